What follows belongs to an exercise in optimizing a design on an open flow for small area, a short achievable clock period and few clock cycles per item; a production flow would make more cautious choices. The RTL was checked by simulation tests, not by an equivalence proof against the original design. Order is by start time. A run may have started before the one above it ended, and the first run may already hold edits. Not every run is shown, and edits may drop behaviour that the tests do not exercise.

`design/flow/config.mk`:
```
export PLATFORM = sky130hd
export DESIGN_NAME = postfix_stack_evaluator
export DESIGN_NICKNAME = postfix_stack_evaluator
export VERILOG_FILES = /design/flow/design.v
export SDC_FILE = /design/flow/constraint.sdc
export NUM_CORES = 4
export LEC_CHECK = 0
export CAP_MARGIN = 20
export CORE_MARGIN = 2
export CORE_UTILIZATION = 40
export SLEW_MARGIN = 20
```
`design/flow/constraint.sdc`:
```
create_clock -name core_clock -period 11.0 [get_ports {clk_i}]
set_input_delay 2.2000 -clock core_clock [delete_from_list [all_inputs] [get_ports {clk_i}]]
set_output_delay 2.2000 -clock core_clock [all_outputs]
set_load 0.01 [all_outputs]
```
`design/flow/design.v`:
```
`timescale 1ns / 1ps
package pse_pkg;
  localparam int STACK_DEPTH = 16;
  localparam int STACK_AW    = (STACK_DEPTH > 1) ? $clog2(STACK_DEPTH) : 1;
  localparam int SP_W        = $clog2(STACK_DEPTH + 1);
  localparam int LIT_W  = 24;
  localparam int FRAC_W = 24;
  localparam int Q_W    = LIT_W + FRAC_W;
  localparam int HALF_W = Q_W / 2;
  localparam int ACC_W  = Q_W + HALF_W + 3;
  localparam int MAG_W  = ACC_W - FRAC_W;
  localparam int DIV_STEPS = Q_W + FRAC_W;
  localparam int CNT_W  = $clog2(DIV_STEPS);
  localparam int TYPE_W = 3;
  localparam int STAT_W = 3;
  localparam int IN_TDATA_W  = ((LIT_W + 7) / 8) * 8;
  localparam int OUT_TDATA_W = ((Q_W + SP_W + 7) / 8) * 8;
  localparam logic [Q_W-1:0] Q_MAX_U = {1'b0, {(Q_W-1){1'b1}}};
  localparam logic [Q_W-1:0] Q_MIN_U = {1'b1, {(Q_W-1){1'b0}}};
  typedef enum logic [TYPE_W-1:0] {
    REQ_PUSH = 3'd0,
    REQ_ADD  = 3'd1,
    REQ_SUB  = 3'd2,
    REQ_MUL  = 3'd3,
    REQ_DIV  = 3'd4
  } req_type_e;
  typedef enum logic [STAT_W-1:0] {
    ST_OK    = 3'd0,
    ST_UNDER = 3'd1,
    ST_OVER  = 3'd2,
    ST_DIV0  = 3'd3,
    ST_SAT   = 3'd4
  } status_e;
  typedef struct packed {
    logic done;
    logic sat;
    logic dz;
  } alu_stat_t;
endpackage
`timescale 1ns / 1ps
module pse_ram #(
  parameter int WIDTH = 48,
  parameter int DEPTH = 16
) (
  input  logic                                     clk_i,
  input  logic                                     we_i,
  input  logic [((DEPTH > 1) ? $clog2(DEPTH) : 1)-1:0] addr_i,
  input  logic [WIDTH-1:0]                         wdata_i,
  output logic [WIDTH-1:0]                         rdata_o
);
  logic [WIDTH-1:0] mem [DEPTH];
  always_ff @(posedge clk_i) begin
    if (we_i) begin
      mem[addr_i] <= wdata_i;
    end
    rdata_o <= mem[addr_i];
  end
endmodule
`timescale 1ns / 1ps
module pse_alu (
  input  logic                  clk_i,
  input  logic                  rst_ni,
  input  logic                  start_i,
  input  logic [pse_pkg::TYPE_W-1:0]     op_i,
  input  logic signed [pse_pkg::Q_W-1:0] a_i,
  input  logic signed [pse_pkg::Q_W-1:0] b_i,
  output logic [pse_pkg::Q_W-1:0]        res_o,
  output pse_pkg::alu_stat_t             stat_o
);
  typedef enum logic [3:0] {
    A_IDLE = 4'b0001,
    A_MUL  = 4'b0010,
    A_DIV  = 4'b0100,
    A_FIN  = 4'b1000
  } alu_state_e;
  alu_state_e state_q, state_d;
  logic [pse_pkg::CNT_W-1:0]  cnt_q, cnt_d;
  logic              done_q, done_d;
  logic              sat_q, sat_d;
  logic              dz_q, dz_d;
  logic [pse_pkg::Q_W-1:0]    res_q, res_d;
  logic              neg_q, neg_d;
  logic              is_mul_q, is_mul_d;
  logic              big_q, big_d;
  logic [pse_pkg::Q_W-1:0]    ma_q, ma_d;
  logic [pse_pkg::Q_W-1:0]    mb_q, mb_d;
  logic [pse_pkg::ACC_W-1:0]  acc_q, acc_d;
  logic [pse_pkg::Q_W-1:0]    prod_q, prod_d;
  logic [pse_pkg::Q_W-1:0]    rem_q, rem_d;
  logic [pse_pkg::Q_W-1:0]    quo_q, quo_d;
  logic [pse_pkg::Q_W-1:0]    num_q, num_d;
  logic [pse_pkg::Q_W-1:0]    ma_c, mb_c;
  logic [pse_pkg::Q_W:0]      sum_c;
  logic [pse_pkg::HALF_W-1:0] mx_c, my_c;
  logic [pse_pkg::ACC_W-1:0]  addend_c;
  logic [pse_pkg::Q_W:0]      rem_sh_c;
  logic [pse_pkg::Q_W+1:0]    diff_c;
  logic [pse_pkg::MAG_W-1:0]  mag_c;
  assign ma_c = a_i[pse_pkg::Q_W-1] ? pse_pkg::Q_W'(-a_i) : pse_pkg::Q_W'(a_i);
  assign mb_c = b_i[pse_pkg::Q_W-1] ? pse_pkg::Q_W'(-b_i) : pse_pkg::Q_W'(b_i);
  always_comb begin
    case (cnt_q[1:0])
      2'd0:    begin mx_c = ma_q[pse_pkg::HALF_W-1:0];   my_c = mb_q[pse_pkg::HALF_W-1:0];   end
      2'd1:    begin mx_c = ma_q[pse_pkg::HALF_W-1:0];   my_c = mb_q[pse_pkg::Q_W-1:pse_pkg::HALF_W]; end
      2'd2:    begin mx_c = ma_q[pse_pkg::Q_W-1:pse_pkg::HALF_W]; my_c = mb_q[pse_pkg::HALF_W-1:0];   end
      default: begin mx_c = ma_q[pse_pkg::Q_W-1:pse_pkg::HALF_W]; my_c = mb_q[pse_pkg::Q_W-1:pse_pkg::HALF_W]; end
    endcase
  end
  always_comb begin
    case (cnt_q[2:0])
      3'd1:    addend_c = pse_pkg::ACC_W'(prod_q);
      3'd4:    addend_c = pse_pkg::ACC_W'(prod_q) << pse_pkg::Q_W;
      default: addend_c = pse_pkg::ACC_W'(prod_q) << pse_pkg::HALF_W;
    endcase
  end
  assign rem_sh_c = {rem_q, num_q[pse_pkg::Q_W-1]};
  assign diff_c   = {1'b0, rem_sh_c} - {2'b00, mb_q};
  assign mag_c    = is_mul_q ? acc_q[pse_pkg::ACC_W-1:pse_pkg::FRAC_W] : pse_pkg::MAG_W'(quo_q);
  always_comb begin
    state_d  = state_q;
    cnt_d    = cnt_q;
    done_d   = 1'b0;
    sat_d    = sat_q;
    dz_d     = dz_q;
    res_d    = res_q;
    neg_d    = neg_q;
    is_mul_d = is_mul_q;
    big_d    = big_q;
    ma_d     = ma_q;
    mb_d     = mb_q;
    acc_d    = acc_q;
    prod_d   = prod_q;
    rem_d    = rem_q;
    quo_d    = quo_q;
    num_d    = num_q;
    sum_c    = '0;
    case (state_q)
      A_IDLE: begin
        if (start_i) begin
          sat_d    = 1'b0;
          dz_d     = 1'b0;
          neg_d    = a_i[pse_pkg::Q_W-1] ^ b_i[pse_pkg::Q_W-1];
          ma_d     = ma_c;
          mb_d     = mb_c;
          cnt_d    = '0;
          big_d    = 1'b0;
          acc_d    = '0;
          rem_d    = '0;
          quo_d    = '0;
          num_d    = ma_c;
          is_mul_d = (op_i == pse_pkg::REQ_MUL);
          if (op_i == pse_pkg::REQ_ADD || op_i == pse_pkg::REQ_SUB) begin
            sum_c = (op_i == pse_pkg::REQ_ADD) ? {a_i[pse_pkg::Q_W-1], a_i} + {b_i[pse_pkg::Q_W-1], b_i}
                                      : {a_i[pse_pkg::Q_W-1], a_i} - {b_i[pse_pkg::Q_W-1], b_i};
            if (sum_c[pse_pkg::Q_W] != sum_c[pse_pkg::Q_W-1]) begin
              sat_d = 1'b1;
              res_d = sum_c[pse_pkg::Q_W] ? pse_pkg::Q_MIN_U : pse_pkg::Q_MAX_U;
            end else begin
              res_d = sum_c[pse_pkg::Q_W-1:0];
            end
            done_d = 1'b1;
          end else if (op_i == pse_pkg::REQ_MUL) begin
            state_d = A_MUL;
          end else if (b_i == '0) begin
            dz_d   = 1'b1;
            res_d  = a_i[pse_pkg::Q_W-1] ? pse_pkg::Q_MIN_U : pse_pkg::Q_MAX_U;
            done_d = 1'b1;
          end else begin
            state_d = A_DIV;
          end
        end
      end
      A_MUL: begin
        prod_d = pse_pkg::Q_W'(mx_c * my_c);
        if (cnt_q != '0) begin
          acc_d = acc_q + addend_c;
        end
        if (cnt_q == pse_pkg::CNT_W'(4)) begin
          big_d   = |prod_q[pse_pkg::Q_W-1:pse_pkg::FRAC_W-1];
          state_d = A_FIN;
        end
        cnt_d = cnt_q + 1'b1;
      end
      A_DIV: begin
        big_d = big_q | quo_q[pse_pkg::Q_W-1];
        num_d = {num_q[pse_pkg::Q_W-2:0], 1'b0};
        if (!diff_c[pse_pkg::Q_W+1]) begin
          rem_d = diff_c[pse_pkg::Q_W-1:0];
          quo_d = {quo_q[pse_pkg::Q_W-2:0], 1'b1};
        end else begin
          rem_d = rem_sh_c[pse_pkg::Q_W-1:0];
          quo_d = {quo_q[pse_pkg::Q_W-2:0], 1'b0};
        end
        if (cnt_q == pse_pkg::CNT_W'(pse_pkg::DIV_STEPS - 1)) begin
          state_d = A_FIN;
        end
        cnt_d = cnt_q + 1'b1;
      end
      A_FIN: begin
        if (neg_q) begin
          if (big_q || mag_c > pse_pkg::MAG_W'(pse_pkg::Q_MIN_U)) begin
            sat_d = 1'b1;
            res_d = pse_pkg::Q_MIN_U;
          end else begin
            res_d = pse_pkg::Q_W'(-mag_c[pse_pkg::Q_W-1:0]);
          end
        end else begin
          if (big_q || mag_c > pse_pkg::MAG_W'(pse_pkg::Q_MAX_U)) begin
            sat_d = 1'b1;
            res_d = pse_pkg::Q_MAX_U;
          end else begin
            res_d = mag_c[pse_pkg::Q_W-1:0];
          end
        end
        done_d  = 1'b1;
        state_d = A_IDLE;
      end
      default: state_d = A_IDLE;
    endcase
  end
  always_ff @(posedge clk_i or negedge rst_ni) begin
    if (!rst_ni) begin
      state_q <= A_IDLE;
      done_q  <= 1'b0;
      cnt_q   <= '0;
    end else begin
      state_q <= state_d;
      done_q  <= done_d;
      cnt_q   <= cnt_d;
    end
  end
  always_ff @(posedge clk_i) begin
    sat_q    <= sat_d;
    dz_q     <= dz_d;
    res_q    <= res_d;
    neg_q    <= neg_d;
    is_mul_q <= is_mul_d;
    big_q    <= big_d;
    ma_q     <= ma_d;
    mb_q     <= mb_d;
    acc_q    <= acc_d;
    prod_q   <= prod_d;
    rem_q    <= rem_d;
    quo_q    <= quo_d;
    num_q    <= num_d;
  end
  assign res_o       = res_q;
  assign stat_o.done = done_q;
  assign stat_o.sat  = sat_q;
  assign stat_o.dz   = dz_q;
endmodule
`timescale 1ns / 1ps
module postfix_stack_evaluator (
  input  logic                   clk_i,
  input  logic                   rst_ni,
  input  logic                   s_axis_tvalid,
  output logic                   s_axis_tready,
  input  logic [pse_pkg::IN_TDATA_W-1:0]  s_axis_tdata,   
  input  logic [pse_pkg::TYPE_W-1:0]      s_axis_tuser,   
  input  logic                   s_axis_tlast,   
  output logic                   m_axis_tvalid,
  input  logic                   m_axis_tready,
  output logic [pse_pkg::OUT_TDATA_W-1:0] m_axis_tdata,   
  output logic [pse_pkg::STAT_W-1:0]      m_axis_tuser,   
  output logic                   m_axis_tlast    
);
  typedef enum logic [4:0] {
    S_IDLE   = 5'b00001,
    S_DECODE = 5'b00010,
    S_LOAD   = 5'b00100,
    S_ALU    = 5'b01000,
    S_FINISH = 5'b10000
  } state_e;
  state_e state_q, state_d;
  logic [pse_pkg::TYPE_W-1:0]  kind_q, kind_d;
  logic [pse_pkg::LIT_W-1:0]   lit_q, lit_d;
  logic               last_q, last_d;
  logic [pse_pkg::SP_W-1:0]    sp_q, sp_d;
  logic [pse_pkg::Q_W-1:0]     top_q, top_d;
  logic [pse_pkg::STAT_W-1:0]  status_q, status_d;
  logic               out_valid_q, out_valid_d;
  logic [pse_pkg::Q_W-1:0]     out_top_q, out_top_d;
  logic [pse_pkg::SP_W-1:0]    out_depth_q, out_depth_d;
  logic [pse_pkg::STAT_W-1:0]  out_status_q, out_status_d;
  logic               out_last_q, out_last_d;
  logic               ram_we;
  logic [pse_pkg::STACK_AW-1:0] ram_addr;
  logic [pse_pkg::Q_W-1:0]     ram_wdata, ram_rdata;
  logic [pse_pkg::SP_W-1:0]    sp_m2;
  logic               alu_start;
  logic [pse_pkg::Q_W-1:0]     alu_res;
  pse_pkg::alu_stat_t          alu_st;
  assign sp_m2 = sp_q - pse_pkg::SP_W'(2);
  pse_ram #(
    .WIDTH (pse_pkg::Q_W),
    .DEPTH (pse_pkg::STACK_DEPTH)
  ) u_stack (
    .clk_i   (clk_i),
    .we_i    (ram_we),
    .addr_i  (ram_addr),
    .wdata_i (ram_wdata),
    .rdata_o (ram_rdata)
  );
  pse_alu u_alu (
    .clk_i  (clk_i),
    .rst_ni (rst_ni),
    .start_i(alu_start),
    .op_i   (kind_q),
    .a_i    (ram_rdata),
    .b_i    (top_q),
    .res_o  (alu_res),
    .stat_o (alu_st)
  );
  always_comb begin
    state_d      = state_q;
    kind_d       = kind_q;
    lit_d        = lit_q;
    last_d       = last_q;
    sp_d         = sp_q;
    top_d        = top_q;
    status_d     = status_q;
    out_valid_d  = out_valid_q & ~m_axis_tready;
    out_top_d    = out_top_q;
    out_depth_d  = out_depth_q;
    out_status_d = out_status_q;
    out_last_d   = out_last_q;
    ram_we       = 1'b0;
    ram_addr     = sp_m2[pse_pkg::STACK_AW-1:0];
    ram_wdata    = alu_res;
    alu_start    = 1'b0;
    case (state_q)
      S_IDLE: begin
        if (s_axis_tvalid) begin
          kind_d  = s_axis_tuser;
          lit_d   = s_axis_tdata[pse_pkg::LIT_W-1:0];
          last_d  = s_axis_tlast;
          state_d = S_DECODE;
        end
      end
      S_DECODE: begin
        status_d = pse_pkg::ST_OK;
        state_d  = S_FINISH;
        if (kind_q == pse_pkg::REQ_PUSH) begin
          if (sp_q == pse_pkg::SP_W'(pse_pkg::STACK_DEPTH)) begin
            status_d = pse_pkg::ST_OVER;
          end else begin
            ram_we    = 1'b1;
            ram_addr  = sp_q[pse_pkg::STACK_AW-1:0];
            ram_wdata = {lit_q, {pse_pkg::FRAC_W{1'b0}}};
            top_d     = {lit_q, {pse_pkg::FRAC_W{1'b0}}};
            sp_d      = sp_q + 1'b1;
          end
        end else if (kind_q == pse_pkg::REQ_ADD || kind_q == pse_pkg::REQ_SUB ||
                     kind_q == pse_pkg::REQ_MUL || kind_q == pse_pkg::REQ_DIV) begin
          if (sp_q < pse_pkg::SP_W'(2)) begin
            status_d = pse_pkg::ST_UNDER;
          end else begin
            state_d = S_LOAD;
          end
        end
      end
      S_LOAD: begin
        alu_start = 1'b1;
        state_d   = S_ALU;
      end
      S_ALU: begin
        if (alu_st.done) begin
          ram_we   = 1'b1;
          top_d    = alu_res;
          sp_d     = sp_q - 1'b1;
          status_d = alu_st.dz ? pse_pkg::ST_DIV0 : (alu_st.sat ? pse_pkg::ST_SAT : pse_pkg::ST_OK);
          state_d  = S_FINISH;
        end
      end
      S_FINISH: begin
        if (!out_valid_q || m_axis_tready) begin
          out_valid_d  = 1'b1;
          out_top_d    = (sp_q != '0) ? top_q : '0;
          out_depth_d  = sp_q;
          out_status_d = status_q;
          out_last_d   = last_q;
          if (last_q) begin
            sp_d = '0;
          end
          state_d = S_IDLE;
        end
      end
      default: state_d = S_IDLE;
    endcase
  end
  always_ff @(posedge clk_i or negedge rst_ni) begin
    if (!rst_ni) begin
      state_q     <= S_IDLE;
      sp_q        <= '0;
      out_valid_q <= 1'b0;
    end else begin
      state_q     <= state_d;
      sp_q        <= sp_d;
      out_valid_q <= out_valid_d;
    end
  end
  always_ff @(posedge clk_i) begin
    kind_q       <= kind_d;
    lit_q        <= lit_d;
    last_q       <= last_d;
    top_q        <= top_d;
    status_q     <= status_d;
    out_top_q    <= out_top_d;
    out_depth_q  <= out_depth_d;
    out_status_q <= out_status_d;
    out_last_q   <= out_last_d;
  end
  assign s_axis_tready = (state_q == S_IDLE);
  assign m_axis_tvalid = out_valid_q;
  assign m_axis_tdata  = pse_pkg::OUT_TDATA_W'({out_depth_q, out_top_q});
  assign m_axis_tuser  = out_status_q;
  assign m_axis_tlast  = out_last_q;
endmodule
```
`design/flow/run.sh`:
```
#!/bin/bash
# synth_recipe.tcl (not shown) runs the flow's synth.tcl, then flattens the netlist and writes it again
# the make line also repeats each setting of config.mk as NAME=value (left out here)
make -C /OpenROAD-flow-scripts/flow DESIGN_CONFIG=/design/flow/config.mk WORK_HOME=/design/flow/orfs CLKGATE_MAP_FILE= SYNTH_SCRIPT=/design/flow/synth_recipe.tcl finish
```
==> key figures, run 1 <==
Clocking
  – Clock transition at the registers of the reported paths: 60 ps
  – Post-cts hold buffer count: 0
  – CTS resizes: 0
  – Number of levels the H-tree was split into: 4
  – Worst-Skew Late Latency: 840 ps
  – Buffers inserted during post-CTS setup optimization: 0
  – Sinks on the clock net: approximately 1.4k
  – Clock buffer depth: 3
  – Total CTS buffers: around 150
  – TritonCTS clock tree: built
  – Cell chosen for the clock root: sky130_fd_sc_hd__clkbuf_16

Critical path
  – Type of destination of the critical path: flip-flop
  – Data arrival, critical path: roughly 10000 ps
  – Startpoint type of the worst setup path: flip-flop
  – Worst path slowest cell: sky130_fd_sc_hd__a2111oi_0
  – Worst-path maximum fanout: 44
  – Required @ worst endpoint: 11520 ps
  – Crit path kind: reg2reg
  – Biggest cell delay along the critical path: 760 ps

Yosys
  – Main synth FF type: sky130_fd_sc_hd__edfxtp_1
  – Top area cells in the synthesized netlist: sky130_fd_sc_hd__edfxtp_1 (46%), sky130_fd_sc_hd__fa_1 (11%), sky130_fd_sc_hd__ha_1 (5.2%)
  – Post-synth ARST share: 1.65%
  – Register bit total from synthesis: 1391
  – Number of warnings issued by yosys: 3
  – Post-synthesis cell type count: 108
  – EDFF count, synth: about 1.3k
  – Sequential cell area fraction in the yosys report: between 40% and 50%
  – Cell count after synthesis: approximately 7.4k
  – Cell with the most instances after synthesis: sky130_fd_sc_hd__edfxtp_1
  – Post-synthesis instance area: between 80000 and 90000 sq um
  – Most area-hungry cell type in the Yosys netlist: sky130_fd_sc_hd__edfxtp_1
  – Fraction of post-synthesis cell area in the top cell type by area: a little under half
  – Synth top cells by count: sky130_fd_sc_hd__edfxtp_1 (1320), sky130_fd_sc_hd__nand2_1 (772), sky130_fd_sc_hd__inv_1 (693), sky130_fd_sc_hd__nor2_1 (658), sky130_fd_sc_hd__fa_1 (486)
  – Mean Syn Cell Area: about 12 sq um

Floorplanning
  – Die area: roughly 220000 sq um
  – Initial cell density of the core: between 40% and 50%
  – Number of ports placed on the die boundary: 94
  – Overall die width: roughly 470 microns
  – Std-Cell Rows: 170
  – Die Span Y: 469 microns
  – Core Footprint: ~210000 sq um

STA
  – Highest attainable clock frequency: around 100 MHz
  – Total count of hold-check failures in the final report: 0
  – Setup repair after global routing missed its margin: false
  – Fin crit share: roughly nine tenths
  – Worst path setup slack after routing: ~1000 ps
  – Tightest Pin Transition: around 1100 ps
  – Worst clock skew on the final layout: 71.8 ps
  – Total Neg Setup Slack: 0 ps
  – Tightest slew margin relative to the limit: 23.8%
  – Final setup violation count: 0
  – Final period demand of the worst path: roughly 10000 ps
  – Final number of max-transition violations: 0

GRT
  – Global-route wire length before repair: 395 mm
  – Largest net degree at the start of global routing: 76
  – Vias in the first global route: roughly 59k
  – Number of antenna violations at the first check in global routing: 6
  – GRT Overall Usage: 24.4%
  – Remaining global-route overflow: 0

Route
  – Number of design-rule violations left by the first detailed-router iteration: 6123
  – Final routed wire length divided by cell count: 26.1 microns
  – Final wirelength: about 270 mm
  – Antenna Nets Post-Route: 0
  – Routed vias: just under 60k
  – Vias per cell: between 5 and 6
  – First-pass detailed-route iteration total: 6
  – Post-route DRC violation count: 0

Layout
  – Layout overhead on the synthesized area: 11.1%
  – Fillcell total: ~20k
  – Final Util: between 40% and 50%
  – Area of the multi-input gates: about 42000 sq um
  – Share of layout cells above drive strength 1: under 10%
  – Number of nets in the layout: 8281
  – Sequential cell area in the final layout: between 40000 and 50000 sq um

Outcome
  – Run status: no timing/DRC/antenna violations

Placement
  – Port bufs: 90
  – Routability congestion estimate from global placement: about 0.99
  – Post-Place Setup Slack: about 970 ps
  – HPWL after detailed placement: 195 mm

Worst hold path
  – HP Class: reg2reg

Job
  – Max cap viols: 0
==> logic make-up after synthesis <==
group / synth area share [%]
AND/OR/NAND/NOR: 11.3
flip-flops: 47.6
AO/OA/AOI/OAI: 10.0
buffers and inverters: 4.60
adder cells (fa/ha/maj): 16.4
multiplexers: 6.70
XOR/XNOR: 3.31
other: 0.00434
==> sequential cells by signal, summed over array words and instances (netlist names), 4 cells and up <==
| signal | count |
|---|---|
| lit_q | 24 |
| out_depth_q | 5 |
| out_top_q | 48 |
| sp_q | 5 |
| state_q | 5 |
| top_q | 48 |
| u_alu.acc_q | 75 |
| u_alu.cnt_q | 7 |
| u_alu.ma_q | 48 |
| u_alu.mb_q | 48 |
| u_alu.num_q | 48 |
| u_alu.prod_q | 48 |
| u_alu.quo_q | 48 |
| u_alu.rem_q | 48 |
| u_alu.res_q | 48 |
| u_alu.state_q | 4 |
| u_stack.mem | 768 |
| u_stack.rdata_o | 48 |
==> per-stage QoR <==
step	instance area (sq um)	cells	hold WS (ps)
after detailed placement	90900	10100	416
final	96000	10400	454
after CTS	96000	10400	451
after floorplan	86400	7372	400
after global placement	90900	10100	428
after global routing	96000	10400	459
==> path summary, 6_finish.rpt <==
path / startpoint / to / slack, ps / cells past startpoint
worst max-delay path: u_alu.cnt_q[0] / u_alu.prod_q[47] / 1040 / 32
worst min-delay path: status_q[2] / out_status_q[2] / 450 / 0
worst max register to register: u_alu.cnt_q[0] / u_alu.prod_q[47] / 1040 / 32
worst min register to register: status_q[2] / out_status_q[2] / 450 / 0
max in group asynchronous: rst_ni / sp_q[0] / 8780 / 2
min in group asynchronous: rst_ni / u_alu.done_q / 1810 / 2
==> critical path, delay by kind of cell, from the launching register on <==
kind            cells  cell delay, ps
compound gates      9            2600
xor+xnor            1              90
fa+ha+maj           9            4240
buf+inv             9            1190
flops               1             430
mux                 1             250
simple gates        3             860
==> metal layers <==
metal | track usage, % | up-vias | wire (microns)
met2 | 39.3 | 2393 | 126000
met4 | 11.0 | 2 | 13400
met1 | 32.6 | 30300 | 112000
met3 | 3.65 | 520 | 19000
li1 | - | 26300 | -
met5 | 0 | - | 13
==> cell usage in the layout (no fill, tap or decap), drive strengths merged, types with 94 or more instances in the layout <==
| cell type | Yosys | routed |
|---|---|---|
| edfxtp | 1320 | 1320 |
| nand2 | 772 | 772 |
| inv | 694 | 703 |
| nor2 | 658 | 658 |
| fa | 486 | 486 |
| a21oi | 371 | 371 |
| ha | 356 | 356 |
| o21ai | 261 | 261 |
| xnor2 | 230 | 230 |
| mux4 | 192 | 192 |
| clkbuf | 301 | 184 |
| and2 | 150 | 150 |
| buf | 48 | 140 |
| a21o | 138 | 138 |
| mux2i | 101 | 101 |
| a22o | 97 | 97 |
| xor2 | 94 | 94 |
==> area by class of cell <==
class                      instances  area share, %
multi-input combinational       4937           43.3
antenna                            6         0.0156
clock buffer                     184           4.13
sequential                      1391           42.9
inverter                         695           2.72
tap                             2838           3.70
timing repair buffer             230           2.07
clock inverter                    93           1.16
Testbench counts, summed over its fixed seeds: cycles 302,086, tokens 24,125.
Power of run 1 is left out: the tool's default activity adds up to more than one toggle a clock period on the data nets, which glitch-free logic cannot reach.
==> run 2, diff against run 1 <==
==> design/flow/design.v (replaced) <==
`timescale 1ns / 1ps
package pse_pkg;
  localparam int STACK_DEPTH = 16;
  localparam int SP_W        = 5;
  localparam int LIT_W       = 24;
  localparam int FRAC_W      = 24;
  localparam int Q_W         = 48;
  localparam int TYPE_W      = 3;
  localparam int STAT_W      = 3;
  localparam int IN_TDATA_W  = 24;
  localparam int OUT_TDATA_W = 56;
  localparam int RAM_DEPTH   = STACK_DEPTH - 2;
  localparam logic [Q_W-1:0] Q_MAX_U = {1'b0, {(Q_W-1){1'b1}}};
  localparam logic [Q_W-1:0] Q_MIN_U = {1'b1, {(Q_W-1){1'b0}}};
  localparam logic [STAT_W-1:0] ST_OK    = 3'd0;
  localparam logic [STAT_W-1:0] ST_UNDER = 3'd1;
  localparam logic [STAT_W-1:0] ST_OVER  = 3'd2;
  localparam logic [STAT_W-1:0] ST_DIV0  = 3'd3;
  localparam logic [STAT_W-1:0] ST_SAT   = 3'd4;
endpackage
`timescale 1ns / 1ps
module pse_ram #(
  parameter int WIDTH = 48,
  parameter int DEPTH = 14
) (
  input  logic             clk_i,
  input  logic             we_i,
  input  logic [3:0]       waddr_i,
  input  logic [WIDTH-1:0] wdata_i,
  input  logic [3:0]       raddr_i,
  output logic [WIDTH-1:0] rdata_o
);
  logic [DEPTH-1:0][WIDTH-1:0] mem;
  for (genvar j = 0; j < DEPTH; j++) begin : g_ent
    always_ff @(posedge clk_i) begin
      if (we_i && waddr_i == 4'(j)) mem[j] <= wdata_i;
    end
  end
  always_comb begin
    rdata_o = '0;
    for (int j = 0; j < DEPTH; j++) begin
      if (raddr_i == 4'(j)) rdata_o = mem[j];
    end
  end
endmodule
`timescale 1ns / 1ps
module pse_lzc48 (
  input  logic [47:0] x_i,
  output logic [5:0]  cnt_o
);
  logic [63:0] x;
  assign x = {x_i, 16'hFFFF};
  logic [31:0] v1;  logic [31:0][0:0] c1;
  logic [15:0] v2;  logic [15:0][1:0] c2;
  logic [7:0]  v3;  logic [7:0][2:0]  c3;
  logic [3:0]  v4;  logic [3:0][3:0]  c4;
  logic [1:0]  v5;  logic [1:0][4:0]  c5;
  for (genvar i = 0; i < 32; i++) begin : g1
    assign v1[i] = x[2*i+1] | x[2*i];
    assign c1[i] = ~x[2*i+1];
  end
  for (genvar i = 0; i < 16; i++) begin : g2
    assign v2[i] = v1[2*i+1] | v1[2*i];
    assign c2[i] = v1[2*i+1] ? {1'b0, c1[2*i+1]} : {1'b1, c1[2*i]};
  end
  for (genvar i = 0; i < 8; i++) begin : g3
    assign v3[i] = v2[2*i+1] | v2[2*i];
    assign c3[i] = v2[2*i+1] ? {1'b0, c2[2*i+1]} : {1'b1, c2[2*i]};
  end
  for (genvar i = 0; i < 4; i++) begin : g4
    assign v4[i] = v3[2*i+1] | v3[2*i];
    assign c4[i] = v3[2*i+1] ? {1'b0, c3[2*i+1]} : {1'b1, c3[2*i]};
  end
  for (genvar i = 0; i < 2; i++) begin : g5
    assign v5[i] = v4[2*i+1] | v4[2*i];
    assign c5[i] = v4[2*i+1] ? {1'b0, c4[2*i+1]} : {1'b1, c4[2*i]};
  end
  assign cnt_o = v5[1] ? {1'b0, c5[1]} : {1'b1, c5[0]};
endmodule
`timescale 1ns / 1ps
module postfix_stack_evaluator (
  input  logic                   clk_i,
  input  logic                   rst_ni,
  input  logic                   s_axis_tvalid,
  output logic                   s_axis_tready,
  input  logic [pse_pkg::IN_TDATA_W-1:0]  s_axis_tdata,   
  input  logic [pse_pkg::TYPE_W-1:0]      s_axis_tuser,   
  input  logic                   s_axis_tlast,   
  output logic                   m_axis_tvalid,
  input  logic                   m_axis_tready,
  output logic [pse_pkg::OUT_TDATA_W-1:0] m_axis_tdata,   
  output logic [pse_pkg::STAT_W-1:0]      m_axis_tuser,   
  output logic                   m_axis_tlast    
);
  localparam int W = pse_pkg::Q_W;
  localparam logic [1:0] S_IDLE = 2'd0;
  localparam logic [1:0] S_PREP = 2'd1;
  localparam logic [1:0] S_ITER = 2'd2;
  localparam logic [1:0] S_FIN  = 2'd3;
  logic [1:0]   st_q, st_d;
  logic [4:0]   sp_q, sp_d;           
  logic [W-1:0] t_q, t_d;             
  logic [W-1:0] n_q, n_d;             
  logic [W-1:0] q_q, q_d;             
  logic [1:0]   nb_q, nb_d;           
  logic [4:0]   cnt_q, cnt_d;         
  logic         div_q, div_d;         
  logic         neg_q, neg_d;         
  logic         int_q, int_d;         
  logic         esat_q, esat_d;       
  logic         ezero_q, ezero_d;     
  logic         last_q, last_d;       
  logic         ovalid_q, ovalid_d;
  logic [4:0]   odep_q, odep_d;
  logic         onz_q, onz_d;
  logic [2:0]   ost_q, ost_d;
  logic         olast_q, olast_d;
  logic         ram_we;
  logic [3:0]   ram_waddr, ram_raddr;
  logic [W-1:0] ram_rdata;
  assign ram_waddr = 4'(sp_q - 5'd2);
  assign ram_raddr = 4'(sp_q - 5'd3);
  pse_ram #(
    .WIDTH (W),
    .DEPTH (pse_pkg::RAM_DEPTH)
  ) u_stack (
    .clk_i   (clk_i),
    .we_i    (ram_we),
    .waddr_i (ram_waddr),
    .wdata_i (n_q),
    .raddr_i (ram_raddr),
    .rdata_o (ram_rdata)
  );
  logic [W:0]   sum_c, dif_c;
  logic [W-1:0] add_res, sub_res;
  logic         add_sat, sub_sat;
  assign sum_c   = {n_q[W-1], n_q} + {t_q[W-1], t_q};
  assign dif_c   = {n_q[W-1], n_q} - {t_q[W-1], t_q};
  assign add_sat = sum_c[W] ^ sum_c[W-1];
  assign sub_sat = dif_c[W] ^ dif_c[W-1];
  assign add_res = add_sat ? (sum_c[W] ? pse_pkg::Q_MIN_U : pse_pkg::Q_MAX_U) : sum_c[W-1:0];
  assign sub_res = sub_sat ? (dif_c[W] ? pse_pkg::Q_MIN_U : pse_pkg::Q_MAX_U) : dif_c[W-1:0];
  logic t_zero, n_zero;
  assign t_zero = (t_q == '0);
  assign n_zero = (n_q == '0);
  logic [W-1:0] t_abs, n_abs;
  assign t_abs = t_q[W-1] ? (~t_q + 1'b1) : t_q;
  assign n_abs = n_q[W-1] ? (~n_q + 1'b1) : n_q;
  logic [5:0]   lz_n, lz_t;
  logic [W-1:0] n_nrm, t_nrm;
  pse_lzc48 u_lzn (.x_i(n_q), .cnt_o(lz_n));
  pse_lzc48 u_lzt (.x_i(t_q), .cnt_o(lz_t));
  assign n_nrm = n_q << lz_n;
  assign t_nrm = t_q << lz_t;
  logic [7:0] e_c;       
  assign e_c = 8'd24 + {2'b0, lz_t} - {2'b0, lz_n};
  logic [W+1:0] r4;
  logic [W+3:0] d1, d2, d3, cs_s, cs_c;
  assign r4   = {n_q, nb_q};
  assign d1   = {2'b0, r4} - {4'b0, t_q};
  assign d2   = {2'b0, r4} - {3'b0, t_q, 1'b0};
  logic [W+3:0] xa, xb, xc;
  assign xa   = {2'b0, r4};
  assign xb   = ~{3'b0, t_q, 1'b0};
  assign xc   = ~{4'b0, t_q};
  assign cs_s = xa ^ xb ^ xc;
  assign cs_c = {((xa & xb) | (xa & xc) | (xb & xc)), 1'b1} ;
  assign d3   = cs_s + cs_c[W+3:0] + 1'b1;
  logic [1:0]   qdig;
  logic [W-1:0] r_sel;
  always_comb begin
    if (!d3[W+3]) begin
      qdig = 2'd3; r_sel = d3[W-1:0];
    end else if (!d2[W+3]) begin
      qdig = 2'd2; r_sel = d2[W-1:0];
    end else if (!d1[W+3]) begin
      qdig = 2'd1; r_sel = d1[W-1:0];
    end else begin
      qdig = 2'd0; r_sel = r4[W-1:0];
    end
  end
  logic [W+3:0] mac;
  logic [W+3:0] pp0, pp1, pp2, pp3, pp4, s1, c1, s2, c2, s3, c3;
  assign pp0 = {4'b0, t_q};
  assign pp1 = {4'b0, n_q} & {(W+4){q_q[0]}};
  assign pp2 = {3'b0, n_q, 1'b0} & {(W+4){q_q[1]}};
  assign pp3 = {2'b0, n_q, 2'b0} & {(W+4){q_q[2]}};
  assign pp4 = {1'b0, n_q, 3'b0} & {(W+4){q_q[3]}};
  assign s1  = pp0 ^ pp1 ^ pp2;
  assign c1  = {((pp0 & pp1) | (pp0 & pp2) | (pp1 & pp2)), 1'b0};
  assign s2  = s1 ^ c1 ^ pp3;
  assign c2  = {((s1 & c1) | (s1 & pp3) | (c1 & pp3)), 1'b0};
  assign s3  = s2 ^ c2 ^ pp4;
  assign c3  = {((s2 & c2) | (s2 & pp4) | (c2 & pp4)), 1'b0};
  assign mac = s3 + c3;
  logic [W-1:0] fmag, fmag_neg, fin_res;
  logic         fin_sat;
  always_comb begin
    if (div_q) begin
      fmag    = q_q;
      fin_sat = neg_q ? (q_q[W-1] & |q_q[W-2:0]) : q_q[W-1];
    end else begin
      fmag    = {t_q[23:0], q_q[W-1:24]};
      fin_sat = neg_q ? (|t_q[W-1:24] | (t_q[23] & (|t_q[22:0] | |q_q[W-1:24] | int_q)))
                      : |t_q[W-1:23];
    end
    if (ezero_q) fin_sat = 1'b0;
    if (esat_q)  fin_sat = 1'b1;
  end
  assign fmag_neg = ~fmag + 1'b1;
  assign fin_res  = fin_sat ? (neg_q ? pse_pkg::Q_MIN_U : pse_pkg::Q_MAX_U)
                  : ezero_q ? '0
                            : (neg_q ? fmag_neg : fmag);
  logic esat_mul, esat_div, ezero_div;
  assign esat_mul  = ({1'b0, lz_n} + {1'b0, lz_t} <= 7'd23);   
  assign esat_div  = !e_c[7] && e_c >= 8'd48;
  assign ezero_div = e_c[7];
  logic         take, fresh, ofree;
  logic [2:0]   kind;
  logic [4:0]   dep;        
  logic [2:0]   stat;       
  logic         lastf;      
  assign kind  = s_axis_tuser;
  assign ofree = ~ovalid_q | m_axis_tready;
  assign take  = s_axis_tvalid & ofree & (st_q == S_IDLE);
  always_comb begin
    st_d    = st_q;
    sp_d    = sp_q;
    t_d     = t_q;
    n_d     = n_q;
    q_d     = q_q;
    nb_d    = nb_q;
    cnt_d   = cnt_q;
    div_d   = div_q;
    neg_d   = neg_q;
    int_d   = int_q;
    esat_d  = esat_q;
    ezero_d = ezero_q;
    last_d  = last_q;
    ram_we  = 1'b0;
    fresh   = 1'b0;
    dep     = sp_q;
    stat    = pse_pkg::ST_OK;
    lastf   = s_axis_tlast;
    case (st_q)
      S_IDLE: begin
        if (take) begin
          fresh = 1'b1;
          if (kind == 3'd0) begin
            if (sp_q == 5'd16) begin
              stat = pse_pkg::ST_OVER;
            end else begin
              t_d    = {s_axis_tdata, {pse_pkg::FRAC_W{1'b0}}};
              n_d    = t_q;
              ram_we = (sp_q >= 5'd2);
              dep    = sp_q + 5'd1;
            end
          end else if (kind <= 3'd4) begin
            if (sp_q < 5'd2) begin
              stat = pse_pkg::ST_UNDER;
            end else begin
              dep = sp_q - 5'd1;
              n_d = ram_rdata;
              case (kind)
                3'd1: begin
                  t_d  = add_res;
                  stat = add_sat ? pse_pkg::ST_SAT : pse_pkg::ST_OK;
                end
                3'd2: begin
                  t_d  = sub_res;
                  stat = sub_sat ? pse_pkg::ST_SAT : pse_pkg::ST_OK;
                end
                3'd3: begin
                  if (t_zero || n_zero) begin
                    t_d = '0;
                  end else begin
                    fresh = 1'b0;
                    dep   = sp_q;
                    st_d  = S_PREP;
                    t_d   = t_abs;
                    n_d   = n_abs;
                  end
                end
                default: begin
                  if (t_zero) begin
                    t_d  = n_q[W-1] ? pse_pkg::Q_MIN_U : pse_pkg::Q_MAX_U;
                    stat = pse_pkg::ST_DIV0;
                  end else if (n_zero) begin
                    t_d = '0;
                  end else begin
                    fresh = 1'b0;
                    dep   = sp_q;
                    st_d  = S_PREP;
                    t_d   = t_abs;
                    n_d   = n_abs;
                  end
                end
              endcase
            end
          end
          div_d  = (kind == 3'd4);
          neg_d  = n_q[W-1] ^ t_q[W-1];
          int_d  = (t_q[23:0] == '0) && (n_q[23:0] == '0);
          last_d = s_axis_tlast;
          if (fresh) sp_d = s_axis_tlast ? 5'd0 : dep;
        end
      end
      S_PREP: begin
        esat_d  = div_q ? esat_div : esat_mul;
        ezero_d = div_q & ezero_div;
        if (div_q) begin
          st_d = (esat_div || ezero_div) ? S_FIN : S_ITER;
          t_d  = t_nrm;
          q_d  = '0;
          if (e_c[0]) begin
            n_d  = {1'b0, n_nrm[W-1:1]};
            nb_d = {n_nrm[0], 1'b0};
          end else begin
            n_d  = {2'b0, n_nrm[W-1:2]};
            nb_d = n_nrm[1:0];
          end
          cnt_d = e_c[5:1] + 5'd1;
        end else begin
          st_d = esat_mul ? S_FIN : S_ITER;
          t_d  = '0;
          if (t_q[23:0] == '0) begin
            q_d   = {24'b0, t_q[W-1:24]};
            cnt_d = 5'd6;
          end else if (n_q[23:0] == '0) begin
            q_d   = {24'b0, n_q[W-1:24]};
            n_d   = t_q;
            cnt_d = 5'd6;
          end else begin
            q_d   = t_q;
            cnt_d = 5'd12;
          end
        end
      end
      S_ITER: begin
        if (div_q) begin
          n_d  = r_sel;
          q_d  = {q_q[W-3:0], qdig};
          nb_d = 2'b0;
        end else begin
          t_d = mac[W+3:4];
          q_d = {mac[3:0], q_q[W-1:4]};
        end
        cnt_d   = cnt_q - 5'd1;
        if (cnt_q == 5'd1) st_d = S_FIN;
      end
      default: begin   
        fresh = 1'b1;
        t_d   = fin_res;
        n_d   = ram_rdata;
        dep   = sp_q - 5'd1;
        stat  = fin_sat ? pse_pkg::ST_SAT : pse_pkg::ST_OK;
        lastf = last_q;
        sp_d  = last_q ? 5'd0 : dep;
        st_d  = S_IDLE;
      end
    endcase
    ovalid_d = fresh | (ovalid_q & ~m_axis_tready);
    odep_d   = fresh ? dep          : odep_q;
    onz_d    = fresh ? (dep != '0)  : onz_q;
    ost_d    = fresh ? stat         : ost_q;
    olast_d  = fresh ? lastf        : olast_q;
  end
  always_ff @(posedge clk_i or negedge rst_ni) begin
    if (!rst_ni) begin
      st_q     <= S_IDLE;
      sp_q     <= '0;
      ovalid_q <= 1'b0;
    end else begin
      st_q     <= st_d;
      sp_q     <= sp_d;
      ovalid_q <= ovalid_d;
    end
  end
  always_ff @(posedge clk_i) begin
    t_q     <= t_d;
    n_q     <= n_d;
    q_q     <= q_d;
    nb_q    <= nb_d;
    cnt_q   <= cnt_d;
    div_q   <= div_d;
    neg_q   <= neg_d;
    int_q   <= int_d;
    esat_q  <= esat_d;
    ezero_q <= ezero_d;
    last_q  <= last_d;
    odep_q  <= odep_d;
    onz_q   <= onz_d;
    ost_q   <= ost_d;
    olast_q <= olast_d;
  end
  assign s_axis_tready = ofree & (st_q == S_IDLE);
  assign m_axis_tvalid = ovalid_q;
  assign m_axis_tdata  = {3'b000, odep_q, t_q & {W{onz_q}}};
  assign m_axis_tuser  = ost_q;
  assign m_axis_tlast  = olast_q;
endmodule
==> run 2 against run 1 <==
- still clean on timing, DRC and antenna
- synthesized area decreased by 16%
- via count increased by 23%
- routed wire length increased by 51%
- final cell count increased by 1.3%
- global-route usage increased by 18 points
- clock skew increased by 16 ps
==> key figures, run 2 <==
Outcome
  – Run status: no timing/DRC/antenna violations (unchanged)

Route
  – Routed vias: 72.9k (was 59.5k)
  – Post-route DRC violation count: 0 (unchanged)
  – Number of design-rule violations left by the first detailed-router iteration: 11.3k (was 6123)
  – Vias per cell: 6.94 (was 5.73)
  – Antenna Nets Post-Route: 0 (unchanged)
  – Final routed wire length divided by cell count: 38.7 microns (was 26.1 microns)
  – Final wirelength: 407 mm (was 270 mm)
  – First-pass detailed-route iteration total: 10 (was 6)

STA
  – Final period demand of the worst path: 7720 ps (was 9960 ps)
  – Final number of max-transition violations: 0 (unchanged)
  – Total count of hold-check failures in the final report: 0 (unchanged)
  – Total Neg Setup Slack: 0 ps (unchanged)
  – Setup repair after global routing missed its margin: false (unchanged)
  – Tightest slew margin relative to the limit: 13.3% (was 23.8%)
  – Tightest Pin Transition: 1280 ps (was 1130 ps)
  – Worst clock skew on the final layout: 87.6 ps (was 71.8 ps)
  – Final setup violation count: 0 (unchanged)
  – Highest attainable clock frequency: 130 MHz (was 100 MHz)
  – Fin crit share: 70.2% (was 90.5%)

Yosys
  – Main synth FF type: sky130_fd_sc_hd__edfxtp_1 (unchanged)
  – Adder-Cell Fraction of Synth Area: 11.1% (was 16.4%)
  – Top area cells in the synthesized netlist: sky130_fd_sc_hd__edfxtp_1 (35%), sky130_fd_sc_hd__a21oi_1 (6.1%), sky130_fd_sc_hd__ha_1 (5.7%) (was sky130_fd_sc_hd__edfxtp_1 (46%), sky130_fd_sc_hd__fa_1 (11%), sky130_fd_sc_hd__ha_1 (5.2%))
  – Synth top cells by count: sky130_fd_sc_hd__a21oi_1 (884), sky130_fd_sc_hd__edfxtp_1 (839), sky130_fd_sc_hd__nand2_1 (711), sky130_fd_sc_hd__nor2_1 (553), sky130_fd_sc_hd__o21ai_0 (521) (was sky130_fd_sc_hd__edfxtp_1 (1320), sky130_fd_sc_hd__nand2_1 (772), sky130_fd_sc_hd__inv_1 (693), sky130_fd_sc_hd__nor2_1 (658), sky130_fd_sc_hd__fa_1 (486))
  – Xor and xnor area share after synthesis: 4.78% (was 3.31%)
  – Post-synth ARST share: 0.945% (was 1.65%)
  – Post-synthesis instance area: 72900 sq um (was 86400 sq um)
  – Fraction of post-synthesis cell area in the top cell type by area: 34.6% (was 45.9%)
  – Mean Syn Cell Area: 8.95 sq um (was 11.7 sq um)
  – Sequential cell area fraction in the yosys report: 34.8% (was 47.6%)
  – Cell with the most instances after synthesis: sky130_fd_sc_hd__a21oi_1 (was sky130_fd_sc_hd__edfxtp_1)
  – EDFF count, synth: 839 (was 1320)
  – Most area-hungry cell type in the Yosys netlist: sky130_fd_sc_hd__edfxtp_1 (unchanged)
  – Compound-gate portion of the synthesized area: 25.7% (was 10.0%)
  – Register bit total from synthesis: 847 (was 1391)
  – Number of warnings issued by yosys: 2 (was 3)
  – Dominant combinational cell family by area after synthesis: compound AO/OA/AOI/OAI gates (was adder cells)
  – Cell count after synthesis: 8140 (was 7370)
  – Simple-gate portion of the synthesized area: 14.9% (was 11.3%)
  – Post-synthesis cell type count: 112 (was 108)
  – Mux cell area share after synthesis: 3.35% (was 6.70%)

Layout
  – Flip-flop count of the largest register, all copies and words added: 672 (was 768)
  – Number of nets in the layout: 8603 (was 8281)
  – Most common cell after layout, fill and taps aside: sky130_fd_sc_hd__a21oi_1 (was sky130_fd_sc_hd__edfxtp_1)
  – Area of the multi-input gates: 44100 sq um (was 41600 sq um)
  – Reg with most FFs: u_stack.mem (unchanged)
  – Fillcell total: 17.7k (was 19.5k)
  – Commonest cells after routing, fill and taps aside: sky130_fd_sc_hd__a21oi_1 (881), sky130_fd_sc_hd__edfxtp_1 (839), sky130_fd_sc_hd__nand2_1 (709) (was sky130_fd_sc_hd__edfxtp_1 (1320), sky130_fd_sc_hd__nand2_1 (769), sky130_fd_sc_hd__inv_1 (690))
  – Layout overhead on the synthesized area: 10.4% (was 11.1%)
  – Sequential cell area in the final layout: 25400 sq um (was 41200 sq um)
  – Share of layout cells above drive strength 1: 8.36% (was 9.55%)

Critical path
  – Worst-path maximum fanout: 30 (was 44)
  – Data arrival, critical path: 8170 ps (was 10470 ps)
  – Startpoint type of the worst setup path: flip-flop (unchanged)
  – Required @ worst endpoint: 11450 ps (was 11520 ps)
  – Type of destination of the critical path: flip-flop (unchanged)
  – Crit path kind: reg2reg (unchanged)

Placement
  – Port bufs: 90 (unchanged)
  – Routability congestion estimate from global placement: 1.06 (was 0.985)
  – HPWL after detailed placement: 294 mm (was 195 mm)

GRT
  – Global-route wire length before repair: 558 mm (was 395 mm)
  – Largest net degree at the start of global routing: 69 (was 76)
  – Vias in the first global route: 68.5k (was 59.2k)
  – Number of antenna violations at the first check in global routing: 40 (was 6)
  – GRT Overall Usage: 42.6% (was 24.4%)
  – Remaining global-route overflow: 0 (unchanged)

Floorplanning
  – Core Footprint: 181000 sq um (was 215000 sq um)
  – Std-Cell Rows: 156 (was 170)
  – Die Span Y: 431 microns (was 469 microns)
  – Number of ports placed on the die boundary: 94 (unchanged)
  – Initial cell density of the core: 40.3% (about the same)
  – Die area: 186000 sq um (was 220000 sq um)
  – Overall die width: 431 microns (was 469 microns)

Clocking
  – Clock buffer depth: 3 (unchanged)
  – Post-cts hold buffer count: 0 (unchanged)
  – Clock transition at the registers of the reported paths: 70 ps (was 60 ps)
  – Buffers inserted during post-CTS setup optimization: 0 (unchanged)
  – Number of levels the H-tree was split into: 3 (was 4)
  – Worst-Skew Late Latency: 770 ps (was 840 ps)
  – Sinks on the clock net: 847 (was 1391)
  – CTS resizes: 0 (unchanged)
  – Cell chosen for the clock root: sky130_fd_sc_hd__clkbuf_16 (unchanged)
  – Total CTS buffers: 94 (was 152)
  – TritonCTS clock tree: built (unchanged)

Worst hold path
  – HP Class: reg2reg (unchanged)

Job
  – Max cap viols: 0 (unchanged)
-- run 2: final timing paths --
kind	start	end	slack, ps	cells past startpoint
worst min-delay path	ovalid_q	ovalid_q	550	2
worst max register to register	t_q[0]	n_q[36]	3280	16
worst min register to register	ovalid_q	ovalid_q	550	2
min in group asynchronous	rst_ni	st_q[1]	1780	1
max in group asynchronous	rst_ni	sp_q[4]	8890	1
worst max-delay path	t_q[0]	n_q[36]	3280	16
-- run 2: layout make-up --
| type | count | share of cell area, % |
|---|---|---|
| Multi-Input combinational cell | 6302 | 54.9 |
| Inverter | 392 | 1.83 |
| Sequential cell | 847 | 31.6 |
| Clock inverter | 56 | 0.733 |
| Clock buffer | 112 | 3.04 |
| Tap cell | 2370 | 3.69 |
| Antenna cell | 24 | 0.0747 |
| Timing Repair Buffer | 405 | 4.19 |
-- run 2: stage by stage --
step           setup slack (ps)  instance area (sq um)  std cells  util [%]  hold slack, ps
3_3_place_gp               3580                  77100      10300      42.6             521
5_1_grt                    3290                  80400      10500      44.4             586
4_1_cts                    3740                  80300      10500      44.4             554
2_1_floorplan              3460                  72900       8142         -             501
6_report                   3280                  80400      10500      44.5             552
3_5_place_dp               3760                  77300      10300      42.7             536
-- run 2: kinds of logic after synthesis --
group | after synthesis
AOI/OAI and AO/OA | 2870
and+or+nand+nor | 2267
buffers and inverters | 993
DFF | 847
adders and majority gates | 529
xor gates and xnor gates | 398
muxes | 235
other | 1
-- run 2: per-layer routing --
layer | routed length (microns) | track usage, % | vias to the layer above
li1 | - | - | 30200
met1 | 150000 | 52.5 | 36100
met2 | 175000 | 64.1 | 5236
met3 | 44500 | 10.7 | 1380
met4 | 37600 | 32.6 | 12
met5 | 79 | 0 | -
-- run 2: worst max-delay path, cell delays in order, from the launching register on --
cell and delay (ps):
sky130_fd_sc_hd__edfxtp_1 840, sky130_fd_sc_hd__inv_1 480, sky130_fd_sc_hd__ha_1 270, sky130_fd_sc_hd__nor3b_1 840
sky130_fd_sc_hd__and4_1 490, sky130_fd_sc_hd__nand3_2 630, sky130_fd_sc_hd__buf_4 540, sky130_fd_sc_hd__o32a_1 630
sky130_fd_sc_hd__buf_4 370, sky130_fd_sc_hd__nand2_1 110, sky130_fd_sc_hd__buf_4 350, sky130_fd_sc_hd__nor2_2 200
sky130_fd_sc_hd__buf_4 300, sky130_fd_sc_hd__a221oi_1 370, sky130_fd_sc_hd__o221ai_1 180, sky130_fd_sc_hd__a211oi_1 520
sky130_fd_sc_hd__a32oi_1 170
Testbench counts for the RTL of run 2, summed over its fixed seeds: cycles 74,499, tokens 24,125.
Power of run 2 is left out for the same reason.
==> run 3, diff against run 2 <==
--- a/design/flow/design.v
+++ b/design/flow/design.v
@@ -93,11 +93,12 @@
   output logic                   m_axis_tlast    
 );
   localparam int W = pse_pkg::Q_W;
-  localparam logic [1:0] S_IDLE = 2'd0;
-  localparam logic [1:0] S_PREP = 2'd1;
-  localparam logic [1:0] S_ITER = 2'd2;
-  localparam logic [1:0] S_FIN  = 2'd3;
-  logic [1:0]   st_q, st_d;
+  localparam logic [2:0] S_IDLE = 3'd0;
+  localparam logic [2:0] S_PREP = 3'd1;
+  localparam logic [2:0] S_ITER = 3'd2;
+  localparam logic [2:0] S_FIN  = 3'd3;
+  localparam logic [2:0] S_MRES = 3'd4;
+  logic [2:0]   st_q, st_d;
   logic [4:0]   sp_q, sp_d;           
   logic [W-1:0] t_q, t_d;             
   logic [W-1:0] n_q, n_d;             
@@ -109,6 +110,10 @@
   logic         int_q, int_d;         
   logic         esat_q, esat_d;       
   logic         ezero_q, ezero_d;     
+  logic         edz_q, edz_d;         
+  logic         nsg_q, nsg_d;         
+  logic [W-1:0] mc_q, mc_d;           
+  logic         cin_q, cin_d;         
   logic         last_q, last_d;       
   logic         ovalid_q, ovalid_d;
   logic [4:0]   odep_q, odep_d;
@@ -179,20 +184,25 @@
       qdig = 2'd0; r_sel = r4[W-1:0];
     end
   end
-  logic [W+3:0] mac;
-  logic [W+3:0] pp0, pp1, pp2, pp3, pp4, s1, c1, s2, c2, s3, c3;
+  logic [W+3:0] pp0, pp1, pp2, pp3, pp4, pp5, s1, c1, s2, c2, s3, c3, s4, c4;
   assign pp0 = {4'b0, t_q};
-  assign pp1 = {4'b0, n_q} & {(W+4){q_q[0]}};
-  assign pp2 = {3'b0, n_q, 1'b0} & {(W+4){q_q[1]}};
-  assign pp3 = {2'b0, n_q, 2'b0} & {(W+4){q_q[2]}};
-  assign pp4 = {1'b0, n_q, 3'b0} & {(W+4){q_q[3]}};
+  assign pp1 = {4'b0, mc_q};
+  assign pp2 = {4'b0, n_q} & {(W+4){q_q[0]}};
+  assign pp3 = {3'b0, n_q, 1'b0} & {(W+4){q_q[1]}};
+  assign pp4 = {2'b0, n_q, 2'b0} & {(W+4){q_q[2]}};
+  assign pp5 = {1'b0, n_q, 3'b0} & {(W+4){q_q[3]}};
   assign s1  = pp0 ^ pp1 ^ pp2;
   assign c1  = {((pp0 & pp1) | (pp0 & pp2) | (pp1 & pp2)), 1'b0};
-  assign s2  = s1 ^ c1 ^ pp3;
-  assign c2  = {((s1 & c1) | (s1 & pp3) | (c1 & pp3)), 1'b0};
-  assign s3  = s2 ^ c2 ^ pp4;
-  assign c3  = {((s2 & c2) | (s2 & pp4) | (c2 & pp4)), 1'b0};
-  assign mac = s3 + c3;
+  assign s2  = pp3 ^ pp4 ^ pp5;
+  assign c2  = {((pp3 & pp4) | (pp3 & pp5) | (pp4 & pp5)), 1'b0};
+  assign s3  = s1 ^ c1 ^ s2;
+  assign c3  = {((s1 & c1) | (s1 & s2) | (c1 & s2)), 1'b0};
+  assign s4  = s3 ^ c3 ^ c2;
+  assign c4  = {((s3 & c3) | (s3 & c2) | (c3 & c2)), 1'b0};
+  logic [4:0] mlo;
+  assign mlo = {1'b0, s4[3:0]} + {1'b0, c4[3:0]} + {4'b0, cin_q};
+  logic [W-1:0] mres;
+  assign mres = t_q + mc_q + {{(W-1){1'b0}}, cin_q};
   logic [W-1:0] fmag, fmag_neg, fin_res;
   logic         fin_sat;
   always_comb begin
@@ -208,7 +218,8 @@
     if (esat_q)  fin_sat = 1'b1;
   end
   assign fmag_neg = ~fmag + 1'b1;
-  assign fin_res  = fin_sat ? (neg_q ? pse_pkg::Q_MIN_U : pse_pkg::Q_MAX_U)
+  assign fin_res  = edz_q   ? (nsg_q ? pse_pkg::Q_MIN_U : pse_pkg::Q_MAX_U)
+                  : fin_sat ? (neg_q ? pse_pkg::Q_MIN_U : pse_pkg::Q_MAX_U)
                   : ezero_q ? '0
                             : (neg_q ? fmag_neg : fmag);
   logic esat_mul, esat_div, ezero_div;
@@ -236,6 +247,10 @@
     int_d   = int_q;
     esat_d  = esat_q;
     ezero_d = ezero_q;
+    edz_d   = edz_q;
+    nsg_d   = nsg_q;
+    mc_d    = mc_q;
+    cin_d   = cin_q;
     last_d  = last_q;
     ram_we  = 1'b0;
     fresh   = 1'b0;
@@ -270,46 +285,32 @@
                   t_d  = sub_res;
                   stat = sub_sat ? pse_pkg::ST_SAT : pse_pkg::ST_OK;
                 end
-                3'd3: begin
-                  if (t_zero || n_zero) begin
-                    t_d = '0;
-                  end else begin
-                    fresh = 1'b0;
-                    dep   = sp_q;
-                    st_d  = S_PREP;
-                    t_d   = t_abs;
-                    n_d   = n_abs;
-                  end
-                end
-                default: begin
-                  if (t_zero) begin
-                    t_d  = n_q[W-1] ? pse_pkg::Q_MIN_U : pse_pkg::Q_MAX_U;
-                    stat = pse_pkg::ST_DIV0;
-                  end else if (n_zero) begin
-                    t_d = '0;
-                  end else begin
-                    fresh = 1'b0;
-                    dep   = sp_q;
-                    st_d  = S_PREP;
-                    t_d   = t_abs;
-                    n_d   = n_abs;
-                  end
+                default: begin   
+                  fresh = 1'b0;
+                  dep   = sp_q;
+                  st_d  = S_PREP;
+                  t_d   = t_abs;
+                  n_d   = n_abs;
                 end
               endcase
             end
           end
           div_d  = (kind == 3'd4);
           neg_d  = n_q[W-1] ^ t_q[W-1];
+          nsg_d  = n_q[W-1];
           int_d  = (t_q[23:0] == '0) && (n_q[23:0] == '0);
           last_d = s_axis_tlast;
           if (fresh) sp_d = s_axis_tlast ? 5'd0 : dep;
         end
       end
       S_PREP: begin
-        esat_d  = div_q ? esat_div : esat_mul;
-        ezero_d = div_q & ezero_div;
+        edz_d   = div_q & t_zero;
+        ezero_d = (div_q ? (n_zero | ezero_div) : (n_zero | t_zero)) & ~(div_q & t_zero);
+        esat_d  = (div_q ? esat_div : esat_mul) & ~t_zero & ~n_zero;
+        mc_d    = '0;
+        cin_d   = 1'b0;
         if (div_q) begin
-          st_d = (esat_div || ezero_div) ? S_FIN : S_ITER;
+          st_d = (t_zero || n_zero || esat_div || ezero_div) ? S_FIN : S_ITER;
           t_d  = t_nrm;
           q_d  = '0;
           if (e_c[0]) begin
@@ -321,7 +322,7 @@
           end
           cnt_d = e_c[5:1] + 5'd1;
         end else begin
-          st_d = esat_mul ? S_FIN : S_ITER;
+          st_d = (t_zero || n_zero || esat_mul) ? S_FIN : S_ITER;
           t_d  = '0;
           if (t_q[23:0] == '0) begin
             q_d   = {24'b0, t_q[W-1:24]};
@@ -342,18 +343,24 @@
           q_d  = {q_q[W-3:0], qdig};
           nb_d = 2'b0;
         end else begin
-          t_d = mac[W+3:4];
-          q_d = {mac[3:0], q_q[W-1:4]};
+          t_d   = s4[W+3:4];
+          mc_d  = c4[W+3:4];
+          cin_d = mlo[4];
+          q_d   = {mlo[3:0], q_q[W-1:4]};
         end
         cnt_d   = cnt_q - 5'd1;
-        if (cnt_q == 5'd1) st_d = S_FIN;
+        if (cnt_q == 5'd1) st_d = div_q ? S_FIN : S_MRES;
+      end
+      S_MRES: begin
+        t_d  = mres;
+        st_d = S_FIN;
       end
       default: begin   
         fresh = 1'b1;
         t_d   = fin_res;
         n_d   = ram_rdata;
         dep   = sp_q - 5'd1;
-        stat  = fin_sat ? pse_pkg::ST_SAT : pse_pkg::ST_OK;
+        stat  = edz_q ? pse_pkg::ST_DIV0 : fin_sat ? pse_pkg::ST_SAT : pse_pkg::ST_OK;
         lastf = last_q;
         sp_d  = last_q ? 5'd0 : dep;
         st_d  = S_IDLE;
@@ -387,6 +394,10 @@
     int_q   <= int_d;
     esat_q  <= esat_d;
     ezero_q <= ezero_d;
+    edz_q   <= edz_d;
+    nsg_q   <= nsg_d;
+    mc_q    <= mc_d;
+    cin_q   <= cin_d;
     last_q  <= last_d;
     odep_q  <= odep_d;
     onz_q   <= onz_d;
==> run 3 against run 2 <==
- worst hold slack gained 120 ps
- clock skew shrank 28 ps
- cell area grew 3.1%
- worst setup slack gained 38 ps
- synthesized cell count shrank 1.9%
- maximum frequency grew 0.49%
- sequential share of layout area grew 0.94 points
- flip-flop and latch count grew 52
- clock-buffer cell count grew 16
- die area grew 2.6%
- routed wire length grew 1.1%
==> key figures, run 3 <==
Outcome
  – Run status: no timing/DRC/antenna violations (unchanged)

GRT
  – Busiest layer in global routing: met1 (was met2)
  – Met2 layer usage reported by global route: 57.2% (was 64.1%)
  – Remaining global-route overflow: 0 (unchanged)
  – Number of antenna violations at the first check in global routing: 45 (was 40)
  – Fraction of met3 tracks used by global routing: 12.9% (was 10.7%)
  – Vias in the first global route: 66.9k (was 68.5k)
  – Global-route wire length before repair: 561 mm (was 558 mm)
  – Met1 GRT Util: 59.9% (was 52.5%)
  – Largest net degree at the start of global routing: 145 (was 69)
  – GRT Overall Usage: 41.8% (was 42.6%)

Floorplanning
  – Core Footprint: 186000 sq um (was 181000 sq um)
  – Std-Cell Rows: 158 (was 156)
  – Die area: 190000 sq um (was 186000 sq um)
  – Die Span Y: 436 microns (was 431 microns)
  – Initial cell density of the core: 40.3% (about the same)
  – Overall die width: 436 microns (was 431 microns)
  – Number of ports placed on the die boundary: 94 (unchanged)

Layout
  – Sequential cell area in the final layout: 27000 sq um (was 25400 sq um)
  – Share of layout cells above drive strength 1: 8.38% (was 8.36%)
  – Commonest cells after routing, fill and taps aside: sky130_fd_sc_hd__edfxtp_1 (890), sky130_fd_sc_hd__a21oi_1 (711), sky130_fd_sc_hd__nand2_1 (556) (was sky130_fd_sc_hd__a21oi_1 (881), sky130_fd_sc_hd__edfxtp_1 (839), sky130_fd_sc_hd__nand2_1 (709))
  – Reg with most FFs: u_stack.mem (unchanged)
  – Fillcell total: 17.9k (was 17.7k)
  – Number of nets in the layout: 8538 (was 8603)
  – Most common cell after layout, fill and taps aside: sky130_fd_sc_hd__edfxtp_1 (was sky130_fd_sc_hd__a21oi_1)
  – Layout overhead on the synthesized area: 10.9% (was 10.4%)
  – Area of the multi-input gates: 44600 sq um (was 44100 sq um)
  – Flip-flop count of the largest register, all copies and words added: 672 (unchanged)

Clocking
  – Clock transition at the registers of the reported paths: 70 ps (about the same)
  – Number of levels the H-tree was split into: 3 (unchanged)
  – Post-cts hold buffer count: 0 (unchanged)
  – Sinks on the clock net: 899 (was 847)
  – TritonCTS clock tree: built (unchanged)
  – Cell chosen for the clock root: sky130_fd_sc_hd__clkbuf_16 (unchanged)
  – CTS resizes: 0 (unchanged)
  – Total CTS buffers: 103 (was 94)
  – Buffers inserted during post-CTS setup optimization: 0 (unchanged)
  – Worst-Skew Late Latency: 790 ps (was 770 ps)
  – Clock buffer depth: 3 (unchanged)

STA
  – Tightest slew margin relative to the limit: 11.9% (was 13.3%)
  – Final number of max-transition violations: 0 (unchanged)
  – Worst clock skew on the final layout: 59.4 ps (was 87.6 ps)
  – Tightest Pin Transition: 1320 ps (was 1280 ps)
  – Fin crit share: 69.8% (was 70.2%)
  – Setup repair after global routing missed its margin: false (unchanged)
  – Total count of hold-check failures in the final report: 0 (unchanged)
  – Highest attainable clock frequency: 130 MHz (about the same)
  – Final setup violation count: 0 (unchanged)
  – Total Neg Setup Slack: 0 ps (unchanged)
  – Final period demand of the worst path: 7680 ps (was 7720 ps)

Critical path
  – Critical R2R Launch: t_q[21] (was t_q[0])
  – Required @ worst endpoint: 11480 ps (was 11450 ps)
  – Worst-path maximum fanout: 44 (was 30)
  – Crit. Startpoint: t_q[21] (was t_q[0])
  – R2R setup slack: 3320 ps (was 3280 ps)
  – Crit path kind: reg2reg (unchanged)
  – Critical Path Sink: t_q[34] (was n_q[36])
  – Data arrival, critical path: 8160 ps (was 8170 ps)
  – Register-to-Register Path Depth: 14 (was 16)
  – Startpoint type of the worst setup path: flip-flop (unchanged)
  – Type of destination of the critical path: flip-flop (unchanged)
  – Worst r2r dst: t_q[34] (was n_q[36])

Placement
  – Routability congestion estimate from global placement: 1.10 (was 1.06)
  – Port bufs: 90 (unchanged)
  – HPWL after detailed placement: 301 mm (was 294 mm)

Yosys
  – Fraction of post-synthesis cell area in the top cell type by area: 35.7% (was 34.6%)
  – Post-synthesis instance area: 74800 sq um (was 72900 sq um)
  – Most area-hungry cell type in the Yosys netlist: sky130_fd_sc_hd__edfxtp_1 (unchanged)
  – Main synth FF type: sky130_fd_sc_hd__edfxtp_1 (unchanged)
  – EDFF count, synth: 890 (was 839)
  – Cell count after synthesis: 7987 (was 8140)
  – Register bit total from synthesis: 899 (was 847)
  – Number of warnings issued by yosys: 2 (unchanged)
  – Mean Syn Cell Area: 9.36 sq um (was 8.95 sq um)
  – Post-synthesis cell type count: 122 (was 112)
  – Post-synth ARST share: 1.00% (was 0.945%)
  – Sequential cell area fraction in the yosys report: 36.1% (was 34.8%)
  – Top area cells in the synthesized netlist: sky130_fd_sc_hd__edfxtp_1 (36%), sky130_fd_sc_hd__fa_1 (6.6%), sky130_fd_sc_hd__ha_1 (5.5%) (was sky130_fd_sc_hd__edfxtp_1 (35%), sky130_fd_sc_hd__a21oi_1 (6.1%), sky130_fd_sc_hd__ha_1 (5.7%))
  – Synth top cells by count: sky130_fd_sc_hd__edfxtp_1 (890), sky130_fd_sc_hd__a21oi_1 (714), sky130_fd_sc_hd__nor2_1 (578), sky130_fd_sc_hd__nand2_1 (560), sky130_fd_sc_hd__o21ai_0 (528) (was sky130_fd_sc_hd__a21oi_1 (884), sky130_fd_sc_hd__edfxtp_1 (839), sky130_fd_sc_hd__nand2_1 (711), sky130_fd_sc_hd__nor2_1 (553), sky130_fd_sc_hd__o21ai_0 (521))
  – Cell with the most instances after synthesis: sky130_fd_sc_hd__edfxtp_1 (was sky130_fd_sc_hd__a21oi_1)

Worst hold path
  – Start point of the worst min-delay path: u_stack.mem[643] (was ovalid_q)
  – HP Class: reg2reg (unchanged)

Route
  – Final routed wire length divided by cell count: 39.1 microns (was 38.7 microns)
  – Post-route DRC violation count: 0 (unchanged)
  – Routed vias: 72.6k (was 72.9k)
  – First-pass detailed-route iteration total: 8 (was 10)
  – Final wirelength: 412 mm (was 407 mm)
  – Vias per cell: 6.90 (was 6.94)
  – Antenna Nets Post-Route: 0 (unchanged)
  – Number of design-rule violations left by the first detailed-router iteration: 11.7k (was 11.3k)

Job
  – Max cap viols: 0 (unchanged)
## run 3: cell count changes in the layout (fill, tap and decap cells not counted), sizes merged, moves of 55 or more
| cell | before | now |
|---|---|---|
| a21oi | 887 | 716 |
| a221oi | 168 | 234 |
| mux2i | 188 | 276 |
| nand2 | 713 | 562 |
| nor3 | 150 | 221 |
| o31ai | 118 | 63 |
## run 3: stage by stage
stage | std cells | instance area, sq um | utilization (%) | hold WS, ps | setup slack [ps]
after CTS | 10500 | 82800 | 44.6 | 648 | 3820
after global routing | 10500 | 82900 | 44.6 | 680 | 3490
after detailed placement | 10300 | 79300 | 42.7 | 629 | 3820
final | 10500 | 82900 | 44.7 | 669 | 3320
after global placement | 10300 | 79300 | 42.7 | 624 | 3780
after floorplan | 7989 | 74800 | - | 562 | 3600
## run 3: critical path, stage by stage (launching register included)
cell and delay (ps):
sky130_fd_sc_hd__edfxtp_1 1110, sky130_fd_sc_hd__inv_1 640, sky130_fd_sc_hd__ha_1 740, sky130_fd_sc_hd__and3_1 320, sky130_fd_sc_hd__o21ai_0 170, sky130_fd_sc_hd__nand3b_1 220
sky130_fd_sc_hd__a32o_1 380, sky130_fd_sc_hd__o21ai_0 410, sky130_fd_sc_hd__o31ai_1 970, sky130_fd_sc_hd__nand3_1 320, sky130_fd_sc_hd__o311ai_4 170, sky130_fd_sc_hd__buf_4 560
sky130_fd_sc_hd__a21oi_1 110, sky130_fd_sc_hd__o31ai_1 1020, sky130_fd_sc_hd__a21oi_1 170
## run 3: metal layers
| metal | vias up | wire length, microns |
|---|---|---|
| met1 | 36600 | 173000 |
| met5 | - | 165 |
| li1 | 30000 | - |
| met3 | 898 | 53000 |
| met2 | 5032 | 164000 |
| met4 | 24 | 21200 |
## run 3: logic make-up (layout without fill, tap and decap cells)
logic type	Yosys count	count (layout)	share of synthesized area, %
flip-flops	899	899	36.1
other	1	28	0.00502
multiplexers	310	310	4.28
XOR/XNOR	351	351	4.11
adder cells (fa/ha/maj)	574	574	12.1
AND/OR/NAND/NOR	2250	2250	14.7
buffers and inverters	929	955	4.98
AO/OA/AOI/OAI	2673	2673	23.8
## run 3: worst min path at each step
stage / to / slack, ps / cells past startpoint
after floorplan: olast_q / 560 / 2
after global placement: n_q[19] / 620 / 2
after detailed placement: n_q[19] / 630 / 2
after CTS: n_q[19] / 650 / 2
after global routing: n_q[19] / 680 / 2
final: n_q[19] / 670 / 2
## run 3: layout make-up
class | count | area share, %
antenna | 25 | 0.0755
multi-input combinational | 6161 | 53.8
clock buffer | 128 | 3.22
tap | 2480 | 3.74
clock inverter | 60 | 0.996
timing repair buffer | 404 | 3.98
sequential | 899 | 32.5
inverter | 363 | 1.66
Testbench counts for the RTL of run 3, summed over its fixed seeds: cycles 76,441, tokens 24,125.
Power of run 3 is left out for the same reason.
==> run 4, diff against run 3 <==
==> design/flow/design.v: back to that of run 2 <==
--- a/design/flow/config.mk
+++ b/design/flow/config.mk
@@ -8,4 +8,5 @@
 export CAP_MARGIN = 20
 export CORE_MARGIN = 2
 export CORE_UTILIZATION = 40
+export SETUP_SLACK_MARGIN = 4
 export SLEW_MARGIN = 20
==> run 4 against run 3 <==
- non-clock buffer count shrank 17
- worst setup slack better by 610 ps
- clock-buffer cell count decreased by 11
- first-iteration DRC count is 5.3% lower
- still clean
- via count rose by 0.42%
- critical path depth is the same
- final cell count decreased by 0.17%
- cell area shrank 3.3%
==> key figures, run 4 <==
Outcome
  – Run status: no timing/DRC/antenna violations (unchanged)

Floorplanning
  – Die area: 186000 sq um (was 190000 sq um)
  – Initial cell density of the core: 40.3% (about the same)
  – Std-Cell Rows: 156 (was 158)
  – Die Span Y: 431 microns (was 436 microns)
  – Overall die width: 431 microns (was 436 microns)
  – Number of ports placed on the die boundary: 94 (unchanged)
  – Core Footprint: 181000 sq um (was 186000 sq um)

Critical path
  – Worst path slowest cell: sky130_fd_sc_hd__or4_1 (was sky130_fd_sc_hd__edfxtp_1)
  – Crit path kind: reg2reg (unchanged)
  – R2R setup slack: 3930 ps (was 3320 ps)
  – Cells traversed along the worst timing path: buf_4 -> inv_1 -> ha_1 -> nand4_1 -> or2_2 -> or4_1 -> a211oi_1 -> o21ai_0 -> a21oi_4 -> buf_4 -> mux2i_1 -> o21ai_0 -> a32oi_1 -> a32oi_1 (was inv_1 -> ha_1 -> and3_1 -> o21ai_0 -> nand3b_1 -> a32o_1 -> o21ai_0 -> o31ai_1 -> nand3_1 -> o311ai_4 -> buf_4 -> a21oi_1 -> o31ai_1 -> a21oi_1)
  – Worst path depth: 14 (unchanged)
  – Worst r2r dst: n_q[9] (was t_q[34])
  – Register-to-Register Path Depth: 14 (unchanged)
  – Startpoint type of the worst setup path: flip-flop (unchanged)
  – Data arrival, critical path: 7500 ps (was 8160 ps)
  – Required @ worst endpoint: 11430 ps (was 11480 ps)
  – Type of destination of the critical path: flip-flop (unchanged)
  – Worst-path maximum fanout: 35 (was 44)
  – Biggest cell delay along the critical path: 660 ps (was 1110 ps)
  – Crit. Startpoint: t_q[32] (was t_q[21])
  – Family of cells with the greatest summed delay on the critical path: compound AO/OA/AOI/OAI gates (unchanged)
  – Worst path buffer plus inverter count: 3 (was 2)
  – Critical Path Sink: n_q[9] (was t_q[34])
  – Critical R2R Launch: t_q[32] (was t_q[21])

GRT
  – Global-route wire length before repair: 533 mm (was 561 mm)
  – Number of antenna violations at the first check in global routing: 26 (was 45)
  – Remaining global-route overflow: 0 (unchanged)
  – Largest net degree at the start of global routing: 92 (was 145)
  – GRT Overall Usage: 40.2% (was 41.8%)
  – Vias in the first global route: 68.7k (was 66.9k)

Yosys
  – Register bit total from synthesis: 847 (was 899)
  – Post-synth ARST share: 0.945% (was 1.00%)
  – Top area cells in the synthesized netlist: sky130_fd_sc_hd__edfxtp_1 (35%), sky130_fd_sc_hd__a21oi_1 (6.1%), sky130_fd_sc_hd__ha_1 (5.7%) (was sky130_fd_sc_hd__edfxtp_1 (36%), sky130_fd_sc_hd__fa_1 (6.6%), sky130_fd_sc_hd__ha_1 (5.5%))
  – EDFF count, synth: 839 (was 890)
  – Main synth FF type: sky130_fd_sc_hd__edfxtp_1 (unchanged)
  – Cell count after synthesis: 8140 (was 7987)
  – Post-synthesis cell type count: 112 (was 122)
  – Synth top cells by count: sky130_fd_sc_hd__a21oi_1 (884), sky130_fd_sc_hd__edfxtp_1 (839), sky130_fd_sc_hd__nand2_1 (711), sky130_fd_sc_hd__nor2_1 (553), sky130_fd_sc_hd__o21ai_0 (521) (was sky130_fd_sc_hd__edfxtp_1 (890), sky130_fd_sc_hd__a21oi_1 (714), sky130_fd_sc_hd__nor2_1 (578), sky130_fd_sc_hd__nand2_1 (560), sky130_fd_sc_hd__o21ai_0 (528))
  – Fraction of post-synthesis cell area in the top cell type by area: 34.6% (was 35.7%)
  – Mean Syn Cell Area: 8.95 sq um (was 9.36 sq um)
  – Post-synthesis instance area: 72900 sq um (was 74800 sq um)
  – Number of warnings issued by yosys: 2 (unchanged)
  – Cell with the most instances after synthesis: sky130_fd_sc_hd__a21oi_1 (was sky130_fd_sc_hd__edfxtp_1)
  – Sequential cell area fraction in the yosys report: 34.8% (was 36.1%)
  – Most area-hungry cell type in the Yosys netlist: sky130_fd_sc_hd__edfxtp_1 (unchanged)

Layout
  – Share of layout cells above drive strength 1: 8.22% (was 8.38%)
  – Final Util: 44.3% (was 44.7%)
  – Layout overhead on the synthesized area: 10.0% (was 10.9%)
  – Non-filler cells in the finished layout: 10.5k (about the same)
  – Commonest cells after routing, fill and taps aside: sky130_fd_sc_hd__a21oi_1 (877), sky130_fd_sc_hd__edfxtp_1 (839), sky130_fd_sc_hd__nand2_1 (707) (was sky130_fd_sc_hd__edfxtp_1 (890), sky130_fd_sc_hd__a21oi_1 (711), sky130_fd_sc_hd__nand2_1 (556))
  – Fillcell total: 17.8k (was 17.9k)
  – Final standard cell area without fillers: 80200 sq um (was 82900 sq um)
  – Reg with most FFs: u_stack.mem (unchanged)
  – Most common cell after layout, fill and taps aside: sky130_fd_sc_hd__a21oi_1 (was sky130_fd_sc_hd__edfxtp_1)
  – Number of nets in the layout: 8586 (was 8538)
  – Flip-flop count of the largest register, all copies and words added: 672 (unchanged)

Placement
  – Instance area at placement: 77000 sq um (was 79300 sq um)
  – HPWL after detailed placement: 279 mm (was 301 mm)
  – Port bufs: 90 (unchanged)
  – # placed instances: 10.3k (about the same)
  – Routability congestion estimate from global placement: 1.07 (was 1.10)

Route
  – Met3 wire len: 44.5 mm (was 53.0 mm)
  – Post-route met1 wirelength: 141 mm (was 173 mm)
  – Number of design-rule violations left by the first detailed-router iteration: 11.0k (was 11.7k)
  – Final wirelength: 386 mm (was 412 mm)
  – Met2 wire length: 166 mm (was 164 mm)
  – Highest routing layer actually used: met5 (unchanged)
  – Routed vias: 72.9k (was 72.6k)
  – Vias per cell: 6.94 (was 6.90)
  – Post-route DRC violation count: 0 (unchanged)
  – Antenna Nets Post-Route: 0 (unchanged)
  – Final routed wire length divided by cell count: 36.7 microns (was 39.1 microns)
  – First-pass detailed-route iteration total: 8 (unchanged)

Clocking
  – Sinks on the clock net: 847 (was 899)
  – Total CTS buffers: 95 (was 103)
  – Clock buffer depth: 3 (unchanged)
  – Number of levels the H-tree was split into: 3 (unchanged)
  – Cell chosen for the clock root: sky130_fd_sc_hd__clkbuf_16 (unchanged)
  – Worst-Skew Late Latency: 770 ps (was 790 ps)
  – Post-cts hold buffer count: 0 (unchanged)
  – Clock transition at the registers of the reported paths: 70 ps (about the same)
  – TritonCTS clock tree: built (unchanged)

STA
  – Highest attainable clock frequency: 141 MHz (was 130 MHz)
  – Total count of hold-check failures in the final report: 0 (unchanged)
  – Tightest Pin Transition: 1270 ps (was 1320 ps)
  – Fin crit share: 64.3% (was 69.8%)
  – Total Neg Setup Slack: 0 ps (unchanged)
  – Setup repair after global routing missed its margin: false (unchanged)
  – Final setup violation count: 0 (unchanged)
  – Final period demand of the worst path: 7070 ps (was 7680 ps)
  – Worst clock skew on the final layout: 67.8 ps (was 59.4 ps)
  – Tightest slew margin relative to the limit: 15.5% (was 11.9%)
  – Final number of max-transition violations: 0 (unchanged)

Worst hold path
  – HP Class: reg2reg (unchanged)

Job
  – Max cap viols: 0 (unchanged)
[run 4: cell types whose count changed after synthesis, moves of 26 or more]
cell and change:
sky130_fd_sc_hd__a21oi_1 +170, sky130_fd_sc_hd__a221oi_1 -63, sky130_fd_sc_hd__and3_1 -42, sky130_fd_sc_hd__nand2_1 +151, sky130_fd_sc_hd__fa_1 -48, sky130_fd_sc_hd__xor2_1 +36, sky130_fd_sc_hd__edfxtp_1 -51, sky130_fd_sc_hd__nor3_1 -70
sky130_fd_sc_hd__o31ai_1 +56, sky130_fd_sc_hd__buf_1 +26, sky130_fd_sc_hd__inv_1 +30, sky130_fd_sc_hd__and2_1 -50, sky130_fd_sc_hd__nor2b_1 +48, sky130_fd_sc_hd__mux2i_1 -86
[run 4: worst reg2reg max path, delay by kind of cell, from the launching register on]
kind | cells | cell delay, ps
flops | 1 | 370
mux | 1 | 500
simple gates | 3 | 1180
buf+inv | 3 | 1520
fa+ha+maj | 1 | 560
compound gates | 6 | 2630
[run 4: worst min-delay path by stage]
stage	to	slack, ps	start	cells past startpoint
6_report	ovalid_q	550	ovalid_q	2
5_1_grt	ovalid_q	600	ovalid_q	2
4_1_cts	ovalid_q	550	ovalid_q	2
3_5_place_dp	ovalid_q	540	ovalid_q	2
3_3_place_gp	ovalid_q	530	ovalid_q	2
2_1_floorplan	st_q[0]	500	st_q[0]	2
[run 4: per-stage QoR]
step,setup WS (ps),hold WS (ps)
floorplan,4750,501
CTS,3980,555
finish,3930,548
global route,4020,603
detailed placement,2990,539
global placement,2580,525
[run 4: kinds of logic after synthesis]
kind of cell,synth area share (%)
xor+xnor,4.78
fa+ha+maj,11.1
buf+inv,5.29
flops,34.8
compound gates,25.7
other cells,0.00515
mux,3.35
simple gates,14.9
[run 4: layout make-up]
| cell class | count | area [sq um] | area share, % |
|---|---|---|---|
| Antenna cell | 25 | 62.6 | 0.0780 |
| Clock buffer | 117 | 2520 | 3.15 |
| Tap cell | 2370 | 2970 | 3.70 |
| Multi-Input combinational cell | 6302 | 44100 | 55.1 |
| Sequential cell | 847 | 25400 | 31.7 |
| Timing Repair Buffer | 387 | 3150 | 3.93 |
| Inverter | 392 | 1480 | 1.84 |
| Clock inverter | 62 | 445 | 0.556 |
[run 4: layer usage]
metal  GRT usage, %  vias to the layer above
met1           48.9                    35800
met3           10.9                     1398
met4           29.0                       10
met5              0                        -
met2           61.4                     5436
li1               -                    30200
[run 4: what timing repair did]
item	4_1_cts	5_1_grt
pin swaps	1	0
gates resized for setup	7	9
setup buffers	2	4
setup endpoints to repair	44	17
Testbench counts for the RTL of run 4, summed over its fixed seeds: cycles 74,499, tokens 24,125.
Power of run 4 is left out for the same reason.
==> run 5, diff against run 4 <==
--- a/design/flow/design.v
+++ b/design/flow/design.v
@@ -104,6 +104,7 @@
   logic [W-1:0] q_q, q_d;             
   logic [1:0]   nb_q, nb_d;           
   logic [4:0]   cnt_q, cnt_d;         
+  logic [2:0]   msh_q, msh_d;         
   logic         div_q, div_d;         
   logic         neg_q, neg_d;         
   logic         int_q, int_d;         
@@ -193,6 +194,11 @@
   assign s3  = s2 ^ c2 ^ pp4;
   assign c3  = {((s2 & c2) | (s2 & pp4) | (c2 & pp4)), 1'b0};
   assign mac = s3 + c3;
+  logic [2*W-1:0] mprod;
+  logic [W-1:0]   mhi, mlo;
+  assign mprod = {t_q, q_q} >> {msh_q, 2'b00};
+  assign mhi   = mprod[2*W-1:W];
+  assign mlo   = mprod[W-1:0];
   logic [W-1:0] fmag, fmag_neg, fin_res;
   logic         fin_sat;
   always_comb begin
@@ -200,9 +206,9 @@
       fmag    = q_q;
       fin_sat = neg_q ? (q_q[W-1] & |q_q[W-2:0]) : q_q[W-1];
     end else begin
-      fmag    = {t_q[23:0], q_q[W-1:24]};
-      fin_sat = neg_q ? (|t_q[W-1:24] | (t_q[23] & (|t_q[22:0] | |q_q[W-1:24] | int_q)))
-                      : |t_q[W-1:23];
+      fmag    = {mhi[23:0], mlo[W-1:24]};
+      fin_sat = neg_q ? (|mhi[W-1:24] | (mhi[23] & (|mhi[22:0] | |mlo[W-1:24] | int_q)))
+                      : |mhi[W-1:23];
     end
     if (ezero_q) fin_sat = 1'b0;
     if (esat_q)  fin_sat = 1'b1;
@@ -211,6 +217,9 @@
   assign fin_res  = fin_sat ? (neg_q ? pse_pkg::Q_MIN_U : pse_pkg::Q_MAX_U)
                   : ezero_q ? '0
                             : (neg_q ? fmag_neg : fmag);
+  logic [2:0] grp_t, grp_n;
+  assign grp_t = 3'((6'd27 - lz_t) >> 2);
+  assign grp_n = 3'((6'd27 - lz_n) >> 2);
   logic esat_mul, esat_div, ezero_div;
   assign esat_mul  = ({1'b0, lz_n} + {1'b0, lz_t} <= 7'd23);   
   assign esat_div  = !e_c[7] && e_c >= 8'd48;
@@ -231,6 +240,7 @@
     q_d     = q_q;
     nb_d    = nb_q;
     cnt_d   = cnt_q;
+    msh_d   = msh_q;
     div_d   = div_q;
     neg_d   = neg_q;
     int_d   = int_q;
@@ -321,15 +331,18 @@
           end
           cnt_d = e_c[5:1] + 5'd1;
         end else begin
-          st_d = esat_mul ? S_FIN : S_ITER;
-          t_d  = '0;
-          if (t_q[23:0] == '0) begin
+          st_d  = esat_mul ? S_FIN : S_ITER;
+          t_d   = '0;
+          msh_d = 3'd0;
+          if (t_q[23:0] == '0 && (n_q[23:0] != '0 || grp_t <= grp_n)) begin
             q_d   = {24'b0, t_q[W-1:24]};
-            cnt_d = 5'd6;
+            cnt_d = {2'b0, grp_t};
+            msh_d = 3'd6 - grp_t;
           end else if (n_q[23:0] == '0) begin
             q_d   = {24'b0, n_q[W-1:24]};
             n_d   = t_q;
-            cnt_d = 5'd6;
+            cnt_d = {2'b0, grp_n};
+            msh_d = 3'd6 - grp_n;
           end else begin
             q_d   = t_q;
             cnt_d = 5'd12;
@@ -382,6 +395,7 @@
     q_q     <= q_d;
     nb_q    <= nb_d;
     cnt_q   <= cnt_d;
+    msh_q   <= msh_d;
     div_q   <= div_d;
     neg_q   <= neg_d;
     int_q   <= int_d;
==> run 5 against run 4 <==
- first-iteration DRC count increased by 7.9%
- synthesized cell count increased by 2.9%
- routed wire length grew 3.4%
- still clean
- die area grew 3.8%
- utilization is 0.053 points higher
- sequential share of layout area is 1.1 points lower
==> key figures, run 5 <==
Yosys
  – Synth top cells by count: sky130_fd_sc_hd__edfxtp_1 (842), sky130_fd_sc_hd__nand2_1 (717), sky130_fd_sc_hd__a21oi_1 (714), sky130_fd_sc_hd__nor2_1 (604), sky130_fd_sc_hd__o21ai_0 (536) (was sky130_fd_sc_hd__a21oi_1 (884), sky130_fd_sc_hd__edfxtp_1 (839), sky130_fd_sc_hd__nand2_1 (711), sky130_fd_sc_hd__nor2_1 (553), sky130_fd_sc_hd__o21ai_0 (521))
  – Main synth FF type: sky130_fd_sc_hd__edfxtp_1 (unchanged)
  – Cell with the most instances after synthesis: sky130_fd_sc_hd__edfxtp_1 (was sky130_fd_sc_hd__a21oi_1)
  – Post-synthesis instance area: 75600 sq um (was 72900 sq um)
  – Mean Syn Cell Area: 9.03 sq um (was 8.95 sq um)
  – Register bit total from synthesis: 850 (was 847)
  – Cell count after synthesis: 8378 (was 8140)
  – Top area cells in the synthesized netlist: sky130_fd_sc_hd__edfxtp_1 (33%), sky130_fd_sc_hd__ha_1 (5.6%), sky130_fd_sc_hd__fa_1 (5.2%) (was sky130_fd_sc_hd__edfxtp_1 (35%), sky130_fd_sc_hd__a21oi_1 (6.1%), sky130_fd_sc_hd__ha_1 (5.7%))
  – Post-synth ARST share: 0.941% (was 0.945%)
  – EDFF count, synth: 842 (was 839)
  – Number of warnings issued by yosys: 2 (unchanged)
  – Most area-hungry cell type in the Yosys netlist: sky130_fd_sc_hd__edfxtp_1 (unchanged)
  – Fraction of post-synthesis cell area in the top cell type by area: 33.4% (was 34.6%)
  – Post-synthesis cell type count: 98 (was 112)
  – Sequential cell area fraction in the yosys report: 33.7% (was 34.8%)

Layout
  – Final standard cell area without fillers: 83300 sq um (was 80200 sq um)
  – Number of nets in the layout: 8824 (was 8586)
  – Flip-flop count of the largest register, all copies and words added: 672 (unchanged)
  – Share of layout cells above drive strength 1: 8.43% (was 8.22%)
  – Area of the multi-input gates: 46600 sq um (was 44100 sq um)
  – Layout overhead on the synthesized area: 10.1% (was 10.0%)
  – Non-filler cells in the finished layout: 10.9k (was 10.5k)
  – Fillcell total: 18.3k (was 17.8k)
  – Commonest cells after routing, fill and taps aside: sky130_fd_sc_hd__edfxtp_1 (842), sky130_fd_sc_hd__nand2_1 (712), sky130_fd_sc_hd__a21oi_1 (708) (was sky130_fd_sc_hd__a21oi_1 (877), sky130_fd_sc_hd__edfxtp_1 (839), sky130_fd_sc_hd__nand2_1 (707))
  – Sequential cell area in the final layout: 25500 sq um (was 25400 sq um)
  – Reg with most FFs: u_stack.mem (unchanged)
  – Most common cell after layout, fill and taps aside: sky130_fd_sc_hd__edfxtp_1 (was sky130_fd_sc_hd__a21oi_1)

Clocking
  – Number of levels the H-tree was split into: 3 (unchanged)
  – Sinks on the clock net: 850 (was 847)
  – Post-cts hold buffer count: 0 (unchanged)
  – Total CTS buffers: 96 (was 95)
  – Clock buffer depth: 3 (unchanged)
  – Cell chosen for the clock root: sky130_fd_sc_hd__clkbuf_16 (unchanged)
  – TritonCTS clock tree: built (unchanged)
  – Clock transition at the registers of the reported paths: 60 ps (was 70 ps)
  – Worst-Skew Late Latency: 810 ps (was 770 ps)

Outcome
  – Run status: no timing/DRC/antenna violations (unchanged)

STA
  – Total Neg Setup Slack: 0 ps (unchanged)
  – Worst clock skew on the final layout: 103 ps (was 67.8 ps)
  – Tightest slew margin relative to the limit: 15.2% (was 15.5%)
  – Final period demand of the worst path: 7210 ps (was 7070 ps)
  – Total count of hold-check failures in the final report: 0 (unchanged)
  – Final number of max-transition violations: 0 (unchanged)
  – Setup repair after global routing missed its margin: true (was false)
  – Fin crit share: 65.5% (was 64.3%)
  – Tightest Pin Transition: 1270 ps (about the same)
  – Worst path setup slack after routing: 3790 ps (was 3930 ps)
  – Final setup violation count: 0 (unchanged)
  – Highest attainable clock frequency: 139 MHz (was 141 MHz)

GRT
  – Largest net degree at the start of global routing: 160 (was 92)
  – Number of antenna violations at the first check in global routing: 34 (was 26)
  – Remaining global-route overflow: 0 (unchanged)
  – GRT Overall Usage: 40.0% (was 40.2%)
  – Global-route wire length before repair: 553 mm (was 533 mm)
  – Vias in the first global route: 71.6k (was 68.7k)

Critical path
  – Type of destination of the critical path: flip-flop (unchanged)
  – Cells traversed along the worst timing path: buf_4 -> inv_1 -> ha_1 -> o21a_1 -> o21ai_0 -> a21oi_1 -> o31ai_1 -> a2111oi_1 -> o221a_2 -> o21a_1 -> a211o_2 -> o21ai_0 -> o221ai_1 -> a31oi_1 (was buf_4 -> inv_1 -> ha_1 -> nand4_1 -> or2_2 -> or4_1 -> a211oi_1 -> o21ai_0 -> a21oi_4 -> buf_4 -> mux2i_1 -> o21ai_0 -> a32oi_1 -> a32oi_1)
  – Family of cells with the greatest summed delay on the critical path: compound AO/OA/AOI/OAI gates (unchanged)
  – Worst path buffer plus inverter count: 2 (was 3)
  – Worst-path maximum fanout: 39 (was 35)
  – Required @ worst endpoint: 11470 ps (was 11430 ps)
  – Startpoint type of the worst setup path: flip-flop (unchanged)
  – Worst path slowest cell: sky130_fd_sc_hd__o221ai_1 (was sky130_fd_sc_hd__or4_1)
  – Crit path kind: reg2reg (unchanged)
  – Data arrival, critical path: 7670 ps (was 7500 ps)
  – Biggest cell delay along the critical path: 930 ps (was 660 ps)

Route
  – Routed vias: 76.8k (was 72.9k)
  – Number of design-rule violations left by the first detailed-router iteration: 11.9k (was 11.0k)
  – Antenna Nets Post-Route: 0 (unchanged)
  – First-pass detailed-route iteration total: 8 (unchanged)
  – Final routed wire length divided by cell count: 36.7 microns (about the same)
  – Vias per cell: 7.07 (was 6.94)
  – Final wirelength: 399 mm (was 386 mm)
  – Post-route DRC violation count: 0 (unchanged)

Placement
  – Port bufs: 90 (unchanged)
  – Routability congestion estimate from global placement: 1.08 (was 1.07)
  – Instance area at placement: 79900 sq um (was 77000 sq um)
  – HPWL after detailed placement: 283 mm (was 279 mm)
  – # placed instances: 10.6k (was 10.3k)
  – Post-Place Setup Slack: 3820 ps (was 2990 ps)

Floorplanning
  – Core Footprint: 188000 sq um (was 181000 sq um)
  – Std-Cell Rows: 159 (was 156)
  – Overall die width: 439 microns (was 431 microns)
  – Die area: 193000 sq um (was 186000 sq um)
  – Die Span Y: 439 microns (was 431 microns)
  – Number of ports placed on the die boundary: 94 (unchanged)
  – Initial cell density of the core: 40.3% (about the same)

Worst hold path
  – HP Class: reg2reg (unchanged)

Job
  – Max cap viols: 0 (unchanged)
==> run 5: area by class of cell <==
type | instances | area share [%]
Antenna cell | 32 | 0.0961
Clock buffer | 123 | 3.01
Clock inverter | 58 | 0.679
Inverter | 442 | 2.01
Multi-Input combinational cell | 6468 | 56.0
Sequential cell | 850 | 30.6
Tap cell | 2495 | 3.75
Timing Repair Buffer | 400 | 3.90
==> run 5: timing repair <==
| action | 4_1_cts | 5_1_grt |
|---|---|---|
| gates resized for setup | 4 | 24 |
| hold endpoints to repair | 0 | 0 |
| pin swaps | 0 | 2 |
| setup buffers | 0 | 11 |
| gates cloned | 0 | 1 |
| setup endpoints to repair | 12 | 54 |
==> run 5: cell families after synthesis <==
logic type | count (synthesis) | synth area share, %
AO/OA/AOI/OAI | 2969 | 26.4
XOR/XNOR | 394 | 4.56
adder cells (fa/ha/maj) | 534 | 10.8
buffers and inverters | 1063 | 5.42
flip-flops | 850 | 33.7
multiplexers | 302 | 4.99
other | 1 | 0.00496
AND/OR/NAND/NOR | 2265 | 14.1
==> run 5: path summary, 6_finish.rpt <==
check | start | end | slack (ps) | depth (start not counted)
max | t_q[4] | t_q[31] | 3790 | 14
min | ovalid_q | ovalid_q | 570 | 2
max reg2reg | t_q[4] | t_q[31] | 3790 | 14
min reg2reg | ovalid_q | ovalid_q | 570 | 2
max in group asynchronous | rst_ni | sp_q[1] | 8940 | 1
min in group asynchronous | rst_ni | st_q[1] | 1710 | 1
==> run 5: tightest hold or removal path: stages (launching register included) <==
cell	delay (ps)
sky130_fd_sc_hd__dfrtp_1	340
sky130_fd_sc_hd__nand2b_1	100
sky130_fd_sc_hd__o21ai_0	90
==> run 5: per-stage QoR <==
stage	hold slack, ps	util, %
2_1_floorplan	505	-
3_3_place_gp	550	42.5
3_5_place_dp	556	42.6
4_1_cts	572	44.2
5_1_grt	635	44.3
6_report	569	44.4
==> run 5: routing by layer <==
layer | routed length, microns | share of wire [%] | up-vias | GRT usage [%]
li1 | - | - | 31500 | -
met1 | 146000 | 37 | 37600 | 50.0
met2 | 166000 | 42 | 6119 | 58.3
met3 | 49400 | 12 | 1639 | 11.2
met4 | 37200 | 9.3 | 14 | 30.3
met5 | 92 | 0.023 | - | 0
Testbench counts for the RTL of run 5, summed over its fixed seeds: cycles 69,034, tokens 24,125.
Power of run 5 is left out for the same reason.
==> run 6, diff against run 5 <==
--- a/design/flow/config.mk
+++ b/design/flow/config.mk
@@ -8,5 +8,5 @@
 export CAP_MARGIN = 20
 export CORE_MARGIN = 2
 export CORE_UTILIZATION = 40
-export SETUP_SLACK_MARGIN = 4
+export SETUP_SLACK_MARGIN = 5
 export SLEW_MARGIN = 20
==> run 6 against run 5 <==
- first-iteration DRC count is 1.8% higher
- worst hold slack got worse by 1.1 ps
- sequential share of layout area decreased by 0.68 points
- global-route usage rose by 1.0 points
- register-to-register slack improved by 1100 ps
- via count increased by 0.21%
- largest cell class unchanged
- die area unchanged
- clock-buffer cell count decreased by 10
==> key figures, run 6 <==
Critical path
  – Cells traversed along the worst timing path: buf_4 -> nor4_4 -> and3_4 -> nand2_2 -> a41o_1 -> a222oi_1 -> bufbuf_16 -> inv_2 -> buf_6 -> o211ai_1 -> nand2_1 -> o21ai_0 -> mux2i_1 -> a211oi_1 -> o41a_1 (was buf_4 -> inv_1 -> ha_1 -> o21a_1 -> o21ai_0 -> a21oi_1 -> o31ai_1 -> a2111oi_1 -> o221a_2 -> o21a_1 -> a211o_2 -> o21ai_0 -> o221ai_1 -> a31oi_1)
  – Biggest cell delay along the critical path: 620 ps (was 930 ps)
  – Required @ worst endpoint: 11610 ps (was 11470 ps)
  – Worst-path maximum fanout: 50 (was 39)
  – Startpoint type of the worst setup path: flip-flop (unchanged)
  – Worst path slowest cell: sky130_fd_sc_hd__a211oi_1 (was sky130_fd_sc_hd__o221ai_1)
  – Type of destination of the critical path: flip-flop (unchanged)
  – Crit path kind: reg2reg (unchanged)
  – Data arrival, critical path: 6710 ps (was 7670 ps)

GRT
  – Number of antenna violations at the first check in global routing: 34 (unchanged)
  – Remaining global-route overflow: 0 (unchanged)
  – Vias in the first global route: 72.6k (was 71.6k)
  – GRT Overall Usage: 41.0% (was 40.0%)
  – Largest net degree at the start of global routing: 160 (unchanged)
  – Global-route wire length before repair: 565 mm (was 553 mm)

Yosys
  – Cell with the most instances after synthesis: sky130_fd_sc_hd__edfxtp_1 (unchanged)
  – Top area cells in the synthesized netlist: sky130_fd_sc_hd__edfxtp_1 (33%), sky130_fd_sc_hd__ha_1 (5.6%), sky130_fd_sc_hd__fa_1 (5.2%) (unchanged)
  – Dominant combinational cell family by area after synthesis: compound AO/OA/AOI/OAI gates (unchanged)
  – Post-synth ARST share: 0.941% (unchanged)
  – Register bit total from synthesis: 850 (unchanged)
  – EDFF count, synth: 842 (unchanged)
  – Post-synthesis instance area: 75600 sq um (unchanged)
  – Number of warnings issued by yosys: 2 (unchanged)
  – Fraction of post-synthesis cell area in the top cell type by area: 33.4% (unchanged)
  – Xor and xnor area share after synthesis: 4.56% (unchanged)
  – Most area-hungry cell type in the Yosys netlist: sky130_fd_sc_hd__edfxtp_1 (unchanged)
  – Mux cell area share after synthesis: 4.99% (unchanged)
  – Post-synthesis cell type count: 98 (unchanged)
  – Main synth FF type: sky130_fd_sc_hd__edfxtp_1 (unchanged)
  – Sequential cell area fraction in the yosys report: 33.7% (unchanged)
  – Compound-gate portion of the synthesized area: 26.4% (unchanged)
  – Mean Syn Cell Area: 9.03 sq um (unchanged)
  – Adder-Cell Fraction of Synth Area: 10.8% (unchanged)
  – Simple-gate portion of the synthesized area: 14.1% (unchanged)
  – Synth top cells by count: sky130_fd_sc_hd__edfxtp_1 (842), sky130_fd_sc_hd__nand2_1 (717), sky130_fd_sc_hd__a21oi_1 (714), sky130_fd_sc_hd__nor2_1 (604), sky130_fd_sc_hd__o21ai_0 (536) (unchanged)
  – Cell count after synthesis: 8378 (unchanged)

Layout
  – Flip-flop count of the largest register, all copies and words added: 672 (unchanged)
  – Fillcell total: 18.2k (was 18.3k)
  – Number of nets in the layout: 8914 (was 8824)
  – Commonest cells after routing, fill and taps aside: sky130_fd_sc_hd__edfxtp_1 (842), sky130_fd_sc_hd__nand2_1 (708), sky130_fd_sc_hd__a21oi_1 (685) (was sky130_fd_sc_hd__edfxtp_1 (842), sky130_fd_sc_hd__nand2_1 (712), sky130_fd_sc_hd__a21oi_1 (708))
  – Final Util: 45.4% (was 44.4%)
  – Share of layout cells above drive strength 1: 10.9% (was 8.43%)
  – Layout overhead on the synthesized area: 12.6% (was 10.1%)
  – Reg with most FFs: u_stack.mem (unchanged)
  – Most common cell after layout, fill and taps aside: sky130_fd_sc_hd__edfxtp_1 (unchanged)

Outcome
  – Run status: no timing/DRC/antenna violations (unchanged)

Clocking
  – Sinks on the clock net: 850 (unchanged)
  – Number of levels the H-tree was split into: 3 (unchanged)
  – Post-cts hold buffer count: 0 (unchanged)
  – Cell chosen for the clock root: sky130_fd_sc_hd__clkbuf_16 (unchanged)
  – TritonCTS clock tree: built (unchanged)
  – Clock buffer depth: 3 (unchanged)
  – Worst-Skew Late Latency: 810 ps (about the same)
  – Total CTS buffers: 96 (unchanged)
  – Clock transition at the registers of the reported paths: 70 ps (was 60 ps)

STA
  – Highest attainable clock frequency: 164 MHz (was 139 MHz)
  – Setup repair after global routing missed its margin: true (unchanged)
  – Worst clock skew on the final layout: 96.5 ps (was 103 ps)
  – Tightest Pin Transition: 1250 ps (was 1270 ps)
  – Final setup violation count: 0 (unchanged)
  – Final number of max-transition violations: 0 (unchanged)
  – Total count of hold-check failures in the final report: 0 (unchanged)
  – Fin crit share: 55.4% (was 65.5%)
  – Tightest slew margin relative to the limit: 15.8% (was 15.2%)
  – Total Neg Setup Slack: 0 ps (unchanged)
  – Final period demand of the worst path: 6100 ps (was 7210 ps)

Placement
  – Port bufs: 90 (unchanged)
  – Routability congestion estimate from global placement: 1.04 (was 1.08)
  – HPWL after detailed placement: 288 mm (was 283 mm)

Route
  – First-pass detailed-route iteration total: 7 (was 8)
  – Antenna Nets Post-Route: 0 (unchanged)
  – Vias per cell: 7.04 (was 7.07)
  – Post-route DRC violation count: 0 (unchanged)
  – Number of design-rule violations left by the first detailed-router iteration: 12.1k (was 11.9k)
  – Routed vias: 77.0k (was 76.8k)
  – Final wirelength: 408 mm (was 399 mm)
  – Final routed wire length divided by cell count: 37.3 microns (was 36.7 microns)

Job
  – Max cap viols: 0 (unchanged)

Floorplanning
  – Die area: 193000 sq um (unchanged)
  – Overall die width: 439 microns (unchanged)
  – Number of ports placed on the die boundary: 94 (unchanged)
  – Die Span Y: 439 microns (unchanged)
  – Std-Cell Rows: 159 (unchanged)
  – Initial cell density of the core: 40.3% (unchanged)
  – Core Footprint: 188000 sq um (unchanged)

Worst hold path
  – HP Class: reg2reg (unchanged)
==> run 6: cell counts after synthesis <==
Identical to the previous run, type by type.
==> run 6: final timing paths <==
path	slack, ps	depth (start not counted)	endpoint	start
worst min register to register	570	2	ovalid_q	ovalid_q
max in group asynchronous	8910	1	sp_q[1]	rst_ni
worst max register to register	4900	15	t_q[32]	t_q[43]
worst min-delay path	570	2	ovalid_q	ovalid_q
worst max-delay path	4900	15	t_q[32]	t_q[43]
min in group asynchronous	1730	1	st_q[1]	rst_ni
==> run 6: per-layer routing <==
layer  global-route usage (%)  vias to the layer above  share of wire [%]
li1                         -                    31700                  -
met1                     51.0                    37800                 36
met2                     61.1                     5862                 42
met3                     10.7                     1568                 12
met4                     30.3                       30                9.3
met5                        0                        -              0.055
==> run 6: cell families after synthesis <==
kind of cell               Yosys count
AOI/OAI and AO/OA                 2969
xor gates and xnor gates           394
adders and majority gates          534
buffers and inverters             1063
DFF                                850
muxes                              302
other                                1
and+or+nand+nor                   2265
==> run 6: through the flow <==
step | instance area [sq um] | hold slack [ps] | std cells | worst slack [ps]
floorplan | 75700 | 505 | 8380 | 5010
global placement | 80000 | 564 | 10600 | 3470
detailed placement | 80000 | 554 | 10600 | 3450
CTS | 84200 | 568 | 10900 | 5000
global route | 85200 | 652 | 10900 | 4920
finish | 85200 | 568 | 10900 | 4900
==> run 6: critical path: cells and delay by family, from the launching register on <==
| family | cells | cell delay, ps |
|---|---|---|
| simple gates | 4 | 1520 |
| mux | 1 | 420 |
| compound gates | 6 | 2310 |
| buf+inv | 4 | 1230 |
| flops | 1 | 370 |
==> run 6: what timing repair did <==
item,CTS,global route
pin swaps,7,14
endpoints found under the setup margin,200,261
setup buffers,49,44
gates cloned,2,2
resized for setup,130,117
endpoints found under the hold margin,0,0
==> run 6: layout make-up <==
| type | count | area (sq um) | area share [%] |
|---|---|---|---|
| Antenna cell | 13 | 32.5 | 0.0382 |
| Clock buffer | 113 | 2530 | 2.97 |
| Clock inverter | 68 | 757 | 0.889 |
| Inverter | 442 | 1740 | 2.04 |
| Multi-Input combinational cell | 6470 | 47300 | 55.6 |
| Sequential cell | 850 | 25500 | 29.9 |
| Tap cell | 2495 | 3120 | 3.66 |
| Timing Repair Buffer | 488 | 4200 | 4.92 |
Power of run 6 is left out for the same reason.

[separate check: timing with driven ports]
No port has a modelled driver above. Below, the same layouts with a new extraction and two added sets of constraints. Step 1, drivers: a clkbuf_16 drives clk_i and a buf_2 each remaining input, both assumed. Step 2, shift: input delay + t, output delay - t, t = (earliest + latest rising clock arrival at the registers) / 2. This alone moves slack from input paths to output paths. Slacks: ideal ports / drivers / drivers and shift; pairs: ideal ports / drivers.
run | t, ns | setup WS [ns] | worst setup path at the end | worst register clock-pin slew, ns
run 1 | 0.899 | 1.044 / 1.044 / 1.044 | register to register | 0.07 / 0.07
run 2 | 0.820 | 3.281 / 3.281 / 3.281 | register to register | 0.07 / 0.07
run 3 | 0.859 | 3.319 / 3.319 / 3.319 | register to register | 0.07 / 0.07
run 4 | 0.827 | 3.932 / 3.932 / 3.289 | input to register | 0.08 / 0.08
run 5 | 0.858 | 3.795 / 3.795 / 3.795 | register to register | 0.08 / 0.08
run 6 | 0.869 | 4.903 / 4.903 / 4.316 | input to register | 0.09 / 0.09
After both steps every run listed still meets setup and hold. The setup slack of run 4, which loses most, moves by 0.000 ns with the drivers and by -0.643 ns with both steps.
